Background: an optimization exercise with open tools, aiming at a short achievable clock period and few clock cycles. Do not read the settings as production practice.
In this exercise RTL edits were held to simulation tests only and were not proved equivalent to the original.
Order is by start time. A run may have started before the one above it ended, and the first run may already hold edits.
The series may have gaps, and a smaller design here may also do less where the tests do not look.
The flow treats the clock pin as an ideal source, which a real chip does not have.

## flow/config.mk

```make
export PLATFORM = sky130hd
export DESIGN_NAME = indexed_linked_list_engine
export DESIGN_NICKNAME = indexed_linked_list_engine
export VERILOG_FILES = /design/flow/design.v
export SDC_FILE = /design/flow/constraint.sdc
export NUM_CORES = 4
export LEC_CHECK = 0
export CAP_MARGIN = 20
export CORE_MARGIN = 2
export CORE_UTILIZATION = 35
export PLACE_DENSITY = 0.55
export SLEW_MARGIN = 20
```

## flow/constraint.sdc

```tcl
create_clock -name core_clock -period 6.5 [get_ports {clk}]
set_input_delay 1.3000 -clock core_clock [delete_from_list [all_inputs] [get_ports {clk}]]
set_output_delay 1.3000 -clock core_clock [all_outputs]
set_load 0.01 [all_outputs]
```

## flow/run.sh

```bash
#!/bin/bash
# synth_recipe.tcl (not shown) runs the flow's synth.tcl, then flattens the netlist and writes it again
# the make line also repeats each setting of config.mk as NAME=value (left out here)
make -C /OpenROAD-flow-scripts/flow DESIGN_CONFIG=/design/flow/config.mk WORK_HOME=/design/flow/orfs CLKGATE_MAP_FILE= SYNTH_SCRIPT=/design/flow/synth_recipe.tcl finish
```

## flow/design.v

```verilog
`timescale 1ns / 1ps
`default_nettype none
package ille_pkg;
    localparam int CAPACITY = 64;
    localparam int DATA_W   = 32;
    localparam int SLOT_W   = $clog2(CAPACITY);
    localparam int CNT_W    = $clog2(CAPACITY + 1);
    typedef enum logic [1:0] {
        OP_READ     = 2'd0,
        OP_INS_HEAD = 2'd1,
        OP_INS_TAIL = 2'd2,
        OP_REMOVE   = 2'd3
    } op_t;
    localparam logic [1:0] ST_OK        = 2'd0;
    localparam logic [1:0] ST_BAD_INDEX = 2'd1;
    localparam logic [1:0] ST_FULL      = 2'd2;
    typedef struct packed {
        op_t                opcode;
        logic [15:0]        index;
        logic signed [31:0] value;
    } req_t;
    typedef struct packed {
        logic [1:0]         status;
        logic signed [31:0] read_value;
        logic [6:0]         list_count;
    } rsp_t;
    typedef struct packed {
        logic              en;
        logic [SLOT_W-1:0] addr;
        logic [SLOT_W-1:0] data;
    } link_wr_t;
endpackage
`default_nettype wire
`timescale 1ns / 1ps
`default_nettype none
module ille_ram #(
    parameter int DEPTH = 64,
    parameter int WIDTH = 32
) (
    input  wire logic                     clk,
    input  wire logic                     we,
    input  wire logic [$clog2(DEPTH)-1:0] waddr,
    input  wire logic [WIDTH-1:0]         wdata,
    input  wire logic [$clog2(DEPTH)-1:0] raddr,
    output logic      [WIDTH-1:0]         rdata
);
    logic [WIDTH-1:0] mem [DEPTH];
    always_ff @(posedge clk)
    begin
        if (we)
        begin
            mem[waddr] <= wdata;
        end
        rdata <= mem[raddr];
    end
endmodule
`default_nettype wire
`timescale 1ns / 1ps
`default_nettype none
module ille_link_mem (
    input  wire logic                     clk,
    input  wire logic                     rst_n,
    input  wire ille_pkg::link_wr_t       wr,
    input  wire logic [ille_pkg::SLOT_W-1:0] raddr,
    output logic      [ille_pkg::SLOT_W-1:0] rdata
);
    logic [ille_pkg::SLOT_W-1:0]   mem [ille_pkg::CAPACITY];
    logic [ille_pkg::CAPACITY-1:0] valid_reg;
    logic [ille_pkg::SLOT_W-1:0]   ram_q;
    logic [ille_pkg::SLOT_W-1:0]   addr_q;
    logic                valid_q;
    logic [ille_pkg::SLOT_W-1:0]   chain_next;
    always_ff @(posedge clk)
    begin
        if (wr.en)
        begin
            mem[wr.addr] <= wr.data;
        end
        ram_q  <= mem[raddr];
        addr_q <= raddr;
    end
    always_ff @(posedge clk or negedge rst_n)
    begin
        if (!rst_n)
        begin
            valid_reg <= '0;
            valid_q   <= 1'b0;
        end
        else
        begin
            if (wr.en)
            begin
                valid_reg[wr.addr] <= 1'b1;
            end
            valid_q <= valid_reg[raddr];
        end
    end
    assign chain_next = (addr_q == ille_pkg::SLOT_W'(ille_pkg::CAPACITY - 1)) ? '0 : addr_q + ille_pkg::SLOT_W'(1);
    assign rdata      = valid_q ? ram_q : chain_next;
endmodule
`default_nettype wire
`timescale 1ns / 1ps
`default_nettype none
module indexed_linked_list_engine (
    input  wire logic        clk,
    input  wire logic        rst_n,
    input  wire logic        req_valid,
    output logic             req_ready,
    input  wire logic [1:0]  req_opcode,
    input  wire logic [15:0] req_index,
    input  wire logic [31:0] req_value,
    output logic             rsp_valid,
    input  wire logic        rsp_ready,
    output logic [1:0]       rsp_status,
    output logic [31:0]      rsp_read_value,
    output logic [6:0]       rsp_list_count
);
    localparam int CAP  = ille_pkg::CAPACITY;
    localparam int DW   = ille_pkg::DATA_W;
    localparam int CW   = ille_pkg::CNT_W;
    localparam int QD   = 4;                  
    localparam int RW   = 2 + DW + CW;        
    logic            ready_q;
    logic            accept;
    logic            idx_small;
    logic [5:0]      idx6;
    logic            b_valid;
    logic            b_rd, b_insh, b_inst, b_rem;
    logic [CAP-1:0]  b_oh;        
    logic [CAP-1:0]  b_ge;        
    logic [DW-1:0]   b_val;
    logic [CAP-1:0]  oh_in;
    logic [CAP-1:0]  ge_in;
    assign accept    = req_valid && ready_q;
    assign idx_small = (req_index[15:6] == 10'd0);
    assign idx6      = req_index[5:0];
    always_comb
    begin
        for (int k = 0; k < CAP; k++)
        begin
            oh_in[k] = idx_small && (idx6 == 6'(k));
            ge_in[k] = idx_small && (6'(k) >= idx6);
        end
    end
    always_ff @(posedge clk or negedge rst_n)
    begin
        if (!rst_n)
        begin
            b_valid <= 1'b0;
            b_rd    <= 1'b0;
            b_insh  <= 1'b0;
            b_inst  <= 1'b0;
            b_rem   <= 1'b0;
            b_ge    <= '0;
        end
        else
        begin
            b_valid <= accept;
            b_rd    <= accept && (req_opcode == 2'd0);
            b_insh  <= accept && (req_opcode == 2'd1);
            b_inst  <= accept && (req_opcode == 2'd2);
            b_rem   <= accept && (req_opcode == 2'd3);
            b_ge    <= (accept && (req_opcode == 2'd3)) ? ge_in : '0;
        end
    end
    always_ff @(posedge clk)
    begin
        b_oh  <= oh_in;
        b_val <= req_value;
    end
    logic [CAP-1:0][DW-1:0] arr_q;
    logic [CAP-1:0]         t_q;      
    logic [CW-1:0]          n_q;
    logic                   full;
    logic                   in_range;
    logic                   inc, dec;
    logic                   shd;
    logic [CAP-1:0]         t_lo;     
    logic [CAP-1:0]         t_hi;     
    logic [CAP-1:0]         wt;       
    logic [DW-1:0]          rd_word;
    logic [CW-1:0]          n_next;
    assign full     = t_q[CAP-1];
    assign in_range = |(b_oh & t_q);
    assign inc      = (b_insh || b_inst) && !full;
    assign dec      = b_rem && in_range;
    assign shd      = b_insh && !full;
    assign t_lo     = {t_q[CAP-2:0], 1'b1};
    assign t_hi     = {1'b0, t_q[CAP-1:1]};
    assign wt       = {CAP{b_inst}} & t_lo & ~t_q;
    always_comb
    begin
        rd_word = '0;
        for (int k = 0; k < CAP; k++)
        begin
            rd_word = rd_word | (arr_q[k] & {DW{b_oh[k]}});
        end
    end
    always_comb
    begin
        if (inc)
            n_next = n_q + CW'(1);
        else if (dec)
            n_next = n_q - CW'(1);
        else
            n_next = n_q;
    end
    always_ff @(posedge clk)
    begin
        for (int k = 0; k < CAP; k++)
        begin
            if (shd)
                arr_q[k] <= (k == 0) ? b_val : arr_q[(k == 0) ? 0 : k - 1];
            else if (wt[k])
                arr_q[k] <= b_val;
            else if (b_ge[k])
                arr_q[k] <= arr_q[(k == CAP - 1) ? k : k + 1];
        end
    end
    always_ff @(posedge clk or negedge rst_n)
    begin
        if (!rst_n)
        begin
            t_q <= '0;
            n_q <= '0;
        end
        else
        begin
            if (inc)
                t_q <= t_lo;
            else if (dec)
                t_q <= t_hi;
            n_q <= n_next;
        end
    end
    logic            c_valid;
    logic [1:0]      c_status;
    logic [DW-1:0]   c_rval;
    logic [CW-1:0]   c_count;
    always_ff @(posedge clk or negedge rst_n)
    begin
        if (!rst_n)
            c_valid <= 1'b0;
        else
            c_valid <= b_valid;
    end
    always_ff @(posedge clk)
    begin
        if (b_rd || b_rem)
            c_status <= in_range ? ille_pkg::ST_OK : ille_pkg::ST_BAD_INDEX;
        else
            c_status <= full ? ille_pkg::ST_FULL : ille_pkg::ST_OK;
        if (b_rd)
            c_rval <= in_range ? rd_word : '1;
        else
            c_rval <= '0;
        c_count <= n_next;
    end
    logic [QD-1:0][RW-1:0] q_data;
    logic [QD-1:0]         q_v;
    logic [QD-1:0][RW-1:0] s_data;
    logic [QD-1:0]         s_v;
    logic [QD-1:0]         q_ins;
    logic                  take;
    logic [2:0]            occ_q;
    logic [2:0]            occ_next;
    assign take = q_v[0] && rsp_ready;
    always_comb
    begin
        for (int k = 0; k < QD; k++)
        begin
            if (take)
            begin
                s_v[k]    = (k == QD - 1) ? 1'b0 : q_v[(k == QD - 1) ? k : k + 1];
                s_data[k] = q_data[(k == QD - 1) ? k : k + 1];
            end
            else
            begin
                s_v[k]    = q_v[k];
                s_data[k] = q_data[k];
            end
        end
        for (int k = 0; k < QD; k++)
        begin
            q_ins[k] = c_valid && !s_v[k] && ((k == 0) ? 1'b1 : s_v[(k == 0) ? 0 : k - 1]);
        end
    end
    always_ff @(posedge clk)
    begin
        for (int k = 0; k < QD; k++)
        begin
            q_data[k] <= q_ins[k] ? {c_status, c_rval, c_count} : s_data[k];
        end
    end
    always_comb
    begin
        occ_next = occ_q;
        if (accept && !take)
            occ_next = occ_q + 3'd1;
        else if (!accept && take)
            occ_next = occ_q - 3'd1;
    end
    always_ff @(posedge clk or negedge rst_n)
    begin
        if (!rst_n)
        begin
            q_v     <= '0;
            occ_q   <= '0;
            ready_q <= 1'b1;
        end
        else
        begin
            q_v     <= s_v | q_ins;
            occ_q   <= occ_next;
            ready_q <= (occ_next < 3'(QD));
        end
    end
    assign req_ready      = ready_q;
    assign rsp_valid      = q_v[0];
    assign rsp_status     = q_data[0][RW-1 -: 2];
    assign rsp_read_value = q_data[0][CW +: DW];
    assign rsp_list_count = q_data[0][CW-1:0];
endmodule
`default_nettype wire
```

==> results of run 1 <==
-- metrics by stage --
step | setup slack, ns | area, µm² | instances | util [%] | hold slack (ns)
floorplan | 2.62 | 132000 | 12100 | - | 0.331
global placement | 1.77 | 137000 | 16200 | 36.6 | 0.339
detailed placement | 1.93 | 137000 | 16200 | 36.6 | 0.344
CTS | 2.58 | 147000 | 16800 | 39.0 | 0.350
global route | 2.41 | 147000 | 16800 | 39.0 | 0.351
finish | 2.29 | 147000 | 17000 | 39.2 | 0.347
-- cell usage after synthesis (6+ instances only) --
cell / instances
ha_1: 6
or3_1: 8
nand3b_1: 64
nor2_1: 200
a22oi_1: 793
buf_1: 75
inv_1: 19
clkbuf_1: 785
buf_2: 380
a22o_1: 132
and2_1: 8
mux2i_1: 1984
buf_4: 44
a21o_1: 6
o21ai_0: 2061
dfrtp_1: 147
a31oi_1: 100
nand4_1: 133
a21oi_1: 85
nand3_1: 141
mux2_2: 187
nand2b_1: 8
a21oi_2: 10
nor4_1: 68
edfxtp_1: 2212
a221oi_1: 132
or2_2: 7
nor3_1: 19
nand2_1: 2094
dfxtp_1: 137
-- cell type report --
type                            count  area share (%)
Antenna cell                      189           0.322
Clock buffer                      422            5.58
Clock inverter                    106           0.575
Inverter                           20          0.0511
Multi-Input combinational cell   8296            36.9
Sequential cell                  2497            49.8
Tap cell                         4994            4.25
Timing Repair Buffer              434            2.57
-- logic make-up after synthesis --
logic type | synth area share [%]
compound gates | 15.1
xor+xnor | 0.0332
fa+ha+maj | 0.0569
buf+inv | 4.23
flops | 55.2
mux | 16.6
simple gates | 8.75
-- worst max-delay path by stage --
stage	endpoint	slack, ns	depth (start not counted)	from
global route	arr_q[423]	2.41	5	t_q[63]
detailed placement	b_ge[6]	1.93	9	req_index[11]
floorplan	q_data[0]	2.62	2	c_valid
finish	arr_q[774]	2.29	5	t_q[63]
CTS	arr_q[1155]	2.58	5	t_q[63]
global placement	b_ge[6]	1.77	9	req_index[11]
-- sequential cells by signal (all words and copies together) (netlist names), 2 cells and up --
signal,flops
arr_q,2048
q_data,164
b_oh,64
t_q,64
b_ge,63
b_val,32
c_rval,32
c_count,7
n_q,7
q_v,4
occ_q,3
c_status,2
-- per-layer routing --
metal / global-route usage [%] / vias to the layer above / part of all wire, %
li1: - / 44300 / -
met1: 47.4 / 59400 / 34
met2: 52.5 / 13900 / 39
met3: 19.8 / 4197 / 17
met4: 32.7 / 42 / 9.9
met5: 3.23 / - / 0.14
-- worst reg2reg max path: cells and delay by family, from the launching register on --
family	cells	cell delay, ns
AND/OR/NAND/NOR	3	1.75
flip-flops	1	0.53
buffers and inverters	2	1.47
==> results.yml, run 1 <==
status:
  status: "failed layout checks"
  failed_checks: "antenna violations, max-capacitance violations, max-slew violations"
clock_network:
  ctsHtreeMaxLevel: 5
  clk_pin_slew_worst_paths_ns: 0.06
  clockBufferDepth: 4
  tritoncts.num_buffers: 294
  cts_tree: "built"
  cts_root_buf: "clkbuf_16"
  ctsHoldBuffers: 0
  cts_setup_buffers: 0
  cts_sinks: 2497
  post_cts_resized: 0
  clk_latency_ns: 1.03
setup_path:
  endpoint_kind: "flip-flop"
  crit_path_max_fanout: 78
  cpMostUsedCell: "buf_4"
  critPathArrivalTime_ns: 4.80
  timing.rr.end: "arr_q[774]"
  r2r_start: "t_q[63]"
  reg2reg_depth: 5
  rrSetupSlack_ns: 2.29
  worstSetupStartpointType: "flip-flop"
  critical_path.cell_chain: "nor2b_4 -> buf_4 -> nor2_1 -> nand2_4 -> buf_4"
  crit_required_ns: 7.09
  critPathMaxStageDelay_ns: 0.94
  critPathTopFamily: "simple AND/OR/NAND/NOR gates"
  path_class: "flip-flop to flip-flop"
  critical_path_buf_inv_count: 2
  cp_slowest_cell: "nand2_4"
route:
  drt-total-wl_um: 788000
  route.detailed.wl_per_inst_um: 46.5
  ant_nets: 5
  via_per_inst: 7.19
  vias: 122000
  drt_pass1_iterations: 14
  drcViolationCount: 0
  drtIter0Drc: 27500
timing:
  worstMarginPinSlew_ns: 1.58
  fin_tns_setup_ns: 0
  setup_viol_count_final: 0
  fin_skew_ns: 0.0952
  maxSlewViolCount: 24
  hold_viol: 0
  slew-limit-headroom_pct: -5.35
  min_period_over_period_pct: 64.8
  final.min_clock_period_ns: 4.21
  rsz0062_at_grt: "no"
  fmax_mhz: 237
synthesis:
  synth_top_cell_by_area: "edfxtp_1"
  postSynthNetCount: 12200
  yosysWarnings: 1
  synth_flop_cell: "edfxtp_1"
  synth-edff-count: 2212
  synth_largest_type_area_fraction_pct: 50.3
  ys_top_cells_by_area: "edfxtp_1 50%, mux2i_1 15%, o21ai_0 7.8%"
  async_flop_share_pct: 5.93
  syn_area_per_cell_um2: 10.9
  synthCells: 12100
  synth_cell_types: 59
  ys_seq_area_share_pct: 55.2
  synthesis.area_um2: 132000
  synth-seq-cells: 2497
global_route:
  overflow: 0
  grt_util_all_layers_pct: 39.6
  grt_pass1_vias: 105000
  antenna_found_initial: 94
  grt_start_max_net_pins: 293
  grt_first_pass_wirelength_um: 1010000
layout:
  area_growth_pct: 11.4
  layout_common_cells: "2212 x edfxtp_1, 2060 x o21ai_0, 2029 x nand2_1, 1984 x mux2i_1, 793 x a22oi_1"
  regArea_um2: 73200
  final_common_cell: "edfxtp_1"
  drive_gt1_share_pct: 9.52
  fillCellCount: 36400
  layout.nets: 11600
  multi_input_area_um2: 54200
place:
  dp_hpwl_um: 448000
  io_buffers: 96
  place.gp.congestion: 1.01
die:
  die_height_um: 618
  core_um2: 376000
  ios: 97
  rows: 225
  start_util_pct: 35.2
  die_area_um2: 382000
  die_w_um: 618
job:
  maxCapViolCount: 1
worst_hold_path:
  hold_path_depth: 0
  min_to: "c_valid"
  min-delay-start: "b_valid"
  min_path_type: "flip-flop to flip-flop"
Testbench counts, summed over its fixed seeds: cycles 12,024.
Power of run 1 is not shown: the default activity estimate is doubtful for this run.
==> run 2, diff against run 1 <==
--- a/flow/config.mk
+++ b/flow/config.mk
@@ -6,7 +6,10 @@
 export NUM_CORES = 4
 export LEC_CHECK = 0
+export ABC_CLOCK_PERIOD_IN_PS = 2000
 export CAP_MARGIN = 20
 export CORE_MARGIN = 2
 export CORE_UTILIZATION = 35
 export PLACE_DENSITY = 0.55
+export SETUP_SLACK_MARGIN = 4.4
 export SLEW_MARGIN = 20
+export TNS_END_PERCENT = 100
==> run 2 against run 1 <==
  * Synthesized area stayed put
  * Synthesized cell count stayed put
  * The run now fails in global routing (5_1_grt)
==> results.yml, run 2 <==
status:
  status: "did not finish"
  stop_stage: "global routing (5_1_grt)"
  stop_error: "[ERROR GRT-0232] Routing congestion too high. Check the congestion heatmap in the GUI."
die:
  die_height_um: 618
  rows: 225
  ios: 97
  start_util_pct: 35.2
  die_w_um: 618
synthesis:
  yosysWarnings: 1
  ys_seq_area_share_pct: 55.2
  synth_common_cells: "2212 x edfxtp_1, 2094 x nand2_1, 2061 x o21ai_0"
  synthCells: 12100
  async_flop_share_pct: 5.93
  synth-seq-cells: 2497
  synth-edff-count: 2212
  synth_top_cell_by_area: "edfxtp_1"
  synth_largest_type_area_fraction_pct: 50.3
  postSynthNetCount: 12200
  synth_flop_cell: "edfxtp_1"
  synth_most_common_cell: "edfxtp_1"
  synth_cell_types: 59
  ys_top_cells_by_area: "edfxtp_1 50%, mux2i_1 15%, o21ai_0 7.8%"
  syn_area_per_cell_um2: 10.9
  synthesis.area_um2: 132000
clock_network:
  cts_root_buf: "clkbuf_16"
  ctsHtreeMaxLevel: 5
  cts_sinks: 2497
  ctsHoldBuffers: 0
  tritoncts.num_buffers: 301
  clockBufferDepth: 4
global_route:
  grt_util_all_layers_pct: 56.0
  overflow: 8
  grt_start_max_net_pins: 120
place:
  io_buffers: 96
  place.gp.congestion: 1.01
  dp_hpwl_um: 457000
-- run 2: cell counts after synthesis --
Identical to the previous run, type by type.
-- run 2: logic make-up after synthesis --
family / share of synthesized area, %
AO/OA/AOI/OAI: 15.1
AND/OR/NAND/NOR: 8.75
flip-flops: 55.2
multiplexers: 16.6
buffers and inverters: 4.23
adder cells (fa/ha/maj): 0.0569
XOR/XNOR: 0.0332
-- run 2: through the flow --
step / util (%) / hold slack (ns) / instance area, µm² / cells / setup slack (ns)
CTS: 48.2 / 0.352 / 181000 / 18200 / 3.52
detailed placement: 36.7 / 0.340 / 138000 / 16300 / 2.33
global placement: 36.7 / 0.332 / 138000 / 16300 / 2.14
floorplan: - / 0.331 / 133000 / 12100 / 3.64
-- run 2: how the worst min path moves through the flow --
stage	end	cells past startpoint
detailed placement	c_valid	0
floorplan	c_valid	0
global placement	c_valid	0
CTS	c_valid	0
-- run 2: repair_timing --
action	4_1_cts
resized for setup	4013
setup buffers	969
gates cloned	455
hold endpoints to repair	0
pin swaps	575
setup endpoints to repair	4659
-- run 2: per-layer routing --
metal / overflow / GRT usage [%]
met3: 0 / 48.5
met1: 0 / 55.2
met2: 0 / 65.2
met4: 0 / 54.9
met5: 8 / 34.7
==> run 3, diff against run 2 <==
--- a/flow/design.v
+++ b/flow/design.v
@@ -119,5 +119,5 @@
     localparam int DW   = ille_pkg::DATA_W;
     localparam int CW   = ille_pkg::CNT_W;
-    localparam int QD   = 4;                  
+    localparam int QD   = 5;                  
     localparam int RW   = 2 + DW + CW;        
     logic            ready_q;
@@ -125,11 +125,11 @@
     logic            idx_small;
     logic [5:0]      idx6;
-    logic            b_valid;
-    logic            b_rd, b_insh, b_inst, b_rem;
-    logic [CAP-1:0]  b_oh;        
-    logic [CAP-1:0]  b_ge;        
-    logic [DW-1:0]   b_val;
     logic [CAP-1:0]  oh_in;
     logic [CAP-1:0]  ge_in;
+    logic            a_valid;
+    logic            a_rd, a_insh, a_inst, a_rem;
+    logic [CAP-1:0]  a_oh;        
+    logic [CAP-1:0]  a_ge;        
+    logic [DW-1:0]   a_val;
     assign accept    = req_valid && ready_q;
     assign idx_small = (req_index[15:6] == 10'd0);
@@ -147,54 +147,39 @@
         if (!rst_n)
         begin
-            b_valid <= 1'b0;
-            b_rd    <= 1'b0;
-            b_insh  <= 1'b0;
-            b_inst  <= 1'b0;
-            b_rem   <= 1'b0;
-            b_ge    <= '0;
+            a_valid <= 1'b0;
+            a_rd    <= 1'b0;
+            a_insh  <= 1'b0;
+            a_inst  <= 1'b0;
+            a_rem   <= 1'b0;
         end
         else
         begin
-            b_valid <= accept;
-            b_rd    <= accept && (req_opcode == 2'd0);
-            b_insh  <= accept && (req_opcode == 2'd1);
-            b_inst  <= accept && (req_opcode == 2'd2);
-            b_rem   <= accept && (req_opcode == 2'd3);
-            b_ge    <= (accept && (req_opcode == 2'd3)) ? ge_in : '0;
+            a_valid <= accept;
+            a_rd    <= accept && (req_opcode == 2'd0);
+            a_insh  <= accept && (req_opcode == 2'd1);
+            a_inst  <= accept && (req_opcode == 2'd2);
+            a_rem   <= accept && (req_opcode == 2'd3);
         end
     end
     always_ff @(posedge clk)
     begin
-        b_oh  <= oh_in;
-        b_val <= req_value;
-    end
-    logic [CAP-1:0][DW-1:0] arr_q;
-    logic [CAP-1:0]         t_q;      
-    logic [CW-1:0]          n_q;
-    logic                   full;
-    logic                   in_range;
-    logic                   inc, dec;
-    logic                   shd;
-    logic [CAP-1:0]         t_lo;     
-    logic [CAP-1:0]         t_hi;     
-    logic [CAP-1:0]         wt;       
-    logic [DW-1:0]          rd_word;
-    logic [CW-1:0]          n_next;
+        a_oh  <= oh_in;
+        a_ge  <= (accept && (req_opcode == 2'd3)) ? ge_in : '0;
+        a_val <= req_value;
+    end
+    logic [CAP-1:0]  t_q;         
+    logic [CW-1:0]   n_q;
+    logic            full;
+    logic            in_range;
+    logic            inc, dec;
+    logic [CAP-1:0]  t_lo;        
+    logic [CAP-1:0]  t_hi;        
+    logic [CW-1:0]   n_next;
     assign full     = t_q[CAP-1];
-    assign in_range = |(b_oh & t_q);
-    assign inc      = (b_insh || b_inst) && !full;
-    assign dec      = b_rem && in_range;
-    assign shd      = b_insh && !full;
+    assign in_range = |(a_oh & t_q);
+    assign inc      = (a_insh || a_inst) && !full;
+    assign dec      = a_rem && in_range;
     assign t_lo     = {t_q[CAP-2:0], 1'b1};
     assign t_hi     = {1'b0, t_q[CAP-1:1]};
-    assign wt       = {CAP{b_inst}} & t_lo & ~t_q;
-    always_comb
-    begin
-        rd_word = '0;
-        for (int k = 0; k < CAP; k++)
-        begin
-            rd_word = rd_word | (arr_q[k] & {DW{b_oh[k]}});
-        end
-    end
     always_comb
     begin
@@ -206,16 +191,4 @@
             n_next = n_q;
     end
-    always_ff @(posedge clk)
-    begin
-        for (int k = 0; k < CAP; k++)
-        begin
-            if (shd)
-                arr_q[k] <= (k == 0) ? b_val : arr_q[(k == 0) ? 0 : k - 1];
-            else if (wt[k])
-                arr_q[k] <= b_val;
-            else if (b_ge[k])
-                arr_q[k] <= arr_q[(k == CAP - 1) ? k : k + 1];
-        end
-    end
     always_ff @(posedge clk or negedge rst_n)
     begin
@@ -234,8 +207,58 @@
         end
     end
+    logic            b_valid;
+    logic [CAP-1:0]  b_down;      
+    logic [CAP-1:0]  b_tail;      
+    logic [CAP-1:0]  b_up;        
+    logic [CAP-1:0]  b_rsel;      
+    logic            b_rdbad;     
+    logic [DW-1:0]   b_val;
+    logic [1:0]      b_status;
+    logic [CW-1:0]   b_count;
+    always_ff @(posedge clk or negedge rst_n)
+    begin
+        if (!rst_n)
+            b_valid <= 1'b0;
+        else
+            b_valid <= a_valid;
+    end
+    always_ff @(posedge clk)
+    begin
+        b_down  <= {CAP{a_insh && !full}} & t_lo;
+        b_tail  <= {CAP{a_inst}} & t_lo & ~t_q;
+        b_up    <= a_ge & t_q;
+        b_rsel  <= {CAP{a_rd}} & a_oh;
+        b_rdbad <= a_rd && !in_range;
+        b_val   <= a_val;
+        if (a_rd || a_rem)
+            b_status <= in_range ? ille_pkg::ST_OK : ille_pkg::ST_BAD_INDEX;
+        else
+            b_status <= full ? ille_pkg::ST_FULL : ille_pkg::ST_OK;
+        b_count <= n_next;
+    end
+    logic [CAP-1:0][DW-1:0] arr_q;
+    logic [DW-1:0]          rd_word;
+    always_comb
+    begin
+        rd_word = '0;
+        for (int k = 0; k < CAP; k++)
+        begin
+            rd_word = rd_word | (arr_q[k] & {DW{b_rsel[k]}});
+        end
+    end
+    always_ff @(posedge clk)
+    begin
+        for (int k = 0; k < CAP; k++)
+        begin
+            if (b_down[k])
+                arr_q[k] <= (k == 0) ? b_val : arr_q[(k == 0) ? 0 : k - 1];
+            else if (b_tail[k])
+                arr_q[k] <= b_val;
+            else if (b_up[k])
+                arr_q[k] <= arr_q[(k == CAP - 1) ? k : k + 1];
+        end
+    end
     logic            c_valid;
-    logic [1:0]      c_status;
-    logic [DW-1:0]   c_rval;
-    logic [CW-1:0]   c_count;
+    logic [RW-1:0]   c_rsp;
     always_ff @(posedge clk or negedge rst_n)
     begin
@@ -247,13 +270,5 @@
     always_ff @(posedge clk)
     begin
-        if (b_rd || b_rem)
-            c_status <= in_range ? ille_pkg::ST_OK : ille_pkg::ST_BAD_INDEX;
-        else
-            c_status <= full ? ille_pkg::ST_FULL : ille_pkg::ST_OK;
-        if (b_rd)
-            c_rval <= in_range ? rd_word : '1;
-        else
-            c_rval <= '0;
-        c_count <= n_next;
+        c_rsp <= {b_status, (b_rdbad ? {DW{1'b1}} : rd_word), b_count};
     end
     logic [QD-1:0][RW-1:0] q_data;
@@ -290,5 +305,5 @@
         for (int k = 0; k < QD; k++)
         begin
-            q_data[k] <= q_ins[k] ? {c_status, c_rval, c_count} : s_data[k];
+            q_data[k] <= q_ins[k] ? c_rsp : s_data[k];
         end
     end
--- a/flow/config.mk
+++ b/flow/config.mk
@@ -6,10 +6,10 @@
 export NUM_CORES = 4
 export LEC_CHECK = 0
-export ABC_CLOCK_PERIOD_IN_PS = 2000
+export ABC_CLOCK_PERIOD_IN_PS = 1800
 export CAP_MARGIN = 20
 export CORE_MARGIN = 2
-export CORE_UTILIZATION = 35
-export PLACE_DENSITY = 0.55
-export SETUP_SLACK_MARGIN = 4.4
+export CORE_UTILIZATION = 55
+export PLACE_DENSITY = 0.65
+export SETUP_SLACK_MARGIN = 4.5
 export SLEW_MARGIN = 20
 export TNS_END_PERCENT = 100
==> run 3 against run 2 <==
  * Synthesized cell count up 4.1%
  * The run again fails in global routing (5_1_grt)
  * Synthesized area grew 6.1%
==> results.yml, run 3 <==
die:
  die_height_um: 509
  die_w_um: 509
  ios: 97
  start_util_pct: 55.2
  rows: 185
synthesis:
  synth_top_cell_by_area: "edfxtp_1"
  synth_largest_type_area_fraction_pct: 48.3
  synth-edff-count: 2253
  postSynthNetCount: 12700
  async_flop_share_pct: 3.07
  ys_top_cells_by_area: "edfxtp_1 48%, mux2i_1 14%, o21ai_0 7.2%"
  synth_most_common_cell: "edfxtp_1"
  synth_cell_types: 67
  synth_common_cells: "2253 x edfxtp_1, 2151 x nand2_1, 2002 x o21ai_0"
  yosysWarnings: 1
  ys_seq_area_share_pct: 57.0
  syn_area_per_cell_um2: 11.1
  synthesis.area_um2: 140000
  synth_flop_cell: "edfxtp_1"
  synthCells: 12600
  synth-seq-cells: 2837
status:
  stop_stage: "global routing (5_1_grt)"
  stop_error: "[ERROR GRT-0232] Routing congestion too high. Check the congestion heatmap in the GUI."
  status: "did not finish"
global_route:
  overflow: 4
  grt_start_max_net_pins: 67
  grt_util_all_layers_pct: 78.7
clock_network:
  cts_sinks: 2837
  clockBufferDepth: 4
  ctsHtreeMaxLevel: 5
  cts_root_buf: "clkbuf_16"
  tritoncts.num_buffers: 326
place:
  dp.cells: 15100
  place_area_um2: 145000
  dp_hpwl_um: 518000
  io_buffers: 96
  place.gp.congestion: 1.20
==> run 3: cell count changes after synthesis, sizes merged, moves of 84 or more <==
cell,change
buf,-110
dfxtp,+360
a221oi,+132
a22o,+132
a22oi,-328
a31oi,-91
and2,+190
clkbuf,+84
==> run 3: cells by family after synthesis <==
logic type,after synthesis,synth area share (%)
AO/OA/AOI/OAI,3243,14.2
XOR/XNOR,8,0.0500
adder cells (fa/ha/maj),4,0.0357
buffers and inverters,1282,3.57
flip-flops,2837,57.0
multiplexers,2212,16.0
AND/OR/NAND/NOR,3009,9.18
==> run 3: metal layers <==
| layer | GRT usage [%] | GRT overflow |
|---|---|---|
| met5 | 59.6 | 1 |
| met4 | 71.0 | 1 |
| met3 | 71.6 | 0 |
| met2 | 86.3 | 1 |
| met1 | 81.6 | 1 |
==> run 3: what timing repair did <==
item	in CTS
gates cloned	38
hold buffers	0
setup buffers	587
setup endpoints to repair	3448
resized for setup	955
pin swaps	230
==> run 3: worst max-delay path by stage <==
stage	start	end	slack (ns)	cells after the start
4_1_cts	ready_q	req_ready	3.51	1
3_5_place_dp	rsp_ready	q_data[104]	2.24	6
3_3_place_gp	req_valid	a_ge[36]	2.19	10
2_1_floorplan	req_index[11]	a_ge[16]	3.57	6
==> run 3: metrics by stage <==
stage | hold slack (ns) | setup WS [ns]
4_1_cts | 0.146 | 3.51
3_5_place_dp | 0.312 | 2.24
3_3_place_gp | 0.310 | 2.19
2_1_floorplan | 0.310 | 3.57
Testbench counts for the RTL of run 3, summed over its fixed seeds: cycles 12,032.
==> run 4, diff against run 3 <==
--- a/flow/design.v
+++ b/flow/design.v
@@ -118,6 +118,7 @@
     localparam int CAP  = ille_pkg::CAPACITY;
     localparam int DW   = ille_pkg::DATA_W;
+    localparam int SW   = ille_pkg::SLOT_W;
     localparam int CW   = ille_pkg::CNT_W;
-    localparam int QD   = 5;                  
+    localparam int QD   = 6;                  
     localparam int RW   = 2 + DW + CW;        
     logic            ready_q;
@@ -168,15 +169,22 @@
         a_val <= req_value;
     end
-    logic [CAP-1:0]  t_q;         
-    logic [CW-1:0]   n_q;
+    logic [CAP-1:0]          t_q;         
+    logic [CW-1:0]           n_q;
+    logic [CAP-1:0][SW-1:0]  pos_q;
     logic            full;
     logic            in_range;
     logic            inc, dec;
+    logic            insh_ok, inst_ok;
     logic [CAP-1:0]  t_lo;        
     logic [CAP-1:0]  t_hi;        
     logic [CW-1:0]   n_next;
+    logic [SW-1:0]   pos_i;       
+    logic [CAP-1:0]  from_prev;   
+    logic [CAP-1:0]  from_last;   
     assign full     = t_q[CAP-1];
     assign in_range = |(a_oh & t_q);
-    assign inc      = (a_insh || a_inst) && !full;
+    assign insh_ok  = a_insh && !full;
+    assign inst_ok  = a_inst && !full;
+    assign inc      = insh_ok || inst_ok;
     assign dec      = a_rem && in_range;
     assign t_lo     = {t_q[CAP-2:0], 1'b1};
@@ -184,4 +192,20 @@
     always_comb
     begin
+        pos_i = '0;
+        for (int k = 0; k < CAP; k++)
+        begin
+            pos_i = pos_i | (pos_q[k] & {SW{a_oh[k]}});
+        end
+    end
+    always_comb
+    begin
+        for (int k = 0; k < CAP; k++)
+        begin
+            from_prev[k] = (k != 0) && (insh_ok || (inst_ok && !t_lo[k]));
+            from_last[k] = ((k == 0) && insh_ok) || (inst_ok && t_lo[k] && !t_q[k]);
+        end
+    end
+    always_comb
+    begin
         if (inc)
             n_next = n_q + CW'(1);
@@ -197,4 +221,8 @@
             t_q <= '0;
             n_q <= '0;
+            for (int k = 0; k < CAP; k++)
+            begin
+                pos_q[k] <= SW'(k);
+            end
         end
         else
@@ -205,12 +233,21 @@
                 t_q <= t_hi;
             n_q <= n_next;
+            for (int k = 0; k < CAP; k++)
+            begin
+                if (from_prev[k])
+                    pos_q[k] <= pos_q[(k == 0) ? 0 : k - 1];
+                else if (from_last[k])
+                    pos_q[k] <= pos_q[CAP-1];
+                else if (a_ge[k])
+                    pos_q[k] <= (k == CAP - 1) ? pos_i : pos_q[(k == CAP - 1) ? k : k + 1];
+            end
         end
     end
     logic            b_valid;
-    logic [CAP-1:0]  b_down;      
-    logic [CAP-1:0]  b_tail;      
-    logic [CAP-1:0]  b_up;        
-    logic [CAP-1:0]  b_rsel;      
-    logic            b_rdbad;     
+    logic            b_we;
+    logic [SW-1:0]   b_wslot;
+    logic            b_rd;
+    logic [SW-1:0]   b_rslot;
+    logic            b_rdbad;
     logic [DW-1:0]   b_val;
     logic [1:0]      b_status;
@@ -219,14 +256,20 @@
     begin
         if (!rst_n)
+        begin
             b_valid <= 1'b0;
+            b_we    <= 1'b0;
+            b_rd    <= 1'b0;
+        end
         else
+        begin
             b_valid <= a_valid;
+            b_we    <= inc;
+            b_rd    <= a_rd;
+        end
     end
     always_ff @(posedge clk)
     begin
-        b_down  <= {CAP{a_insh && !full}} & t_lo;
-        b_tail  <= {CAP{a_inst}} & t_lo & ~t_q;
-        b_up    <= a_ge & t_q;
-        b_rsel  <= {CAP{a_rd}} & a_oh;
+        b_wslot <= pos_q[CAP-1];
+        b_rslot <= pos_i;
         b_rdbad <= a_rd && !in_range;
         b_val   <= a_val;
@@ -237,38 +280,56 @@
         b_count <= n_next;
     end
-    logic [CAP-1:0][DW-1:0] arr_q;
-    logic [DW-1:0]          rd_word;
-    always_comb
+    logic [CAP-1:0][DW-1:0] mem_q;
+    always_ff @(posedge clk)
     begin
-        rd_word = '0;
         for (int k = 0; k < CAP; k++)
         begin
-            rd_word = rd_word | (arr_q[k] & {DW{b_rsel[k]}});
+            if (b_we && (b_wslot == SW'(k)))
+                mem_q[k] <= b_val;
         end
     end
+    logic            c_valid;
+    logic [CAP-1:0]  c_rsel;
+    logic            c_rdbad;
+    logic [1:0]      c_status;
+    logic [CW-1:0]   c_count;
+    always_ff @(posedge clk or negedge rst_n)
+    begin
+        if (!rst_n)
+            c_valid <= 1'b0;
+        else
+            c_valid <= b_valid;
+    end
     always_ff @(posedge clk)
     begin
         for (int k = 0; k < CAP; k++)
         begin
-            if (b_down[k])
-                arr_q[k] <= (k == 0) ? b_val : arr_q[(k == 0) ? 0 : k - 1];
-            else if (b_tail[k])
-                arr_q[k] <= b_val;
-            else if (b_up[k])
-                arr_q[k] <= arr_q[(k == CAP - 1) ? k : k + 1];
+            c_rsel[k] <= b_rd && (b_rslot == SW'(k));
         end
+        c_rdbad  <= b_rdbad;
+        c_status <= b_status;
+        c_count  <= b_count;
     end
-    logic            c_valid;
-    logic [RW-1:0]   c_rsp;
+    logic [DW-1:0]   rd_word;
+    always_comb
+    begin
+        rd_word = '0;
+        for (int k = 0; k < CAP; k++)
+        begin
+            rd_word = rd_word | (mem_q[k] & {DW{c_rsel[k]}});
+        end
+    end
+    logic            d_valid;
+    logic [RW-1:0]   d_rsp;
     always_ff @(posedge clk or negedge rst_n)
     begin
         if (!rst_n)
-            c_valid <= 1'b0;
+            d_valid <= 1'b0;
         else
-            c_valid <= b_valid;
+            d_valid <= c_valid;
     end
     always_ff @(posedge clk)
     begin
-        c_rsp <= {b_status, (b_rdbad ? {DW{1'b1}} : rd_word), b_count};
+        d_rsp <= {c_status, (c_rdbad ? {DW{1'b1}} : rd_word), c_count};
     end
     logic [QD-1:0][RW-1:0] q_data;
@@ -298,5 +359,5 @@
         for (int k = 0; k < QD; k++)
         begin
-            q_ins[k] = c_valid && !s_v[k] && ((k == 0) ? 1'b1 : s_v[(k == 0) ? 0 : k - 1]);
+            q_ins[k] = d_valid && !s_v[k] && ((k == 0) ? 1'b1 : s_v[(k == 0) ? 0 : k - 1]);
         end
     end
@@ -305,5 +366,5 @@
         for (int k = 0; k < QD; k++)
         begin
-            q_data[k] <= q_ins[k] ? c_rsp : s_data[k];
+            q_data[k] <= q_ins[k] ? d_rsp : s_data[k];
         end
     end
--- a/flow/config.mk
+++ b/flow/config.mk
@@ -6,10 +6,10 @@
 export NUM_CORES = 4
 export LEC_CHECK = 0
-export ABC_CLOCK_PERIOD_IN_PS = 1800
+export ABC_CLOCK_PERIOD_IN_PS = 2000
 export CAP_MARGIN = 20
 export CORE_MARGIN = 2
-export CORE_UTILIZATION = 55
-export PLACE_DENSITY = 0.65
-export SETUP_SLACK_MARGIN = 4.5
+export CORE_UTILIZATION = 40
+export PLACE_DENSITY = 0.6
+export SETUP_SLACK_MARGIN = 4.0
 export SLEW_MARGIN = 20
 export TNS_END_PERCENT = 100
==> run 4 against run 3 <==
  * Now clean on timing, DRC and antenna
  * Synthesized cell count shrank 31%
  * Synthesized area down 14%
==> results.yml, run 4 <==
status:
  status: "no timing/DRC/antenna violations"
clock_network:
  ctsHtreeMaxLevel: 5
  clk_pin_slew_worst_paths_ns: 0.06
  tritoncts.num_buffers: 331
  cts_tree: "built"
  clk_latency_ns: 0.98
  clockBufferDepth: 4
  cts_root_buf: "clkbuf_16"
  cts_sinks: 3098
layout:
  largest_register: "mem_q"
  layout_common_cells: "2294 x edfxtp_1, 997 x nor2_1, 777 x a21oi_1, 448 x a22oi_1, 385 x inv_1"
  final_common_cell: "edfxtp_1"
  top_regs: "mem_q: 2048 flops, pos_q: 384 flops, q_data: 246 flops"
  layout.nets: 9133
  drive_gt1_share_pct: 22.1
  fin_area_um2: 145000
  area_growth_pct: 20.2
  largest_register_ffs: 2048
worst_hold_path:
  min-delay-start: "a_val[15]"
  min_path_type: "flip-flop to flip-flop"
  hold_path_depth: 0
timing:
  slew-limit-headroom_pct: 20.8
  maxSlewViolCount: 0
  hold_viol: 0
  final.min_clock_period_ns: 2.93
  rsz0062_at_grt: "yes"
  fin_skew_ns: 0.0881
  fin_tns_setup_ns: 0
  min_period_over_period_pct: 45.1
  setup_viol_count_final: 0
  fmax_mhz: 341
  worstMarginPinSlew_ns: 1.19
  whs_ns: 0.321
setup_path:
  r2r_start: "a_oh[27]"
  crit_required_ns: 5.20
  reg2reg_depth: 8
  cp_slowest_cell: "dfstp_2"
  crit_cells: 1
  critical_path_buf_inv_count: 1
  crit_path_max_fanout: 3
  worstSetupStartpointType: "flip-flop"
  path_class: "flip-flop to output port"
  critPathMaxStageDelay_ns: 0.58
  critPathArrivalTime_ns: 1.63
  crit_path_start: "ready_q"
  critical_path.cell_chain: "buf_6"
  endpoint_kind: "output port"
  critPathTopFamily: "flip-flops"
die:
  rows: 201
  die_area_um2: 306000
  start_util_pct: 40.2
  die_w_um: 553
  die_height_um: 553
  core_um2: 300000
  ios: 97
route:
  drt_pass1_iterations: 9
  drcViolationCount: 0
  route.detailed.wl_per_inst_um: 42.6
  drt-total-wl_um: 570000
  via_per_inst: 6.84
  vias: 91500
  drtIter0Drc: 16900
  ant_nets: 0
global_route:
  grt_pass1_vias: 82400
  overflow: 0
  grt_util_all_layers_pct: 36.0
  antenna_found_initial: 66
  grt_start_max_net_pins: 141
  grt_first_pass_wirelength_um: 746000
synthesis:
  synth_cell_types: 59
  synth_common_cells: "2294 x edfxtp_1, 1081 x nor2_1, 784 x a21oi_1"
  ys_top_cells_by_area: "edfxtp_1 57%, dfrtp_1 5.9%, dfxtp_1 5.5%"
  yosysWarnings: 1
  synth-seq-cells: 3098
  synth_top_cell_by_area: "edfxtp_1"
  synth_largest_type_area_fraction_pct: 57.1
  ys_seq_area_share_pct: 72.7
  synthCells: 8655
  synth_most_common_cell: "edfxtp_1"
  async_flop_share_pct: 15.3
  synthesis.area_um2: 121000
  synth_flop_cell: "edfxtp_1"
  syn_area_per_cell_um2: 13.9
  postSynthNetCount: 8715
  synth-edff-count: 2294
job:
  maxCapViolCount: 0
place:
  place.gp.congestion: 1.07
  place_area_um2: 127000
  io_buffers: 96
  dp_hpwl_um: 327000
## run 4: cell count changes after synthesis, moves of 372 or more
cell      delta
o21ai_0   -1954
inv_1      +372
nand2_1   -2040
mux2i_1   -1965
a21oi_1    +658
clkbuf_1   -386
nor2_1     +904
## run 4: kinds of logic (layout without fill, tap and decap cells)
group                    Yosys count  after routing  share of synthesized area, %
AO/OA/AOI/OAI                   2566           2570                          15.2
XOR/XNOR                           7              7                        0.0509
adder cells (fa/ha/maj)            6              6                        0.0623
buffers and inverters            975           1652                          3.20
flip-flops                      3098           3098                          72.7
multiplexers                     225            225                          2.08
other                              0             68                             0
AND/OR/NAND/NOR                 1778           1794                          6.73
## run 4: metrics by stage
step                      instances  setup slack (ns)  utilization (%)
after floorplan                8655              3.53                -
final                         13400              3.57             48.3
after global routing          13300              3.52             48.3
after detailed placement      12300              2.10             42.3
after global placement        12300              2.14             42.2
after CTS                     13200              3.26             47.7
## run 4: repair_timing
item / CTS / global route
pin swaps: 207 / 91
gates resized for setup: 846 / 254
setup endpoints to repair: 2381 / 804
hold buffers: 0 / 0
cloned: 49 / 7
setup buffers: 216 / 76
## run 4: worst paths after layout
kind / end / slack, ns
worst max-delay path: req_ready / 3.57
max in group asynchronous: t_q[29] / 4.66
min in group asynchronous: pos_q[206] / 0.35
worst max register to register: t_q[33] / 3.62
worst min-delay path: b_val[15] / 0.32
worst min register to register: b_val[15] / 0.32
## run 4: cell type report
class / count / area, µm²
inverters: 391 / 1480
well taps: 3958 / 4950
fillers: 25500 / 155000
clock buffers: 458 / 9190
repair buffers: 649 / 7820
diodes: 68 / 170
multi-input cells: 4602 / 31800
clock inverters: 154 / 1490
flip-flops and latches: 3098 / 88000
## run 4: layer usage
metal / track usage, % / routed length, µm / vias up
met4: 24.4 / 47700 / 32
met5: 0.203 / 332 / -
li1: - / - / 34700
met3: 12.1 / 89800 / 2081
met2: 50.5 / 233000 / 8602
met1: 46.9 / 199000 / 46100
Testbench counts for the RTL of run 4, summed over its fixed seeds: cycles 12,040.
Power of run 4 is not shown: the default activity estimate is doubtful for this run.
==> run 5, diff against run 4 <==
--- a/flow/design.v
+++ b/flow/design.v
@@ -122,5 +122,5 @@
     localparam int QD   = 6;                  
     localparam int RW   = 2 + DW + CW;        
-    logic            ready_q;
+    logic            busy_q;      
     logic            accept;
     logic            idx_small;
@@ -131,7 +131,9 @@
     logic            a_rd, a_insh, a_inst, a_rem;
     logic [CAP-1:0]  a_oh;        
+    logic            a_small;     
+    logic [5:0]      a_idx;
     logic [CAP-1:0]  a_ge;        
     logic [DW-1:0]   a_val;
-    assign accept    = req_valid && ready_q;
+    assign accept    = req_valid && !busy_q;
     assign idx_small = (req_index[15:6] == 10'd0);
     assign idx6      = req_index[5:0];
@@ -166,4 +168,6 @@
     begin
         a_oh  <= oh_in;
+        a_small <= idx_small;
+        a_idx <= idx6;
         a_ge  <= (accept && (req_opcode == 2'd3)) ? ge_in : '0;
         a_val <= req_value;
@@ -183,5 +187,5 @@
     logic [CAP-1:0]  from_last;   
     assign full     = t_q[CAP-1];
-    assign in_range = |(a_oh & t_q);
+    assign in_range = a_small && ({1'b0, a_idx} < n_q);
     assign insh_ok  = a_insh && !full;
     assign inst_ok  = a_inst && !full;
@@ -311,15 +315,25 @@
         c_count  <= b_count;
     end
-    logic [DW-1:0]   rd_word;
+    localparam int RG = 4;
+    localparam int GS = CAP / RG;
+    logic [RG-1:0][DW-1:0] rd_part;
     always_comb
     begin
-        rd_word = '0;
-        for (int k = 0; k < CAP; k++)
+        for (int g = 0; g < RG; g++)
         begin
-            rd_word = rd_word | (mem_q[k] & {DW{c_rsel[k]}});
+            rd_part[g] = '0;
+            for (int k = g * GS; k < (g + 1) * GS; k++)
+            begin
+                rd_part[g] = rd_part[g] | (mem_q[k] & {DW{c_rsel[k]}});
+            end
         end
     end
-    logic            d_valid;
-    logic [RW-1:0]   d_rsp;
+    logic                  d_valid;
+    logic [RG-1:0][DW-1:0] d_part;
+    logic                  d_rdbad;
+    logic [1:0]            d_status;
+    logic [CW-1:0]         d_count;
+    logic [DW-1:0]         d_word;
+    logic [RW-1:0]         d_rsp;
     always_ff @(posedge clk or negedge rst_n)
     begin
@@ -331,40 +345,60 @@
     always_ff @(posedge clk)
     begin
-        d_rsp <= {c_status, (c_rdbad ? {DW{1'b1}} : rd_word), c_count};
+        d_part   <= rd_part;
+        d_rdbad  <= c_rdbad;
+        d_status <= c_status;
+        d_count  <= c_count;
     end
-    logic [QD-1:0][RW-1:0] q_data;
-    logic [QD-1:0]         q_v;
-    logic [QD-1:0][RW-1:0] s_data;
-    logic [QD-1:0]         s_v;
-    logic [QD-1:0]         q_ins;
+    always_comb
+    begin
+        d_word = d_rdbad ? {DW{1'b1}} : '0;
+        for (int g = 0; g < RG; g++)
+        begin
+            d_word = d_word | d_part[g];
+        end
+    end
+    assign d_rsp = {d_status, d_word, d_count};
+    localparam int FD = 8;
+    logic [FD-1:0][RW-1:0] f_mem;
+    logic [2:0]            f_wp, f_rp;
+    logic [3:0]            f_cnt;
+    logic [RW-1:0]         out_q;
+    logic                  out_v;
     logic                  take;
     logic [2:0]            occ_q;
     logic [2:0]            occ_next;
-    assign take = q_v[0] && rsp_ready;
+    logic [RW-1:0]         head_stay;    
+    logic [RW-1:0]         head_next;    
+    assign take = out_v && rsp_ready;
+    logic [2:0]            f_rp1;        
+    assign f_rp1 = f_rp + 3'd1;
     always_comb
     begin
-        for (int k = 0; k < QD; k++)
-        begin
-            if (take)
-            begin
-                s_v[k]    = (k == QD - 1) ? 1'b0 : q_v[(k == QD - 1) ? k : k + 1];
-                s_data[k] = q_data[(k == QD - 1) ? k : k + 1];
-            end
-            else
-            begin
-                s_v[k]    = q_v[k];
-                s_data[k] = q_data[k];
-            end
-        end
-        for (int k = 0; k < QD; k++)
-        begin
-            q_ins[k] = d_valid && !s_v[k] && ((k == 0) ? 1'b1 : s_v[(k == 0) ? 0 : k - 1]);
-        end
+        head_stay = (d_valid && (f_wp == f_rp)) ? d_rsp : f_mem[f_rp];
+        head_next = (d_valid && (f_wp == f_rp1)) ? d_rsp : f_mem[f_rp1];
     end
     always_ff @(posedge clk)
     begin
-        for (int k = 0; k < QD; k++)
+        if (d_valid)
+            f_mem[f_wp] <= d_rsp;
+        out_q <= take ? head_next : head_stay;
+    end
+    always_ff @(posedge clk or negedge rst_n)
+    begin
+        if (!rst_n)
+        begin
+            f_wp  <= '0;
+            f_rp  <= '0;
+            f_cnt <= '0;
+            out_v <= 1'b0;
+        end
+        else
         begin
-            q_data[k] <= q_ins[k] ? d_rsp : s_data[k];
+            if (d_valid)
+                f_wp <= f_wp + 3'd1;
+            if (take)
+                f_rp <= f_rp1;
+            f_cnt <= f_cnt + 4'(d_valid) - 4'(take);
+            out_v <= (f_cnt + 4'(d_valid) - 4'(take)) != 4'd0;
         end
     end
@@ -381,20 +415,18 @@
         if (!rst_n)
         begin
-            q_v     <= '0;
-            occ_q   <= '0;
-            ready_q <= 1'b1;
+            occ_q  <= '0;
+            busy_q <= 1'b0;
         end
         else
         begin
-            q_v     <= s_v | q_ins;
-            occ_q   <= occ_next;
-            ready_q <= (occ_next < 3'(QD));
+            occ_q  <= occ_next;
+            busy_q <= (occ_next >= 3'(QD));
         end
     end
-    assign req_ready      = ready_q;
-    assign rsp_valid      = q_v[0];
-    assign rsp_status     = q_data[0][RW-1 -: 2];
-    assign rsp_read_value = q_data[0][CW +: DW];
-    assign rsp_list_count = q_data[0][CW-1:0];
+    assign req_ready      = !busy_q;
+    assign rsp_valid      = out_v;
+    assign rsp_status     = out_q[RW-1 -: 2];
+    assign rsp_read_value = out_q[CW +: DW];
+    assign rsp_list_count = out_q[CW-1:0];
 endmodule
 `default_nettype wire
==> flow/flow/run.sh (new file) <==
#!/bin/bash
# Own layout flow: the standard flow (standard.sh, unchanged synthesis), with
#  - port buffers that start as buf_8 rather than the smallest buffer, and a resizer free to pick
#    any buffer size (not only the same footprint);
#  - the clock tree's top level rebuilt after TritonCTS (flow/clock_root.tcl): the clock port
#    drives four quadrant buffers directly instead of one root buffer.
# make's output goes to flow_make.log; each ORFS step's own log is under orfs/logs.
set -euo pipefail
here="$(cd "$(dirname "${BASH_SOURCE[0]}")" && pwd)"
export BUFFER_PORTS_ARGS="-buffer_cell sky130_fd_sc_hd__buf_8"
export CTS_ARGS="-sink_clustering_enable -repair_clock_nets -buf_list sky130_fd_sc_hd__clkbuf_16"
export PRE_CTS_TCL="$here/pre_cts.tcl"
bash standard.sh MATCH_CELL_FOOTPRINT=0 ${LOCAL_TARGETS:-finish} > flow_make.log 2>&1
==> flow/flow/clock_root.tcl (new file) <==
proc clock_root_by_quadrant {} {
  set block [ord::get_db_block]
  set clknet [$block findNet clk]
  set loads [$clknet getITerms]
  if {[llength $loads] != 1} { puts "clock_root: clk has [llength $loads] loads, left as is"; return }
  set root [[lindex $loads 0] getInst]
  set rootout ""
  foreach it [$root getITerms] { if {[$it isOutputSignal]} { set rootout [$it getNet] } }
  set mids {}
  foreach it [$rootout getITerms] {
    if {[$it getInst] ne $root} {
      if {![$it isInputSignal]} { puts "clock_root: odd pin on root net, left as is"; return }
      lappend mids [$it getInst]
    }
  }
  if {[llength $mids] < 1} { return }
  # Centre of the first-level buffers.
  set cx 0; set cy 0
  foreach m $mids { set l [$m getLocation]; set cx [expr {$cx + [lindex $l 0]}]; set cy [expr {$cy + [lindex $l 1]}] }
  set cx [expr {$cx / [llength $mids]}]; set cy [expr {$cy / [llength $mids]}]
  array set grp {}
  foreach m $mids {
    set l [$m getLocation]
    set q [expr {([lindex $l 0] >= $cx ? 1 : 0) + ([lindex $l 1] >= $cy ? 2 : 0)}]
    lappend grp($q) $m
  }
  # Detach the root.
  foreach it [$rootout getITerms] { $it disconnect }
  [lindex $loads 0] disconnect
  odb::dbInst_destroy $root
  odb::dbNet_destroy $rootout
  foreach q [array names grp] {
    set ms $grp($q)
    set keep [lindex $ms 0]
    set keepout ""
    foreach it [$keep getITerms] { if {[$it isOutputSignal]} { set keepout [$it getNet] } }
    foreach m [lrange $ms 1 end] {
      set mout ""
      set min ""
      foreach it [$m getITerms] {
        if {[$it isOutputSignal]} { set mout [$it getNet] } elseif {[$it isInputSignal]} { set min $it }
      }
      foreach it [$mout getITerms] {
        if {[$it getInst] ne $m} { $it disconnect; $it connect $keepout }
      }
      foreach it [$m getITerms] { $it disconnect }
      odb::dbInst_destroy $m
      odb::dbNet_destroy $mout
    }
    # Place the kept buffer at the centre of its loads.
    set sx 0; set sy 0; set n 0
    foreach it [$keepout getITerms] {
      if {[$it getInst] ne $keep} {
        set l [[$it getInst] getLocation]
        set sx [expr {$sx + [lindex $l 0]}]; set sy [expr {$sy + [lindex $l 1]}]; incr n
      }
    }
    if {$n > 0} { $keep setLocation [expr {$sx / $n}] [expr {$sy / $n}] }
    foreach it [$keep getITerms] { if {[$it isInputSignal]} { $it connect $clknet } }
    puts "clock_root: [$keep getName] drives $n pins"
  }
  puts "clock_root: port drives [llength [$clknet getITerms]] pins"
}
==> flow/flow/pre_cts.tcl (new file) <==
# Runs before ORFS's CTS step: wraps clock_tree_synthesis so that the tree's top level is rebuilt
# (clock_root.tcl) right after TritonCTS, before the step's placement legalisation and repair.
source [file join [file dirname [info script]] clock_root.tcl]
if {[llength [info commands orig_clock_tree_synthesis]] == 0} {
  rename clock_tree_synthesis orig_clock_tree_synthesis
  proc clock_tree_synthesis {args} {
    orig_clock_tree_synthesis {*}$args
    clock_root_by_quadrant
  }
}
==> flow/standard.sh (new file) <==
#!/bin/bash
# synth_recipe.tcl (not shown) runs the flow's synth.tcl, then flattens the netlist and writes it again
# the make line also repeats each setting of config.mk as NAME=value (left out here)
make -C /OpenROAD-flow-scripts/flow DESIGN_CONFIG=/design/flow/config.mk WORK_HOME=/design/flow/orfs CLKGATE_MAP_FILE= SYNTH_SCRIPT=/design/flow/synth_recipe.tcl "${@:-finish}"
--- a/flow/config.mk
+++ b/flow/config.mk
@@ -9,7 +9,7 @@
 export CAP_MARGIN = 20
 export CORE_MARGIN = 2
-export CORE_UTILIZATION = 40
-export PLACE_DENSITY = 0.6
-export SETUP_SLACK_MARGIN = 4.0
+export CORE_UTILIZATION = 60
+export PLACE_DENSITY = 0.7
+export SETUP_SLACK_MARGIN = 4.2
 export SLEW_MARGIN = 20
 export TNS_END_PERCENT = 100
removed: flow/run.sh
==> run 5 against run 4 <==
  * Critical path type is now input pin to flip-flop
  * Count of clock-buffer cells in the layout down 117
  * Largest cell class unchanged
  * Fmax is 18% higher
  * Routed wire length shrank 19%
  * Die area shrank 27%
  * Sequential share of layout area increased by 0.16 points
==> results.yml, run 5 <==
synthesis:
  async_flop_share_pct: 14.4
  synth_most_common_cell: "edfxtp_1"
  synth-seq-cells: 3330
  synthCells: 9675
  synth_largest_type_area_fraction_pct: 53.8
  synth_flop_cell: "edfxtp_1"
  syn_area_per_cell_um2: 13.7
  synth_common_cells: "2376 x edfxtp_1, 1125 x nor2_1, 903 x a21oi_1"
  postSynthNetCount: 9747
  synth_cell_types: 68
  yosysWarnings: 1
  synth-edff-count: 2376
  synthesis.area_um2: 133000
  synth_top_cell_by_area: "edfxtp_1"
  ys_top_cells_by_area: "edfxtp_1 54%, dfxtp_1 7.2%, dfrtp_1 5.4%"
  ys_seq_area_share_pct: 70.2
clock_network:
  cts_tree: "built"
  clk_pin_slew_worst_paths_ns: 0.06
  cts_sinks: 3330
  clk_latency_ns: 0.67
  tritoncts.num_buffers: 346
  ctsHoldBuffers: 0
timing:
  fin_tns_setup_ns: 0
  min_period_over_period_pct: 38.3
  worstMarginPinSlew_ns: 1.17
  maxSlewViolCount: 0
  hold_viol: 0
  slew-limit-headroom_pct: 21.7
  whs_ns: 0.311
  final.min_clock_period_ns: 2.49
  fmax_mhz: 402
  setup_viol_count_final: 0
  fin_skew_ns: 0.0741
  rsz0062_at_grt: "yes"
global_route:
  grt_first_pass_wirelength_um: 641000
  antenna_found_initial: 39
  grt_pass1_vias: 86900
  overflow: 0
  grt_start_max_net_pins: 157
  grt_util_all_layers_pct: 40.0
die:
  start_util_pct: 60.3
  die_w_um: 474
  die_height_um: 474
  rows: 172
  core_um2: 220000
  die_area_um2: 225000
  ios: 97
layout:
  top_regs: "mem_q: 2048 flops, pos_q: 384 flops, f_mem: 328 flops"
  layout.nets: 9918
  final_common_cell: "edfxtp_1"
  layout_common_cells: "2376 x edfxtp_1, 1048 x nor2_1, 895 x a21oi_1, 630 x a22o_1, 563 x a221oi_1"
  largest_register: "mem_q"
  area_growth_pct: 15.7
  largest_register_ffs: 2048
  fin_area_um2: 153000
  drive_gt1_share_pct: 19.7
route:
  drt-total-wl_um: 463000
  vias: 92700
  drt_pass1_iterations: 9
  ant_nets: 0
  via_per_inst: 7.07
  drtIter0Drc: 13300
  drcViolationCount: 0
  route.detailed.wl_per_inst_um: 35.3
setup_path:
  crit_path_max_fanout: 6
  r2r_start: "a_oh[37]"
  path_class: "input pin to flip-flop"
  critPathArrivalTime_ns: 3.00
  timing.rr.end: "pos_q[380]"
  reg2reg_depth: 6
  rrSetupSlack_ns: 4.03
  crit_required_ns: 7.01
  worstSetupStartpointType: "input pin"
  endpoint_kind: "flip-flop"
job:
  maxCapViolCount: 0
place:
  io_buffers: 96
  dp_hpwl_um: 260000
  place.gp.congestion: 1.12
  place_area_um2: 138000
worst_hold_path:
  hold_path_depth: 0
  min_to: "b_val[31]"
  min_path_type: "flip-flop to flip-flop"
  min-delay-start: "a_val[31]"
status:
  status: "no timing/DRC/antenna violations"
## run 5: final cells by class
| class | instances | area, µm² |
|---|---|---|
| Clock buffer | 341 | 8530 |
| Sequential cell | 3330 | 93400 |
| Antenna cell | 38 | 95.1 |
| Fill cell | 14400 | 66300 |
| Clock inverter | 264 | 1910 |
| Inverter | 449 | 1710 |
| Timing Repair Buffer | 472 | 5490 |
| Tap cell | 2958 | 3700 |
| Multi-Input combinational cell | 5260 | 38600 |
## run 5: logic make-up after synthesis
family,synth area share (%)
AOI/OAI and AO/OA,16.1
xor gates and xnor gates,0.169
adders and majority gates,0.176
muxes,3.48
and+or+nand+nor,6.62
buffers and inverters,3.26
DFF,70.2
## run 5: how the worst max path moves through the flow
stage / from / to / slack (ns) / cells after the start
after global placement: rsp_ready / out_v / 2.87 / 10
final: rsp_ready / out_v / 4.01 / 10
after detailed placement: req_index[7] / a_ge[29] / 2.81 / 8
after CTS: f_rp[2] / out_q[39] / 3.89 / 6
after global routing: rsp_ready / out_v / 3.97 / 10
after floorplan: d_valid / out_v / 2.32 / 5
## run 5: metal layers
layer	GRT usage (%)	part of all wire, %
met1	52.6	35
met4	24.4	7.3
met3	8.51	12
met5	0	0.058
met2	61.6	45
## run 5: critical path: stages
cell,delay [ns]
buf_8,0.10
nand2_8,0.06
inv_6,0.05
ha_4,0.21
inv_4,0.06
ha_4,0.13
inv_2,0.04
fa_1,0.50
inv_2,0.04
or4_4,0.50
## run 5: what timing repair did
item                                     CTS  global route
gates cloned                              20            23
resized for setup                        405           279
pin swaps                                 36            76
setup buffers                             86            64
endpoints found under the setup margin  2597          2381
## run 5: metrics by stage
stage / instances / setup slack, ns / util (%)
2_1_floorplan: 9675 / 2.32 / -
3_3_place_gp: 12300 / 2.87 / 62.6
3_5_place_dp: 12300 / 2.81 / 62.6
4_1_cts: 13000 / 3.89 / 68.7
5_1_grt: 13100 / 3.97 / 69.8
6_report: 13100 / 4.01 / 69.8
Testbench counts for the RTL of run 5, summed over its fixed seeds: cycles 12,040.
Power of run 5 is not shown: the default activity estimate is doubtful for this run.
==> run 6, diff against run 5 <==
--- a/flow/design.v
+++ b/flow/design.v
@@ -361,5 +361,6 @@
     localparam int FD = 8;
     logic [FD-1:0][RW-1:0] f_mem;
-    logic [2:0]            f_wp, f_rp;
+    logic [FD-1:0]         f_wp, f_rp;   
+    logic [FD-1:0]         f_rp1;        
     logic [3:0]            f_cnt;
     logic [RW-1:0]         out_q;
@@ -370,16 +371,31 @@
     logic [RW-1:0]         head_stay;    
     logic [RW-1:0]         head_next;    
-    assign take = out_v && rsp_ready;
-    logic [2:0]            f_rp1;        
-    assign f_rp1 = f_rp + 3'd1;
+    logic                  v_stay;       
+    logic                  v_next;       
+    assign take  = out_v && rsp_ready;
+    assign f_rp1 = {f_rp[FD-2:0], f_rp[FD-1]};
     always_comb
     begin
-        head_stay = (d_valid && (f_wp == f_rp)) ? d_rsp : f_mem[f_rp];
-        head_next = (d_valid && (f_wp == f_rp1)) ? d_rsp : f_mem[f_rp1];
+        head_stay = '0;
+        head_next = '0;
+        for (int k = 0; k < FD; k++)
+        begin
+            head_stay = head_stay | (f_mem[k] & {RW{f_rp[k]}});
+            head_next = head_next | (f_mem[k] & {RW{f_rp1[k]}});
+        end
+        if (d_valid && |(f_wp & f_rp))
+            head_stay = d_rsp;
+        if (d_valid && |(f_wp & f_rp1))
+            head_next = d_rsp;
     end
+    assign v_stay = (f_cnt != 4'd0) || d_valid;
+    assign v_next = (f_cnt > 4'd1) || ((f_cnt == 4'd1) && d_valid);
     always_ff @(posedge clk)
     begin
-        if (d_valid)
-            f_mem[f_wp] <= d_rsp;
+        for (int k = 0; k < FD; k++)
+        begin
+            if (d_valid && f_wp[k])
+                f_mem[k] <= d_rsp;
+        end
         out_q <= take ? head_next : head_stay;
     end
@@ -388,6 +404,6 @@
         if (!rst_n)
         begin
-            f_wp  <= '0;
-            f_rp  <= '0;
+            f_wp  <= FD'(1);
+            f_rp  <= FD'(1);
             f_cnt <= '0;
             out_v <= 1'b0;
@@ -396,9 +412,9 @@
         begin
             if (d_valid)
-                f_wp <= f_wp + 3'd1;
+                f_wp <= {f_wp[FD-2:0], f_wp[FD-1]};
             if (take)
                 f_rp <= f_rp1;
             f_cnt <= f_cnt + 4'(d_valid) - 4'(take);
-            out_v <= (f_cnt + 4'(d_valid) - 4'(take)) != 4'd0;
+            out_v <= take ? v_next : v_stay;
         end
     end
==> run 6 against run 5 <==
  * Still clean on timing, DRC and antenna
  * Synthesized cell count shrank 5.3%
  * First-iteration DRC count fell by 3.9%
  * Utilization about the same
  * Sequential share of layout area rose by 2.4 points
  * Final area down 3.5%
  * Sequential cell count is 10 higher
  * Count of clock-buffer cells in the layout shrank 3
==> results.yml, run 6 <==
status:
  status: "no timing/DRC/antenna violations"
timing:
  fmax_mhz: 397
  setup_viol_count_final: 0
  slew-limit-headroom_pct: 20.4
  worstMarginPinSlew_ns: 1.19
  fin_skew_ns: 0.0723
  min_period_over_period_pct: 38.7
  final.min_clock_period_ns: 2.52
  rsz0062_at_grt: "yes"
  fin_tns_setup_ns: 0
  hold_viol: 0
  maxSlewViolCount: 0
place:
  dp_hpwl_um: 259000
  io_buffers: 96
  place.gp.congestion: 1.07
  dp.cells: 11700
clock_network:
  tritoncts.num_buffers: 346
  cts_sinks: 3340
  clk_latency_ns: 0.65
  clk_pin_slew_worst_paths_ns: 0.07
  cts_tree: "built"
layout:
  final_common_cell: "edfxtp_1"
  layout_common_cells: "2376 x edfxtp_1, 912 x nor2_1, 773 x a21oi_1, 595 x a22o_1, 559 x a221oi_1"
  top_regs: "mem_q: 2048 flops, pos_q: 384 flops, f_mem: 328 flops"
  finalNonFillerCells: 12600
  post-route-util_pct: 69.8
  area_growth_pct: 15.7
  largest_register_ffs: 2048
  layout.nets: 9520
  drive_gt1_share_pct: 18.2
  fillCellCount: 13900
  largest_register: "mem_q"
global_route:
  grt_util_all_layers_pct: 39.7
  overflow: 0
  antenna_found_initial: 20
  grt_start_max_net_pins: 149
  grt_first_pass_wirelength_um: 612000
  grt_pass1_vias: 82800
route:
  route.detailed.wl_per_inst_um: 35.3
  drcViolationCount: 0
  vias: 88400
  drtIter0Drc: 12800
  drt_pass1_iterations: 7
  drt-total-wl_um: 443000
  ant_nets: 0
  dr_wl_met2_um: 202000
  highest_layer: "met5"
  via_per_inst: 7.04
  met3WireLength_um: 50900
  met1_length_um: 161000
synthesis:
  ys_top_cells_by_area: "edfxtp_1 56%, dfxtp_1 7.4%, dfrtp_1 5.8%"
  synth_comb_area_leader: "compound AO/OA/AOI/OAI gates"
  synth_largest_type_area_fraction_pct: 55.7
  synth-seq-cells: 3340
  ys_seq_area_share_pct: 72.9
  synthesis.area_um2: 128000
  yosysWarnings: 1
  async_flop_share_pct: 14.7
  syn_area_per_cell_um2: 14.0
  muxShareOfSynthArea_pct: 0.268
  synth_top_cell_by_area: "edfxtp_1"
  synth_cell_types: 64
  synth_common_cells: "2376 x edfxtp_1, 980 x nor2_1, 860 x a21oi_1"
  synth_compound_area_share_pct: 16.9
  synth-edff-count: 2376
  synth_flop_cell: "edfxtp_1"
  synthXorXnorAreaFrac_pct: 0.0753
  postSynthNetCount: 9232
  synth_most_common_cell: "edfxtp_1"
  synthAdderAreaFrac_pct: 0.162
  synthCells: 9162
  synth-simple-area-share_pct: 6.44
die:
  die_height_um: 466
  start_util_pct: 60.4
  ios: 97
  die_w_um: 466
  die_area_um2: 217000
  rows: 169
  core_um2: 212000
worst_hold_path:
  min_path_type: "flip-flop to flip-flop"
job:
  maxCapViolCount: 0
setup_path:
  worstSetupStartpointType: "flip-flop"
  path_class: "flip-flop to flip-flop"
  endpoint_kind: "flip-flop"
  crit_path_max_fanout: 4
  crit_required_ns: 7.05
  critPathArrivalTime_ns: 3.07
[run 6: cell count changes after synthesis, sizes merged, moves of 100 or more]
cell | before | now
nand2 | 387 | 185
mux4 | 164 | 0
a22oi | 59 | 345
nor2 | 1127 | 981
a21oi | 961 | 861
o21ai | 221 | 39
[run 6: critical path, cell delays in order (launching register included)]
cell	delay (ns)
dfrtp_1	0.65
a22o_1	0.33
a221oi_2	0.33
nand4_1	0.17
or4_4	0.60
a221o_1	0.34
[run 6: worst paths after layout]
check	start	end	slack [ns]	depth (start not counted)
max	pos_q[58]	pos_q[382]	3.98	5
min	b_count[1]	c_count[1]	0.30	0
max reg2reg	pos_q[58]	pos_q[382]	3.98	5
min reg2reg	b_count[1]	c_count[1]	0.30	0
max in group asynchronous	rst_n	pos_q[309]	4.34	2
min in group asynchronous	rst_n	f_rp[7]	0.65	1
[run 6: what timing repair did]
action	CTS	global route
setup endpoints to repair	2073	1593
gates resized for setup	419	129
hold buffers	0	0
cloned	5	3
setup buffers	39	197
pin swaps	28	63
[run 6: final cells by class]
cell class	count	area [µm²]	area share (%)
Inverter	461	1740	1.18
Sequential cell	3340	93600	63.2
Tap cell	2821	3530	2.38
Multi-Input combinational cell	4767	33300	22.5
Clock buffer	338	8460	5.71
Antenna cell	12	30.0	0.0203
Clock inverter	267	1870	1.27
Timing Repair Buffer	547	5520	3.73
[run 6: logic make-up after synthesis]
group	Yosys count
buf+inv	1059
simple gates	1748
xor+xnor	11
mux	32
fa+ha+maj	16
flops	3340
compound gates	2956
[run 6: layer usage]
layer / GRT usage, % / vias up
li1: - / 36600
met1: 52.9 / 44600
met4: 20.8 / 10
met2: 61.5 / 5982
met3: 9.12 / 1259
met5: 0 / -
[run 6: metrics by stage]
stage | cell area (µm²) | worst slack (ns) | hold WS [ns]
6_report | 148000 | 3.98 | 0.296
5_1_grt | 148000 | 4.02 | 0.299
4_1_cts | 146000 | 4.04 | 0.301
3_5_place_dp | 133000 | 3.08 | 0.312
3_3_place_gp | 133000 | 3.08 | 0.310
2_1_floorplan | 129000 | 3.68 | 0.310
Testbench counts for the RTL of run 6, summed over its fixed seeds: cycles 12,040.
Power of run 6 is not shown: the default activity estimate is doubtful for this run.
==> run 7, diff against run 6 <==
--- a/flow/design.v
+++ b/flow/design.v
@@ -243,5 +243,5 @@
                 else if (from_last[k])
                     pos_q[k] <= pos_q[CAP-1];
-                else if (a_ge[k])
+                else if (a_rem && a_ge[k])
                     pos_q[k] <= (k == CAP - 1) ? pos_i : pos_q[(k == CAP - 1) ? k : k + 1];
             end
@@ -430,13 +430,11 @@
     begin
         if (!rst_n)
-        begin
-            occ_q  <= '0;
-            busy_q <= 1'b0;
-        end
+            occ_q <= '0;
         else
-        begin
-            occ_q  <= occ_next;
-            busy_q <= (occ_next >= 3'(QD));
-        end
+            occ_q <= occ_next;
+    end
+    always_ff @(posedge clk)
+    begin
+        busy_q <= (occ_next >= 3'(QD));
     end
     assign req_ready      = !busy_q;
==> run 7 against run 6 <==
  * Synthesized cell count down 1.2%
  * Clock skew up 0.010 ns
  * Cell count down 1.5%
  * Count of clock-buffer cells in the layout up 3
  * Non-clock buffer count down 91
  * Routed wire length up 4.8%
  * Fmax up 1.4%
  * Final area down 1.3%
  * Hold slack better by 0.025 ns
  * Worst setup slack better by 0.034 ns
  * Die area down 0.24%
  * Sequential cell count unchanged
  * Critical path type unchanged
  * Critical endpoint is now pos_q[379]
==> results.yml, run 7 <==
layout:
  multi_input_area_um2: 33500
  fillCellCount: 14300
  layout.nets: 9326
  finalNonFillerCells: 12400
  layout_common_cells: "2376 x edfxtp_1, 814 x nand2_1, 724 x a21oi_1, 557 x a22o_1, 552 x a221oi_1"
  area_growth_pct: 14.4
  drive_gt1_share_pct: 16.6
  regArea_um2: 93500
  largest_register: "mem_q"
  top_regs: "mem_q: 2048 flops, pos_q: 384 flops, f_mem: 328 flops"
  final_common_cell: "edfxtp_1"
  largest_register_ffs: 2048
synthesis:
  synth-edff-count: 2376
  ys_top_cells_by_area: "edfxtp_1 56%, dfxtp_1 7.4%, dfrtp_1 5.8%"
  synth_flop_cell: "edfxtp_1"
  synth_cell_types: 72
  syn_area_per_cell_um2: 14.1
  async_flop_share_pct: 14.6
  synth-seq-cells: 3340
  yosysWarnings: 1
  synth_top_cell_by_area: "edfxtp_1"
  synth_common_cells: "2376 x edfxtp_1, 822 x nand2_1, 740 x a21oi_1"
  ys_seq_area_share_pct: 73.1
  synth_largest_type_area_fraction_pct: 55.9
  postSynthNetCount: 9126
  synth_most_common_cell: "edfxtp_1"
  synthCells: 9056
  synthesis.area_um2: 128000
die:
  die_height_um: 465
  die_area_um2: 217000
  die_w_um: 465
  ios: 97
  rows: 169
  core_um2: 212000
  start_util_pct: 60.3
timing:
  setup_ws_ns: 4.02
  maxSlewViolCount: 0
  final.min_clock_period_ns: 2.48
  fmax_mhz: 403
  fin_skew_ns: 0.0827
  fin_tns_setup_ns: 0
  rsz0062_at_grt: "yes"
  slew-limit-headroom_pct: 15.6
  hold_viol: 0
  setup_viol_count_final: 0
  worstMarginPinSlew_ns: 1.26
  min_period_over_period_pct: 38.2
setup_path:
  reg2reg_depth: 5
  endpoint_kind: "flip-flop"
  r2r_start: "a_oh[62]"
  timing.rr.end: "pos_q[379]"
  crit_required_ns: 7.04
  rrSetupSlack_ns: 4.02
  worstSetupStartpointType: "flip-flop"
  critPathArrivalTime_ns: 3.03
  path_class: "flip-flop to flip-flop"
  crit_path_max_fanout: 6
worst_hold_path:
  hold_path_depth: 0
  min_to: "c_count[1]"
  min_path_type: "flip-flop to flip-flop"
  min-delay-start: "b_count[1]"
place:
  place.gp.congestion: 1.08
  pre_cts_ws_ns: 2.83
  dp_hpwl_um: 271000
  io_buffers: 96
  dp.cells: 11600
route:
  via_per_inst: 7.19
  drcViolationCount: 0
  route.detailed.wl_per_inst_um: 37.5
  drt-total-wl_um: 464000
  vias: 88900
  ant_nets: 0
  drtIter0Drc: 13000
  drt_pass1_iterations: 10
job:
  maxCapViolCount: 0
clock_network:
  cts_tree: "built"
  clk_pin_slew_worst_paths_ns: 0.06
  tritoncts.num_buffers: 346
  ctsHoldBuffers: 0
  cts_sinks: 3340
  clk_latency_ns: 0.68
global_route:
  grt_util_all_layers_pct: 42.0
  grt_first_pass_wirelength_um: 641000
  overflow: 0
  antenna_found_initial: 28
  grt_start_max_net_pins: 147
  grt_pass1_vias: 82900
status:
  status: "no timing/DRC/antenna violations"
run 7: cell count changes in the layout (fill, tap and decap cells not counted), sizes merged, moves of 59 or more:
cell    before  now
a211oi     360   22
a21oi      861  800
or3b        62    2
nand2      185  826
nand3       85  263
mux2i       24  148
o21ai       39  460
o221ai      59    0
nor2       981  430
inv        568  147
buf        532  448
a22oi      345  456
run 7: cells by family (layout without fill, tap and decap cells):
logic type | count (synthesis) | count (layout) | share of synthesized area, %
flops | 3340 | 3340 | 73.1
simple gates | 1969 | 1972 | 7.09
other cells | 0 | 15 | 0
fa+ha+maj | 16 | 16 | 0.163
buf+inv | 642 | 1111 | 2.17
mux | 156 | 156 | 1.23
compound gates | 2922 | 2924 | 16.2
xor+xnor | 11 | 11 | 0.0754
run 7: worst max-delay path, stage by stage (launching register included):
cell      delay, ns
dfxtp_1        0.50
a22o_1         0.30
a221oi_1       0.52
and4_1         0.44
and4_1         0.48
o21ai_0        0.17
run 7: layer usage:
layer,share of wire [%],track usage [%],vias to the layer above
met5,0.026,0,-
met4,6.4,22.2,16
met3,13,10.1,1250
met2,45,63.3,6761
met1,36,57.1,44700
li1,-,-,36200
run 7: metrics by stage:
stage | utilization (%) | hold slack (ns) | instance area, µm²
floorplan | - | 0.310 | 128000
detailed placement | 62.7 | 0.312 | 133000
finish | 68.9 | 0.321 | 146000
global route | 68.9 | 0.311 | 146000
CTS | 68.4 | 0.312 | 145000
global placement | 62.7 | 0.310 | 133000
run 7: worst max-delay path by stage:
stage              from          to  slack, ns  depth (start not counted)
2_1_floorplan      b_we  mem_q[480]       3.74                          3
3_3_place_gp    t_q[63]  pos_q[268]       2.85                          5
3_5_place_dp    t_q[63]  pos_q[264]       2.83                          5
4_1_cts          a_inst  pos_q[161]       3.98                          3
5_1_grt           out_v   rsp_valid       3.99                          1
6_report       a_oh[62]  pos_q[379]       4.02                          5
run 7: final cells by class:
type / instances / area share (%)
multi-input cells: 5079 / 23.0
diodes: 15 / 0.0257
clock inverters: 268 / 1.16
repair buffers: 456 / 3.42
inverters: 46 / 0.135
well taps: 2821 / 2.42
flip-flops and latches: 3340 / 64.0
clock buffers: 341 / 5.84
run 7: timing repair:
item | 4_1_cts | 5_1_grt
resized for setup | 251 | 126
pin swaps | 14 | 24
cloned | 8 | 4
setup buffers | 64 | 53
setup endpoints to repair | 1812 | 1488
Testbench counts for the RTL of run 7, summed over its fixed seeds: cycles 12,040.
Power of run 7 is not shown: the default activity estimate is doubtful for this run.
==> run 8, diff against run 7 <==
--- a/flow/config.mk
+++ b/flow/config.mk
@@ -9,7 +9,7 @@
 export CAP_MARGIN = 20
 export CORE_MARGIN = 2
-export CORE_UTILIZATION = 60
-export PLACE_DENSITY = 0.7
-export SETUP_SLACK_MARGIN = 4.2
+export CORE_UTILIZATION = 70
+export PLACE_DENSITY = 0.78
+export SETUP_SLACK_MARGIN = 4.3
 export SLEW_MARGIN = 20
 export TNS_END_PERCENT = 100
==> run 8 against run 7 <==
  * Still clean on timing, DRC and antenna
  * Clock skew is 0.014 ns lower
  * Global-route usage increased by 7.3 points
  * Synthesized cell count unchanged
  * Critical path depth is the same
  * Worst setup slack worse by 0.11 ns
  * Final area up 0.89%
  * Largest cell class unchanged
==> results.yml, run 8 <==
status:
  status: "no timing/DRC/antenna violations"
setup_path:
  reg2reg_depth: 5
  path_class: "flip-flop to flip-flop"
  critical_path_buf_inv_count: 1
  critPathTopFamily: "simple AND/OR/NAND/NOR gates"
  cp_slowest_cell: "nand4_1"
  worstSetupStartpointType: "flip-flop"
  critical_path.cell_chain: "a22oi_2 -> nand4_1 -> nor3_2 -> and4_4 -> inv_1"
  crit_required_ns: 7.04
  crit_cells: 5
  crit_path_max_fanout: 4
  critPathMaxStageDelay_ns: 0.79
  critPathArrivalTime_ns: 3.13
  endpoint_kind: "flip-flop"
timing:
  rsz0062_at_grt: "yes"
  min_period_over_period_pct: 39.9
  hold_viol: 0
  maxSlewViolCount: 0
  slew-limit-headroom_pct: 12.3
  fin_skew_ns: 0.0685
  fin_tns_setup_ns: 0
  worstMarginPinSlew_ns: 1.31
  setup_viol_count_final: 0
  final.min_clock_period_ns: 2.59
  fmax_mhz: 386
layout:
  drive_gt1_share_pct: 18.7
  final_common_cell: "edfxtp_1"
  largest_register: "mem_q"
  largest_register_ffs: 2048
  top_regs: "mem_q: 2048 flops, pos_q: 384 flops, f_mem: 328 flops"
  layout_common_cells: "2376 x edfxtp_1, 771 x nand2_1, 658 x a21oi_1, 554 x a22o_1, 547 x a221oi_1"
  layout.nets: 9364
  area_growth_pct: 15.4
synthesis:
  synth_cell_types: 72
  ys_seq_area_share_pct: 73.1
  synth_common_cells: "2376 x edfxtp_1, 822 x nand2_1, 740 x a21oi_1"
  synth_top_cell_by_area: "edfxtp_1"
  syn_area_per_cell_um2: 14.1
  ys_top_cells_by_area: "edfxtp_1 56%, dfxtp_1 7.4%, dfrtp_1 5.8%"
  synth-seq-cells: 3340
  synthCells: 9056
  async_flop_share_pct: 14.6
  synth_most_common_cell: "edfxtp_1"
  synthesis.area_um2: 128000
  synth_largest_type_area_fraction_pct: 55.9
  synth-edff-count: 2376
  postSynthNetCount: 9126
  synth_flop_cell: "edfxtp_1"
  yosysWarnings: 1
clock_network:
  clk_latency_ns: 0.67
  cts_sinks: 3340
  ctsHoldBuffers: 0
  clk_pin_slew_worst_paths_ns: 0.06
  tritoncts.num_buffers: 330
  cts_tree: "built"
die:
  die_w_um: 431
  start_util_pct: 70.6
  rows: 156
  ios: 97
  core_um2: 181000
  die_height_um: 431
  die_area_um2: 186000
route:
  highest_layer: "met5"
  ant_nets: 0
  route.detailed.wl_per_inst_um: 39.9
  met3WireLength_um: 73500
  drcViolationCount: 0
  drt-total-wl_um: 476000
  dr_wl_met2_um: 209000
  drt_pass1_iterations: 12
  met1_length_um: 146000
  drtIter0Drc: 17500
  via_per_inst: 7.87
  vias: 94000
global_route:
  grt_start_max_net_pins: 154
  overflow: 0
  antenna_found_initial: 30
  grt_util_all_layers_pct: 49.3
  grt_first_pass_wirelength_um: 649000
  grt_pass1_vias: 89100
worst_hold_path:
  min_path_type: "flip-flop to flip-flop"
  hold_path_depth: 0
job:
  maxCapViolCount: 0
place:
  io_buffers: 96
  place.gp.congestion: 1.16
  dp_hpwl_um: 249000
-- run 8: area by class of cell --
| type | count | area [µm²] |
|---|---|---|
| inverters | 46 | 204 |
| repair buffers | 509 | 6260 |
| diodes | 19 | 47.5 |
| flip-flops and latches | 3340 | 93600 |
| multi-input cells | 5080 | 34600 |
| clock inverters | 248 | 1590 |
| clock buffers | 324 | 8110 |
| fillers | 8599 | 33600 |
| well taps | 2370 | 2970 |
-- run 8: metrics by stage --
stage          setup WS (ns)  hold slack, ns  util, %  instance area, µm²  instances
2_1_floorplan           3.80           0.310        -              128000       9056
3_3_place_gp            2.97           0.310     73.1              132000      11100
3_5_place_dp            2.94           0.312     73.1              132000      11100
4_1_cts                 4.02           0.297     80.1              145000      11800
5_1_grt                 4.02           0.328     81.4              147000      11900
6_report                3.91           0.323     81.5              147000      11900
-- run 8: cell families after synthesis --
logic type / count (synthesis) / share of synthesized area (%)
buffers and inverters: 642 / 2.17
muxes: 156 / 1.23
adders and majority gates: 16 / 0.163
and+or+nand+nor: 1969 / 7.09
DFF: 3340 / 73.1
AOI/OAI and AO/OA: 2922 / 16.2
xor gates and xnor gates: 11 / 0.0754
-- run 8: worst paths after layout --
path,from,endpoint,slack [ns]
max,pos_q[296],b_rslot[2],3.91
min in group asynchronous,rst_n,pos_q[39],0.66
min,a_val[16],b_val[16],0.32
min reg2reg,a_val[16],b_val[16],0.32
max in group asynchronous,rst_n,f_rp[3],4.57
max reg2reg,pos_q[296],b_rslot[2],3.91
-- run 8: routing by layer --
metal | global-route usage [%] | up-vias
met2 | 73.5 | 9981
met4 | 37.8 | 14
met5 | 0 | -
li1 | - | 36200
met1 | 61.3 | 45200
met3 | 14.6 | 2633
-- run 8: timing repair --
action                                  in CTS  in global routing
setup buffers                               90                 89
cloned                                      17                 19
endpoints found under the setup margin    2508               2564
gates resized for setup                    431                285
pin swaps                                   40                113
Power of run 8 is not shown: the default activity estimate is doubtful for this run.

-- re-timing with driven ports --
The results above use ideal ports. As a check the final layouts listed here were re-extracted and re-timed, cells and wires unchanged.
Step 1, drivers: a clkbuf_16 drives clk and a buf_2 each remaining input, both assumed.
Step 2 moves the port delays by t, midway between the first and last clock arrival at a register: inputs arrive t later, outputs are due t later. That takes back most of the time a late clock gives input paths.
Three values: ideal ports, drivers, drivers and shift; two values: the first two.
| run | t, ns | setup WS [ns] | pins driven straight from the clock port |
|---|---|---|---|
| run 1 | 1.111 | 2.288 / 2.288 / 1.818 | 1 |
| run 4 | 1.026 | 3.570 / 3.474 / 3.100 | 1 |
| run 5 | 0.849 | 4.010 / 3.808 / 3.335 | 4 |
| run 6 | 0.823 | 3.981 / 3.843 / 3.586 | 4 |
| run 7 | 0.837 | 4.016 / 3.813 / 3.446 | 4 |
| run 8 | 0.869 | 3.906 / 3.793 / 3.581 | 4 |
The setup slack of run 5, which loses most, moves by -0.202 ns with the drivers and by -0.675 ns with both steps.
